What follows belongs to an exercise in optimizing a design on an open flow for small area; a production flow would make more cautious choices. In this exercise RTL edits were held to simulation tests only and were not proved equivalent to the original. The runs stand in the order in which they began. Some may have run side by side, so a run need not build on the results above it, and the first need not be the original design. The series may have gaps, and a smaller design here may also do less where the tests do not look. Power and IR drop assume default switching activity.

<file path="config.mk">
export PLATFORM = sky130hd
export DESIGN_NAME = sha256_hasher
export DESIGN_NICKNAME = sha256_hasher
export VERILOG_FILES = /design/flow/design.v
export SDC_FILE = /design/flow/constraint.sdc
export NUM_CORES = 4
export LEC_CHECK = 0
export CAP_MARGIN = 20
export CORE_MARGIN = 2
export CORE_UTILIZATION = 35
export PLACE_DENSITY = 0.5
export SLEW_MARGIN = 20
</file>
<file path="constraint.sdc">
create_clock -name core_clock -period 10.0 [get_ports {clk}]
set_input_delay 2.0000 -clock core_clock [delete_from_list [all_inputs] [get_ports {clk}]]
set_output_delay 2.0000 -clock core_clock [all_outputs]
set_load 0.01 [all_outputs]
</file>
<file path="design.v">
`timescale 1ns/1ps
`default_nettype none
package sha256_pkg;
  typedef logic [32-1:0] sha256_word_t;
  typedef logic [512-1:0] sha256_block_t;
  typedef logic [256-1:0] sha256_state_t;
  typedef logic [$clog2(64)-1:0] round_idx_t;
  typedef logic [6-1:0] block_count_t;
  localparam sha256_state_t SHA256_IV = {
    32'h6a09e667, 32'hbb67ae85, 32'h3c6ef372, 32'ha54ff53a,
    32'h510e527f, 32'h9b05688c, 32'h1f83d9ab, 32'h5be0cd19
  };
  function automatic sha256_word_t sha256_k(input round_idx_t t);
    case (t)
      6'd0: sha256_k = 32'h428a2f98;
      6'd1: sha256_k = 32'h71374491;
      6'd2: sha256_k = 32'hb5c0fbcf;
      6'd3: sha256_k = 32'he9b5dba5;
      6'd4: sha256_k = 32'h3956c25b;
      6'd5: sha256_k = 32'h59f111f1;
      6'd6: sha256_k = 32'h923f82a4;
      6'd7: sha256_k = 32'hab1c5ed5;
      6'd8: sha256_k = 32'hd807aa98;
      6'd9: sha256_k = 32'h12835b01;
      6'd10: sha256_k = 32'h243185be;
      6'd11: sha256_k = 32'h550c7dc3;
      6'd12: sha256_k = 32'h72be5d74;
      6'd13: sha256_k = 32'h80deb1fe;
      6'd14: sha256_k = 32'h9bdc06a7;
      6'd15: sha256_k = 32'hc19bf174;
      6'd16: sha256_k = 32'he49b69c1;
      6'd17: sha256_k = 32'hefbe4786;
      6'd18: sha256_k = 32'h0fc19dc6;
      6'd19: sha256_k = 32'h240ca1cc;
      6'd20: sha256_k = 32'h2de92c6f;
      6'd21: sha256_k = 32'h4a7484aa;
      6'd22: sha256_k = 32'h5cb0a9dc;
      6'd23: sha256_k = 32'h76f988da;
      6'd24: sha256_k = 32'h983e5152;
      6'd25: sha256_k = 32'ha831c66d;
      6'd26: sha256_k = 32'hb00327c8;
      6'd27: sha256_k = 32'hbf597fc7;
      6'd28: sha256_k = 32'hc6e00bf3;
      6'd29: sha256_k = 32'hd5a79147;
      6'd30: sha256_k = 32'h06ca6351;
      6'd31: sha256_k = 32'h14292967;
      6'd32: sha256_k = 32'h27b70a85;
      6'd33: sha256_k = 32'h2e1b2138;
      6'd34: sha256_k = 32'h4d2c6dfc;
      6'd35: sha256_k = 32'h53380d13;
      6'd36: sha256_k = 32'h650a7354;
      6'd37: sha256_k = 32'h766a0abb;
      6'd38: sha256_k = 32'h81c2c92e;
      6'd39: sha256_k = 32'h92722c85;
      6'd40: sha256_k = 32'ha2bfe8a1;
      6'd41: sha256_k = 32'ha81a664b;
      6'd42: sha256_k = 32'hc24b8b70;
      6'd43: sha256_k = 32'hc76c51a3;
      6'd44: sha256_k = 32'hd192e819;
      6'd45: sha256_k = 32'hd6990624;
      6'd46: sha256_k = 32'hf40e3585;
      6'd47: sha256_k = 32'h106aa070;
      6'd48: sha256_k = 32'h19a4c116;
      6'd49: sha256_k = 32'h1e376c08;
      6'd50: sha256_k = 32'h2748774c;
      6'd51: sha256_k = 32'h34b0bcb5;
      6'd52: sha256_k = 32'h391c0cb3;
      6'd53: sha256_k = 32'h4ed8aa4a;
      6'd54: sha256_k = 32'h5b9cca4f;
      6'd55: sha256_k = 32'h682e6ff3;
      6'd56: sha256_k = 32'h748f82ee;
      6'd57: sha256_k = 32'h78a5636f;
      6'd58: sha256_k = 32'h84c87814;
      6'd59: sha256_k = 32'h8cc70208;
      6'd60: sha256_k = 32'h90befffa;
      6'd61: sha256_k = 32'ha4506ceb;
      6'd62: sha256_k = 32'hbef9a3f7;
      6'd63: sha256_k = 32'hc67178f2;
      default: sha256_k = 32'h00000000;
    endcase
  endfunction
  function automatic sha256_word_t rotr(input sha256_word_t x, input int n);
    rotr = (x >> n) | (x << (32 - n));
  endfunction
  function automatic sha256_word_t ch(input sha256_word_t x, y, z);
    ch = (x & y) ^ (~x & z);
  endfunction
  function automatic sha256_word_t maj(input sha256_word_t x, y, z);
    maj = (x & y) ^ (x & z) ^ (y & z);
  endfunction
  function automatic sha256_word_t big_sigma0(input sha256_word_t x);
    big_sigma0 = rotr(x, 2) ^ rotr(x, 13) ^ rotr(x, 22);
  endfunction
  function automatic sha256_word_t big_sigma1(input sha256_word_t x);
    big_sigma1 = rotr(x, 6) ^ rotr(x, 11) ^ rotr(x, 25);
  endfunction
  function automatic sha256_word_t small_sigma0(input sha256_word_t x);
    small_sigma0 = rotr(x, 7) ^ rotr(x, 18) ^ (x >> 3);
  endfunction
  function automatic sha256_word_t small_sigma1(input sha256_word_t x);
    small_sigma1 = rotr(x, 17) ^ rotr(x, 19) ^ (x >> 10);
  endfunction
endpackage
`default_nettype wire
`timescale 1ns/1ps
`default_nettype none
module message_schedule (
  input  wire logic                     clk,
  input  wire logic                     block_load,
  input  wire logic                     load,
  input  wire logic                     advance,
  input  wire sha256_pkg::sha256_block_t block,
  output sha256_pkg::sha256_word_t      w_t
);
  localparam int LAST = 16 - 1;
  sha256_pkg::sha256_block_t window;
  sha256_pkg::sha256_word_t  w_new;
  function automatic sha256_pkg::sha256_word_t word(input sha256_pkg::sha256_block_t b,
                                                    input int i);
    word = b[512 - 1 - 32*i -: 32];
  endfunction
  assign w_new = sha256_pkg::small_sigma1(word(window, LAST - 1)) + word(window, LAST - 6) +
                 sha256_pkg::small_sigma0(word(window, 1)) + word(window, 0);
  always_ff @(posedge clk or negedge block_load) begin
    if (!block_load) begin
      window <= '0;
    end else if (load) begin
      window <= block;
    end else if (advance) begin
      window <= {window[512 - 32 - 1:0], w_new};
    end
  end
  assign w_t = word(window, 0);
endmodule
`default_nettype wire
`timescale 1ns/1ps
`default_nettype none
module sha256_core (
  input  wire logic                     clk,
  input  wire logic                     block_load,
  input  wire logic                     core_start,
  input  wire sha256_pkg::sha256_block_t block,
  input  wire sha256_pkg::sha256_state_t chain_value,
  output logic                          core_done,
  output sha256_pkg::sha256_state_t     digest
);
  localparam int STATE_WORDS = 256 / 32;
  typedef enum logic [1:0] {
    CORE_IDLE,
    CORE_ROUNDS,
    CORE_FF
  } core_state_t;
  core_state_t               state;
  sha256_pkg::round_idx_t    round;
  sha256_pkg::sha256_state_t work;
  sha256_pkg::sha256_state_t work_next;
  sha256_pkg::sha256_word_t  w_t;
  sha256_pkg::sha256_word_t  t1;
  sha256_pkg::sha256_word_t  t2;
  logic                      sched_load;
  logic                      sched_advance;
  sha256_pkg::sha256_word_t  wa, wb, wc, wd, we, wf, wg, wh;
  assign {wa, wb, wc, wd, we, wf, wg, wh} = work;
  always_ff @(posedge clk or negedge block_load) begin
    if (!block_load) begin
      state <= CORE_IDLE;
      round <= '0;
    end else begin
      case (state)
        CORE_IDLE: begin
          round <= '0;
          if (core_start) state <= CORE_ROUNDS;
        end
        CORE_ROUNDS: begin
          round <= round + 1'b1;
          if (round == 6'(64 - 1)) state <= CORE_FF;
        end
        CORE_FF: state <= CORE_IDLE;
        default: state <= CORE_IDLE;
      endcase
    end
  end
  always_ff @(posedge clk) begin
    if (state == CORE_IDLE && core_start) begin
      work <= chain_value;
    end else if (state == CORE_ROUNDS) begin
      work <= work_next;
    end
  end
  always_comb begin
    t1 = wh + sha256_pkg::big_sigma1(we) + sha256_pkg::ch(we, wf, wg) +
         sha256_pkg::sha256_k(round) + w_t;
    t2 = sha256_pkg::big_sigma0(wa) + sha256_pkg::maj(wa, wb, wc);
    work_next = {t1 + t2, wa, wb, wc, wd + t1, we, wf, wg};
  end
  assign sched_load    = (state == CORE_IDLE) && !core_start;
  assign sched_advance = (state == CORE_ROUNDS);
  message_schedule u_sched (
    .clk        (clk),
    .block_load (block_load),
    .load       (sched_load),
    .advance    (sched_advance),
    .block      (block),
    .w_t        (w_t)
  );
  always_comb begin
    for (int i = 0; i < STATE_WORDS; i++) begin
      digest[i*32 +: 32] =
        work[i*32 +: 32] +
        chain_value[i*32 +: 32];
    end
  end
  assign core_done = (state == CORE_FF);
endmodule
`default_nettype wire
`timescale 1ns/1ps
`default_nettype none
module hash_chain_ctrl (
  input  wire logic                 clk,
  input  wire logic                 block_load,
  input  wire logic                 block_start,
  input  wire logic                 message_load,
  input  wire logic                 core_done,
  input  wire sha256_pkg::sha256_state_t digest,
  output logic                      core_start,
  output sha256_pkg::sha256_state_t chain_value,
  output logic                      block_ready,
  output logic                      done,
  output sha256_pkg::block_count_t  block_count
);
  typedef enum logic [1:0] {
    CTRL_IDLE,
    CTRL_HASHING,
    CTRL_COMPLETE
  } ctrl_state_t;
  ctrl_state_t state;
  logic        last_block;
  always_ff @(posedge clk or negedge block_load) begin
    if (!block_load) begin
      state       <= CTRL_IDLE;
      core_start  <= 1'b0;
      last_block  <= 1'b0;
      chain_value <= sha256_pkg::SHA256_IV;
      block_count <= '0;
    end else begin
      core_start <= 1'b0;
      case (state)
        CTRL_IDLE: begin
          if (block_start) begin
            core_start <= 1'b1;
            last_block <= !message_load;
            state      <= CTRL_HASHING;
          end
        end
        CTRL_HASHING: begin
          if (core_done) begin
            chain_value <= digest;
            block_count <= block_count + 1'b1;
            state       <= last_block ? CTRL_COMPLETE : CTRL_IDLE;
          end
        end
        CTRL_COMPLETE: state <= CTRL_COMPLETE;
        default:       state <= CTRL_IDLE;
      endcase
    end
  end
  assign block_ready = (state == CTRL_IDLE);
  assign done        = (state == CTRL_COMPLETE);
endmodule
`default_nettype wire
`timescale 1ns/1ps
`default_nettype none
module sha256_hasher (
  input  wire logic                     clk,
  input  wire logic                     block_load,
  input  wire logic                     block_start,
  input  wire logic                     message_load,
  input  wire sha256_pkg::sha256_block_t block,
  output logic                          block_ready,
  output logic                          done,
  output sha256_pkg::sha256_state_t     hash,
  output sha256_pkg::block_count_t      block_count
);
  logic          core_start;
  logic          core_done;
  sha256_pkg::sha256_state_t digest;
  hash_chain_ctrl u_ctrl (
    .clk          (clk),
    .block_load   (block_load),
    .block_start  (block_start),
    .message_load (message_load),
    .core_done    (core_done),
    .digest       (digest),
    .core_start   (core_start),
    .chain_value  (hash),
    .block_ready  (block_ready),
    .done         (done),
    .block_count  (block_count)
  );
  sha256_core u_core (
    .clk         (clk),
    .block_load  (block_load),
    .core_start  (core_start),
    .block       (block),
    .chain_value (hash),
    .core_done   (core_done),
    .digest      (digest)
  );
endmodule
`default_nettype wire
</file>
<file path="run.sh">
#!/bin/bash
# synth_recipe.tcl (not shown) runs the flow's synth.tcl, then flattens the netlist and writes it again
# the make line also repeats each setting of config.mk as NAME=value (left out here)
make -C /OpenROAD-flow-scripts/flow DESIGN_CONFIG=/design/flow/config.mk WORK_HOME=/design/flow/orfs CLKGATE_MAP_FILE= SYNTH_SCRIPT=/design/flow/synth_recipe.tcl finish
</file>
==> flow_summary.ini, run 1 <==
[timing]
timing.slew.headroom_pct = 23.6
fin_crit_sh_pct = 93.3
rsz0062_at_grt = no
setup_viol = 0
fmax_ghz = 0.107
finalHoldViolCount = 0
final.setup.tns_ns = 0
slew_viol_final = 0
fin_worst_skew_ns = 0.0410
layout_min_cycle_time_ns = 9.33
tightest_slew_ns = 1.15

[worst_hold_path]
min_path_cells = 1
hold_path_class = reg2reg
holdCritStartpoint = u_ctrl.last_block$_DFFE_PN0P_
hold_end = u_ctrl.state[1]$_DFFE_PN0P_

[layout]
most-common-layout-cells = nand2_1 (2027), nor2_1 (784), clkdlybuf4s50_1 (778), dfrtp_1 (647), a31oi_1 (517)
final_nets = 10100
area_growth_pct = 21.6
final_common_cell = nand2_1
drive_above_1_share_pct = 6.77

[global_routing]
grt_overflow = 0
grt_pass1_wl_um = 454000
grtUsageMet1_pct = 38.2
use_met2_pct = 50.2
met3_usage_pct = 4.56
busiest_layer = met2
antenna_found_initial = 45
grtUsageTotal_pct = 29.8
grt_max_degree = 224
grt_pass1_vias = 63000

[clock_tree]
cts_buffers = 133
clk_pin_slew_worst_paths_ns = 0.05
cts_buffer_depth = 3
clock_sinks = 1042
htreeDepth = 4
root_buffer = clkbuf_16
clk_latency_ns = 0.83
cts_tree = built

[synth]
synthMuxAreaShare_pct = 0.854
synth_comb_area_leader = simple AND/OR/NAND/NOR gates
synth_compound_gate_area_share_pct = 17.8
yosys.area_share.simple_pct = 18.2
ys_ff_latch = 1042
synth_fp_nets = 9533
synth_edf_count = 256
synth-seq-area-share_pct = 38.6
synth_fa_ha_area_share_pct = 12.6
yosysUniqueCellTypes = 92
synth_area_mm2 = 0.0714
async_flop_share_pct = 75.4
synth_ff_type = dfrtp_1
synth_xor_area_share_pct = 7.17
yosysWarnings = 3
netlist_instances = 8431
syn_area_per_cell_um2 = 8.46

[floorplanning]
start_util_pct = 35.2
rows = 165
ioPinCount = 780
die_w_um = 456
core_area_mm2 = 0.203
die_area_mm2 = 0.208
die_h_um = 456

[detailed_routing]
routed_via_density = 5.46
drt_iter0_markers = 5463
routed-via-count = 64400
firstDrtPassIters = 7
ant_nets = 0
wl_per_cell_um = 26.8
remaining_drc_errors = 0
routed_wl_um = 317000

[placed_design]
dpl.hpwl_um = 247000
io_buffers = 779
gp_congestion = 0.979

[critical_path]
rr_endpoint = u_core.work[253]$_DFFE_PP_
worstPathArrival_ns = 9.90
worstSetupPathType = reg2reg
cpPeakStageDelay_ns = 0.55
timing.rr.start = u_core.round[1]$_DFFE_PN0P_
critPathMaxFanout = 8
crit_required_ns = 10.56
rr_worst_depth = 38
crit_top_cell = fa_1
start_kind = flip-flop
reg2reg_setup_slack_ns = 0.67
crit_slowest_cell = ha_2
end_kind = flip-flop

[run_status]
status = finished clean

[job]
max_cap_viol_count = 0
layout make-up:
type / count / area, um2
fillers: 20300 / 116000
multi-input cells: 6477 / 40500
clock inverters: 49 / 648
inverters: 393 / 1480
well taps: 2672 / 3340
repair buffers: 957 / 9400
diodes: 15 / 37.5
flip-flops and latches: 1042 / 27500
clock buffers: 193 / 3860
logic make-up (layout without fill, tap and decap cells):
group | after synthesis | count (layout)
flip-flops | 1042 | 1042
multiplexers | 48 | 48
AND/OR/NAND/NOR | 3223 | 3223
XOR/XNOR | 582 | 582
other | 0 | 15
adder cells (fa/ha/maj) | 608 | 608
buffers and inverters | 912 | 1592
AO/OA/AOI/OAI | 2016 | 2016
Yosys cell counts, drive strengths merged (136+ instances only):
cell,number,area (um2)
dfstp,136,3570
o21ai,496,2480
fa,195,3900
xnor2,324,2850
nor2,784,2940
xor2,257,2250
nand2,2029,7620
a31oi,517,3230
a21o,184,1380
inv,391,1470
dfrtp,650,16300
a21oi,383,1920
ha,391,4890
edfxtp,256,7690
clkbuf,484,1820
sequential cells by signal, summed over array words and instances, names as in the netlist:
name and cells:
u_core.u_sched.window 512, u_core.state 2, u_ctrl.last_block 1, u_core.round 6, u_ctrl.block_count 6, u_ctrl.core_start 1
u_ctrl.chain_value 256, u_core.work 256, u_ctrl.state 2
critical path: cells and delay by family (launching register included):
family | cells | cell delay, ns
AOI/OAI and AO/OA | 16 | 3.31
DFF | 1 | 0.51
adders and majority gates | 8 | 3.23
and+or+nand+nor | 6 | 0.72
buffers and inverters | 7 | 0.98
xor gates and xnor gates | 1 | 0.34
through the flow:
step / hold WS (ns) / util (%) / worst slack [ns] / instance area (um2) / std cells
after CTS: 0.477 / 42.8 / 0.401 / 86700 / 11800
after global routing: 0.503 / 42.8 / 0.0911 / 86700 / 11800
final: 0.480 / 42.8 / 0.666 / 86800 / 11800
after floorplan: 0.445 / - / 1.41 / 71400 / 8431
after detailed placement: 0.468 / 40.6 / 0.468 / 82100 / 11500
after global placement: 0.460 / 40.6 / 0.642 / 82100 / 11500
layer usage:
layer  vias up  share of wire, %
li1      30000                 -
met1     31800                42
met2      2050                48
met3       473               5.0
met4        42               4.4
met5         -             0.082
how the worst max path moves through the flow:
stage	slack (ns)	to	start	cells after the start
after floorplan	1.41	u_core.work[255]$_DFFE_PP_	u_core.round[1]$_DFFE_PN0P_	32
after global placement	0.64	u_core.work[255]$_DFFE_PP_	u_core.round[1]$_DFFE_PN0P_	38
after detailed placement	0.47	u_core.work[253]$_DFFE_PP_	u_core.round[1]$_DFFE_PN0P_	37
after CTS	0.40	u_core.work[253]$_DFFE_PP_	u_core.round[1]$_DFFE_PN0P_	38
after global routing	0.09	u_core.work[255]$_DFFE_PP_	u_core.round[0]$_DFFE_PN0P_	33
final	0.67	u_core.work[253]$_DFFE_PP_	u_core.round[1]$_DFFE_PN0P_	38
timing repair:
action,in CTS,in global routing
setup buffers,0,4
hold buffers,0,0
setup endpoints to repair,0,3
endpoints found under the hold margin,0,0
gates resized for setup,0,3
Power of run 1 is left out: the tool's default activity adds up to more than one toggle a clock period on the data nets, which glitch-free logic cannot reach.
==> run 2, diff against run 1 <==
==> design.v (replaced) <==
`timescale 1ns/1ps
`default_nettype none
package sha256_pkg;
  typedef logic [32-1:0] sha256_word_t;
  typedef logic [512-1:0] sha256_block_t;
  typedef logic [256-1:0] sha256_state_t;
  typedef logic [$clog2(64)-1:0] round_idx_t;
  typedef logic [6-1:0] block_count_t;
  typedef logic [3:0] digit_t;
  localparam sha256_state_t SHA256_IV = {
    32'h6a09e667, 32'hbb67ae85, 32'h3c6ef372, 32'ha54ff53a,
    32'h510e527f, 32'h9b05688c, 32'h1f83d9ab, 32'h5be0cd19
  };
  function automatic sha256_word_t sha256_k(input round_idx_t t);
    case (t)
      6'd0: sha256_k = 32'h428a2f98;
      6'd1: sha256_k = 32'h71374491;
      6'd2: sha256_k = 32'hb5c0fbcf;
      6'd3: sha256_k = 32'he9b5dba5;
      6'd4: sha256_k = 32'h3956c25b;
      6'd5: sha256_k = 32'h59f111f1;
      6'd6: sha256_k = 32'h923f82a4;
      6'd7: sha256_k = 32'hab1c5ed5;
      6'd8: sha256_k = 32'hd807aa98;
      6'd9: sha256_k = 32'h12835b01;
      6'd10: sha256_k = 32'h243185be;
      6'd11: sha256_k = 32'h550c7dc3;
      6'd12: sha256_k = 32'h72be5d74;
      6'd13: sha256_k = 32'h80deb1fe;
      6'd14: sha256_k = 32'h9bdc06a7;
      6'd15: sha256_k = 32'hc19bf174;
      6'd16: sha256_k = 32'he49b69c1;
      6'd17: sha256_k = 32'hefbe4786;
      6'd18: sha256_k = 32'h0fc19dc6;
      6'd19: sha256_k = 32'h240ca1cc;
      6'd20: sha256_k = 32'h2de92c6f;
      6'd21: sha256_k = 32'h4a7484aa;
      6'd22: sha256_k = 32'h5cb0a9dc;
      6'd23: sha256_k = 32'h76f988da;
      6'd24: sha256_k = 32'h983e5152;
      6'd25: sha256_k = 32'ha831c66d;
      6'd26: sha256_k = 32'hb00327c8;
      6'd27: sha256_k = 32'hbf597fc7;
      6'd28: sha256_k = 32'hc6e00bf3;
      6'd29: sha256_k = 32'hd5a79147;
      6'd30: sha256_k = 32'h06ca6351;
      6'd31: sha256_k = 32'h14292967;
      6'd32: sha256_k = 32'h27b70a85;
      6'd33: sha256_k = 32'h2e1b2138;
      6'd34: sha256_k = 32'h4d2c6dfc;
      6'd35: sha256_k = 32'h53380d13;
      6'd36: sha256_k = 32'h650a7354;
      6'd37: sha256_k = 32'h766a0abb;
      6'd38: sha256_k = 32'h81c2c92e;
      6'd39: sha256_k = 32'h92722c85;
      6'd40: sha256_k = 32'ha2bfe8a1;
      6'd41: sha256_k = 32'ha81a664b;
      6'd42: sha256_k = 32'hc24b8b70;
      6'd43: sha256_k = 32'hc76c51a3;
      6'd44: sha256_k = 32'hd192e819;
      6'd45: sha256_k = 32'hd6990624;
      6'd46: sha256_k = 32'hf40e3585;
      6'd47: sha256_k = 32'h106aa070;
      6'd48: sha256_k = 32'h19a4c116;
      6'd49: sha256_k = 32'h1e376c08;
      6'd50: sha256_k = 32'h2748774c;
      6'd51: sha256_k = 32'h34b0bcb5;
      6'd52: sha256_k = 32'h391c0cb3;
      6'd53: sha256_k = 32'h4ed8aa4a;
      6'd54: sha256_k = 32'h5b9cca4f;
      6'd55: sha256_k = 32'h682e6ff3;
      6'd56: sha256_k = 32'h748f82ee;
      6'd57: sha256_k = 32'h78a5636f;
      6'd58: sha256_k = 32'h84c87814;
      6'd59: sha256_k = 32'h8cc70208;
      6'd60: sha256_k = 32'h90befffa;
      6'd61: sha256_k = 32'ha4506ceb;
      6'd62: sha256_k = 32'hbef9a3f7;
      6'd63: sha256_k = 32'hc67178f2;
      default: sha256_k = 32'h00000000;
    endcase
  endfunction
  function automatic digit_t ch(input digit_t x, y, z);
    ch = (x & y) ^ (~x & z);
  endfunction
  function automatic digit_t maj(input digit_t x, y, z);
    maj = (x & y) ^ (x & z) ^ (y & z);
  endfunction
endpackage
`default_nettype wire
`timescale 1ns/1ps
`default_nettype none
module message_schedule (
  input  wire logic                      clk,
  input  wire logic                      load,       
  input  wire logic                      expand,     
  input  wire logic [2:0]                i,          
  input  wire sha256_pkg::sha256_block_t block,
  output sha256_pkg::digit_t             w_t
);
  logic [511:0] window;
  logic [511:0] block_digits;
  sha256_pkg::digit_t s0, s1, w_new;
  logic         c1_q, c2_q, c3_q;
  logic [4:0]   sum1, sum2, sum3;
  function automatic logic tapbit(input logic [511:0] v, input logic [2:0] ii,
                                  input int base, input int u, input bit shr);
    int m, r;
    m = u / 4;
    r = u % 4;
    if (ii + m >= 8) tapbit = shr ? 1'b0 : v[4*(base + 15 - m) + r];
    else             tapbit = v[4*(base + 7 - m) + r];
  endfunction
  always_comb begin
    for (int q = 0; q < 4; q++) begin
      s0[q] = tapbit(window, i, 112, q + 7, 1'b0) ^ tapbit(window, i, 112, q + 18, 1'b0) ^
              tapbit(window, i, 112, q + 3, 1'b1);
      s1[q] = tapbit(window, i, 8, q + 17, 1'b0) ^ tapbit(window, i, 8, q + 19, 1'b0) ^
              tapbit(window, i, 8, q + 10, 1'b1);
    end
  end
  always_comb begin
    sum1 = {1'b0, s1} + {1'b0, window[4*55 +: 4]} + {4'b0, c1_q & (i != 3'd0)};
    sum2 = {1'b0, sum1[3:0]} + {1'b0, s0} + {4'b0, c2_q & (i != 3'd0)};
    sum3 = {1'b0, sum2[3:0]} + {1'b0, window[4*127 +: 4]} + {4'b0, c3_q & (i != 3'd0)};
    w_new = expand ? sum3[3:0] : 4'b0;
  end
  always_ff @(posedge clk) begin
    c1_q <= sum1[4];
    c2_q <= sum2[4];
    c3_q <= sum3[4];
  end
  always_comb begin
    for (int s = 0; s < 16; s++)
      for (int j = 0; j < 8; j++)
        block_digits[4*(8*s + 7 - j) +: 4] = block[32*s + 4*j +: 4];
  end
  always_ff @(posedge clk) begin
    window <= {window[507:0], w_new} | (block_digits & {512{load}});
  end
  assign w_t = window[4*127 +: 4];
endmodule
`default_nettype wire
`timescale 1ns/1ps
`default_nettype none
module sha256_core (
  input  wire logic                clk,
  input  wire logic [2:0]          i,           
  input  wire logic [5:0]          round,
  input  wire logic                rounds,      
  input  wire logic                feed,        
  input  wire logic                init,        
  input  wire sha256_pkg::digit_t  w_t,
  input  wire sha256_pkg::digit_t  h_tail,      
  input  wire sha256_pkg::digit_t  iv,          
  output sha256_pkg::digit_t       head         
);
  logic [255:0] work;
  sha256_pkg::digit_t sig0, sig1, k_t, ch_t, maj_t, x, y;
  logic [4:0] t1a, t1b, t1c, t1d, t2s, hs, es;
  logic       c1_q, c2_q, c3_q, c4_q, c5_q, ch_q, ce_q;
  logic       first;
  sha256_pkg::sha256_word_t k_word;
  function automatic logic tapbit(input logic [255:0] v, input logic [2:0] ii,
                                  input int base, input int u);
    int m, r;
    m = u / 4;
    r = u % 4;
    if (ii + m >= 8) tapbit = v[4*(base + 15 - m) + r];
    else             tapbit = v[4*(base + 7 - m) + r];
  endfunction
  always_comb begin
    for (int q = 0; q < 4; q++) begin
      sig0[q] = tapbit(work, i, 0, q + 2) ^ tapbit(work, i, 0, q + 13) ^
                tapbit(work, i, 0, q + 22);
      sig1[q] = tapbit(work, i, 32, q + 6) ^ tapbit(work, i, 32, q + 11) ^
                tapbit(work, i, 32, q + 25);
    end
  end
  assign first  = (i == 3'd0);
  assign k_word = sha256_pkg::sha256_k(round);
  assign k_t    = k_word[4*i +: 4];
  assign ch_t   = sha256_pkg::ch(work[4*39 +: 4], work[4*47 +: 4], work[4*55 +: 4]);
  assign maj_t  = sha256_pkg::maj(work[4*7 +: 4], work[4*15 +: 4], work[4*23 +: 4]);
  always_comb begin
    t1a = {1'b0, work[4*63 +: 4]} + {1'b0, sig1} + {4'b0, c1_q & !first};
    t1b = {1'b0, t1a[3:0]} + {1'b0, ch_t} + {4'b0, c2_q & !first};
    t1c = {1'b0, t1b[3:0]} + {1'b0, k_t} + {4'b0, c3_q & !first};
    t1d = {1'b0, t1c[3:0]} + {1'b0, w_t} + {4'b0, c4_q & !first};
    t2s = {1'b0, sig0} + {1'b0, maj_t} + {4'b0, c5_q & !first};
    x  = rounds ? t1d[3:0] : (init ? 4'b0 : work[4*63 +: 4]);
    y  = rounds ? t2s[3:0] : (init ? iv : (feed ? h_tail : 4'b0));
    hs = {1'b0, x} + {1'b0, y} + {4'b0, ch_q & !first};
    es = {1'b0, work[4*31 +: 4]} + {1'b0, rounds ? t1d[3:0] : 4'b0} + {4'b0, ce_q & !first};
  end
  always_ff @(posedge clk) begin
    c1_q <= t1a[4];
    c2_q <= t1b[4];
    c3_q <= t1c[4];
    c4_q <= t1d[4];
    c5_q <= t2s[4];
    ch_q <= hs[4];
    ce_q <= es[4];
    work <= {work[251:128], es[3:0], work[123:0], hs[3:0]};
  end
  assign head = hs[3:0];
endmodule
`default_nettype wire
`timescale 1ns/1ps
`default_nettype none
module hash_chain_ctrl (
  input  wire logic                 clk,
  input  wire logic                 block_load,
  input  wire logic                 block_start,
  input  wire logic                 message_load,
  input  wire sha256_pkg::digit_t   head,          
  output logic                      load,          
  output logic                      expand,        
  output logic [2:0]                i,
  output logic [5:0]                round,
  output logic                      rounds,
  output logic                      feed,
  output logic                      init,
  output sha256_pkg::digit_t        h_tail,
  output sha256_pkg::digit_t        iv,
  output sha256_pkg::sha256_state_t chain_value,
  output logic                      block_ready,
  output logic                      done,
  output sha256_pkg::block_count_t  block_count
);
  typedef enum logic [2:0] {
    CTRL_INIT0,      
    CTRL_INIT1,      
    CTRL_IDLE,
    CTRL_ROUNDS,
    CTRL_FEED,
    CTRL_COMPLETE
  } ctrl_state_t;
  ctrl_state_t  state;
  logic [5:0]   c;
  logic [2:0]   lap;
  logic         last_block;
  logic [255:0] chain;
  assign i           = c[2:0];
  assign round       = {lap, c[5:3]};
  assign block_ready = (state == CTRL_IDLE) && (c == 6'd63);
  assign load        = block_ready && block_start;
  assign rounds      = (state == CTRL_ROUNDS);
  assign expand      = rounds && (lap < 3'd6);
  assign feed        = (state == CTRL_FEED);
  assign init        = (state == CTRL_INIT0) || (state == CTRL_INIT1);
  assign done        = (state == CTRL_COMPLETE);
  assign iv          = sha256_pkg::SHA256_IV[4*c +: 4];
  assign h_tail      = chain[4*63 +: 4];
  always_ff @(posedge clk or negedge block_load) begin
    if (!block_load) begin
      state       <= CTRL_INIT0;
      c           <= '0;
      lap         <= '0;
      last_block  <= 1'b0;
      block_count <= '0;
    end else begin
      c <= c + 1'b1;
      case (state)
        CTRL_INIT0: if (c == 6'd63) state <= CTRL_INIT1;
        CTRL_INIT1: if (c == 6'd63) state <= CTRL_IDLE;
        CTRL_IDLE: begin
          if (load) begin
            last_block  <= !message_load;
            block_count <= block_count + 1'b1;
            lap         <= '0;
            state       <= CTRL_ROUNDS;
          end
        end
        CTRL_ROUNDS: begin
          if (c == 6'd63) begin
            lap <= lap + 1'b1;
            if (lap == 3'd7) state <= CTRL_FEED;
          end
        end
        CTRL_FEED: if (c == 6'd63) state <= last_block ? CTRL_COMPLETE : CTRL_IDLE;
        CTRL_COMPLETE: state <= CTRL_COMPLETE;
        default:       state <= CTRL_INIT0;
      endcase
    end
  end
  always_ff @(posedge clk) begin
    if (init || feed) chain <= {chain[251:0], head};
  end
  always_comb begin
    for (int p = 0; p < 64; p++) chain_value[4*(63 - p) +: 4] = chain[4*p +: 4];
  end
endmodule
`default_nettype wire
`timescale 1ns/1ps
`default_nettype none
module sha256_hasher (
  input  wire logic                     clk,
  input  wire logic                     block_load,
  input  wire logic                     block_start,
  input  wire logic                     message_load,
  input  wire sha256_pkg::sha256_block_t block,
  output logic                          block_ready,
  output logic                          done,
  output sha256_pkg::sha256_state_t     hash,
  output sha256_pkg::block_count_t      block_count
);
  logic               load, expand, rounds, feed, init;
  logic [2:0]         i;
  logic [5:0]         round;
  sha256_pkg::digit_t head, h_tail, iv, w_t;
  hash_chain_ctrl u_ctrl (
    .clk          (clk),
    .block_load   (block_load),
    .block_start  (block_start),
    .message_load (message_load),
    .head         (head),
    .load         (load),
    .expand       (expand),
    .i            (i),
    .round        (round),
    .rounds       (rounds),
    .feed         (feed),
    .init         (init),
    .h_tail       (h_tail),
    .iv           (iv),
    .chain_value  (hash),
    .block_ready  (block_ready),
    .done         (done),
    .block_count  (block_count)
  );
  sha256_core u_core (
    .clk    (clk),
    .i      (i),
    .round  (round),
    .rounds (rounds),
    .feed   (feed),
    .init   (init),
    .w_t    (w_t),
    .h_tail (h_tail),
    .iv     (iv),
    .head   (head)
  );
  message_schedule u_sched (
    .clk    (clk),
    .load   (load),
    .expand (expand),
    .i      (i),
    .block  (block),
    .w_t    (w_t)
  );
endmodule
`default_nettype wire
==> flow_summary.ini, run 2 <==
[clock_tree]
cts_tree = built
ctsHoldBuffers = 0
root_buffer = clkbuf_16
cts_buffers = 109
cts_buffer_depth = 3
clk_latency_ns = 0.72
clock_sinks = 1053
post_cts_resized = 0
htreeDepth = 3
cts_setup_buffers = 0
clk_pin_slew_worst_paths_ns = 0.07

[critical_path]
rr_worst_depth = 20
worstPathArrival_ns = 6.93
rr_endpoint = u_ctrl.chain[3]$_DFFE_PP_
worstSetupPathType = reg2reg
crit_required_ns = 10.41
end_kind = flip-flop
reg2reg_setup_slack_ns = 3.48
start_kind = flip-flop
critPathMaxFanout = 44
timing.rr.start = u_ctrl.c[3]$_DFF_PN0_

[placed_design]
dpl.hpwl_um = 91700
dp_slack_ns = 3.58
gp_congestion = 0.921
io_buffers = 779

[synth]
netlist_instances = 2590
syn_area_per_cell_um2 = 13.4
synth_xor_area_share_pct = 1.72
synth_comb_area_leader = compound AO/OA/AOI/OAI gates
synth_edf_count = 256
synth_ff_type = dfxtp_1
yosys.area_share.simple_pct = 4.71
synth_area_mm2 = 0.0347
yosysUniqueCellTypes = 84
ys_top_cells_by_area = dfxtp_1 (45%), edfxtp_1 (22%), a21o_1 (12%)
yosysWarnings = 3
synth_fp_nets = 3187
yosysTopAreaCell = dfxtp_1
synth-seq-area-share_pct = 68.4
yosysMostFrequentCell = dfxtp_1
synthMuxAreaShare_pct = 1.52
ys_ff_latch = 1053
yosys.area.top_type_share_pct = 44.9
async_flop_share_pct = 1.80
synth_fa_ha_area_share_pct = 3.44
synthTopCellsByCount = dfxtp_1 (778), a21o_1 (534), edfxtp_1 (256)
synth_compound_gate_area_share_pct = 17.6

[global_routing]
antenna_found_initial = 37
grt_pass1_wl_um = 173000
grtUsageTotal_pct = 23.4
grt_max_degree = 246
grt_overflow = 0
grt_pass1_vias = 24700

[detailed_routing]
routed_wl_um = 123000
remaining_drc_errors = 0
drt_iter0_markers = 1818
ant_nets = 0
routed_via_density = 4.97
wl_per_cell_um = 25.8
firstDrtPassIters = 5
routed-via-count = 23600

[layout]
final_common_cell = clkdlybuf4s50_1
final_nets = 3962
fill_cells = 8834
reg_top3 = u_sched.window (512), u_core.work (256), u_ctrl.chain (256)
largest_register_ffs = 512
most-common-layout-cells = clkdlybuf4s50_1 (779), dfxtp_1 (778), a21o_1 (534), edfxtp_1 (256), clkbuf_16 (112)
area_growth_pct = 36.8
regMostFlops = u_sched.window
drive_above_1_share_pct = 7.03

[floorplanning]
die_h_um = 319
rows = 115
ioPinCount = 780
core_area_mm2 = 0.0983
start_util_pct = 35.3
die_w_um = 319
die_area_mm2 = 0.102

[timing]
rsz0062_at_grt = no
fin_worst_skew_ns = 0.0746
finalHoldViolCount = 0
slew_viol_final = 0
timing.slew.headroom_pct = 26.2
layout_min_cycle_time_ns = 6.52
fmax_ghz = 0.153
setup_viol = 0
tightest_slew_ns = 1.10
fin_crit_sh_pct = 65.2
layout_setup_ws_ns = 3.48
final.setup.tns_ns = 0
hold_ws_ns = 0.313

[job]
max_cap_viol_count = 0

[worst_hold_path]
holdCritStartpoint = u_core.work[1]$_DFF_P_
hold_path_class = reg2reg
min_path_cells = 0
hold_end = u_core.work[5]$_DFF_P_

[run_status]
status = finished clean
[run 2: changes by cell type after synthesis, sizes merged, moves of 463 or more]
cell / change
dfrtp: -631
a31oi: -492
nor2: -735
clkbuf: -463
dfxtp: +778
nand2: -1953
[run 2: cells by family (layout without fill, tap and decap cells)]
logic type      after synthesis  in the layout
xor+xnor                     68             68
mux                          47             47
simple gates                314            314
other cells                   0             11
fa+ha+maj                    84             84
flops                      1053           1053
compound gates              838            838
buf+inv                     186           1055
[run 2: worst max-delay path by stage]
| stage | start | to | slack (ns) | cells after the start |
|---|---|---|---|---|
| finish | u_ctrl.c[3]$_DFF_PN0_ | u_ctrl.chain[3]$_DFFE_PP_ | 3.48 | 20 |
| global route | u_ctrl.c[3]$_DFF_PN0_ | u_ctrl.chain[3]$_DFFE_PP_ | 3.17 | 20 |
| CTS | u_ctrl.c[3]$_DFF_PN0_ | u_ctrl.chain[3]$_DFFE_PP_ | 3.51 | 20 |
| detailed placement | u_ctrl.c[3]$_DFF_PN0_ | u_ctrl.chain[3]$_DFFE_PP_ | 3.58 | 20 |
| global placement | u_ctrl.c[3]$_DFF_PN0_ | u_ctrl.chain[3]$_DFFE_PP_ | 3.55 | 20 |
| floorplan | u_ctrl.state[2]$_DFFE_PN0P_ | u_ctrl.chain[0]$_DFFE_PP_ | 1.26 | 3 |
[run 2: final cells by class]
cell class / instances / area [um2] / area share, %
multi-input cells: 1351 / 10100 / 21.2
clock inverters: 51 / 586 / 1.23
diodes: 11 / 27.5 / 0.0580
well taps: 1287 / 1610 / 3.39
clock buffers: 154 / 3210 / 6.77
inverters: 46 / 173 / 0.364
flip-flops and latches: 1053 / 23700 / 50.0
repair buffers: 804 / 8040 / 16.9
[run 2: worst max-delay path, cell delays in order, from the launching register on]
cell and delay, ns:
dfrtp_1 0.32, buf_4 0.45, inv_1 0.50, ha_1 0.89, and2_1 0.51, o21ai_0 0.16
o2111ai_1 0.14, nand3_1 0.09, o211ai_1 0.22, and3_1 0.35, fa_1 0.27, inv_1 0.06
fa_1 0.49, inv_1 0.07, fa_1 0.53, a21oi_1 0.07, o21ai_0 0.33, ha_1 0.31
a21o_1 0.15, a21oi_1 0.18, xnor2_1 0.10
[run 2: per-stage QoR]
step                instance area [um2]  instances  utilization [%]
finish                            47400       4757             48.3
global route                      47400       4752             48.3
CTS                               47400       4746             48.2
detailed placement                43600       4541             44.4
global placement                  43600       4541             44.4
floorplan                         34700       2590                -
[run 2: metal layers]
layer | vias up | part of all wire [%] | GRT usage [%]
met5 | - | 0.19 | 0
li1 | 10900 | - | -
met4 | 36 | 3.5 | 7.76
met2 | 825 | 51 | 41.8
met3 | 262 | 6.5 | 6.36
met1 | 11700 | 39 | 26.8
Power of run 2 is not shown: the default activity estimate is doubtful for this run.
==> run 3, diff against run 2 <==
--- a/design.v
+++ b/design.v
@@ -81,4 +81,13 @@
     endcase
   endfunction
+  function automatic logic [4:0] add4(input digit_t a, b, input logic cin);
+    logic c;
+    c = cin;
+    for (int q = 0; q < 4; q++) begin
+      add4[q] = a[q] ^ b[q] ^ c;
+      c       = (a[q] & b[q]) | (a[q] & c) | (b[q] & c);
+    end
+    add4[4] = c;
+  endfunction
   function automatic digit_t ch(input digit_t x, y, z);
     ch = (x & y) ^ (~x & z);
@@ -121,7 +130,7 @@
   end
   always_comb begin
-    sum1 = {1'b0, s1} + {1'b0, window[4*55 +: 4]} + {4'b0, c1_q & (i != 3'd0)};
-    sum2 = {1'b0, sum1[3:0]} + {1'b0, s0} + {4'b0, c2_q & (i != 3'd0)};
-    sum3 = {1'b0, sum2[3:0]} + {1'b0, window[4*127 +: 4]} + {4'b0, c3_q & (i != 3'd0)};
+    sum1 = sha256_pkg::add4(s1, window[4*55 +: 4], c1_q & (i != 3'd0));
+    sum2 = sha256_pkg::add4(sum1[3:0], s0, c2_q & (i != 3'd0));
+    sum3 = sha256_pkg::add4(sum2[3:0], window[4*127 +: 4], c3_q & (i != 3'd0));
     w_new = expand ? sum3[3:0] : 4'b0;
   end
@@ -184,13 +193,13 @@
   assign maj_t  = sha256_pkg::maj(work[4*7 +: 4], work[4*15 +: 4], work[4*23 +: 4]);
   always_comb begin
-    t1a = {1'b0, work[4*63 +: 4]} + {1'b0, sig1} + {4'b0, c1_q & !first};
-    t1b = {1'b0, t1a[3:0]} + {1'b0, ch_t} + {4'b0, c2_q & !first};
-    t1c = {1'b0, t1b[3:0]} + {1'b0, k_t} + {4'b0, c3_q & !first};
-    t1d = {1'b0, t1c[3:0]} + {1'b0, w_t} + {4'b0, c4_q & !first};
-    t2s = {1'b0, sig0} + {1'b0, maj_t} + {4'b0, c5_q & !first};
+    t1a = sha256_pkg::add4(work[4*63 +: 4], sig1, c1_q & !first);
+    t1b = sha256_pkg::add4(t1a[3:0], ch_t, c2_q & !first);
+    t1c = sha256_pkg::add4(t1b[3:0], k_t, c3_q & !first);
+    t1d = sha256_pkg::add4(t1c[3:0], w_t, c4_q & !first);
+    t2s = sha256_pkg::add4(sig0, maj_t, c5_q & !first);
     x  = rounds ? t1d[3:0] : (init ? 4'b0 : work[4*63 +: 4]);
     y  = rounds ? t2s[3:0] : (init ? iv : (feed ? h_tail : 4'b0));
-    hs = {1'b0, x} + {1'b0, y} + {4'b0, ch_q & !first};
-    es = {1'b0, work[4*31 +: 4]} + {1'b0, rounds ? t1d[3:0] : 4'b0} + {4'b0, ce_q & !first};
+    hs = sha256_pkg::add4(x, y, ch_q & !first);
+    es = sha256_pkg::add4(work[4*31 +: 4], rounds ? t1d[3:0] : 4'b0, ce_q & !first);
   end
   always_ff @(posedge clk) begin
==> flow/run.sh (new file) <==
#!/bin/bash
# The standard layout, with the smallest buffer on the ports and no
# dummy loads in the clock tree. Each tool's output stays in orfs/logs;
# make's own output goes to flow_make.log here.
set -euo pipefail
export BUFFER_PORTS_ARGS="-buffer_cell sky130_fd_sc_hd__buf_1"
export CTS_ARGS="-sink_clustering_enable -repair_clock_nets -dont_use_dummy_load"
bash standard.sh finish > flow_make.log 2>&1
==> standard.sh (new file) <==
#!/bin/bash
# synth_recipe.tcl (not shown) runs the flow's synth.tcl, then flattens the netlist and writes it again
# the make line also repeats each setting of config.mk as NAME=value (left out here)
make -C /OpenROAD-flow-scripts/flow DESIGN_CONFIG=/design/flow/config.mk WORK_HOME=/design/flow/orfs CLKGATE_MAP_FILE= SYNTH_SCRIPT=/design/flow/synth_recipe.tcl "${@:-finish}"
--- a/config.mk
+++ b/config.mk
@@ -8,5 +8,5 @@
 export CAP_MARGIN = 20
 export CORE_MARGIN = 2
-export CORE_UTILIZATION = 35
-export PLACE_DENSITY = 0.5
+export CORE_UTILIZATION = 60
+export PLACE_DENSITY = 0.7
 export SLEW_MARGIN = 20
removed: run.sh
==> flow_summary.ini, run 3 <==
[placed_design]
dpl.hpwl_um = 77900
gp_congestion = 1.06
place_inst = 3933
io_buffers = 779
dp_slack_ns = 3.17

[timing]
fin_worst_skew_ns = 0.0768
finalHoldViolCount = 0
layout_setup_ws_ns = 2.81
rsz0062_at_grt = no
layout_min_cycle_time_ns = 7.19
setup_viol = 0
final.setup.tns_ns = 0
timing.slew.headroom_pct = 27.1
slew_viol_final = 0
fin_crit_sh_pct = 71.9
fmax_ghz = 0.139
tightest_slew_ns = 1.09

[clock_tree]
post_cts_resized = 0
cts_buffers = 95
cts_buffer_depth = 3
clk_latency_ns = 0.67
htreeDepth = 3
clock_sinks = 1053
clk_pin_slew_worst_paths_ns = 0.06
ctsHoldBuffers = 0
root_buffer = clkbuf_16
cts_setup_buffers = 0
cts_tree = built

[power]
power_per_cell_area_mw_per_mm2 = 192
irDropWorstVdd_v = 0.000163
p_leak_nw = 19.3

[detailed_routing]
routed_wl_um = 108000
routed_via_density = 5.83
routed-via-count = 23600
wl_per_cell_um = 26.6
firstDrtPassIters = 6
remaining_drc_errors = 0
drt_iter0_markers = 2397
ant_nets = 0

[critical_path]
critPathMaxFanout = 91
end_kind = flip-flop
worstSetupPathType = reg2reg
start_kind = flip-flop
crit_required_ns = 10.32
worstPathArrival_ns = 7.51

[synth]
yosys.area.top_type_share_pct = 45.8
yosysWarnings = 3
netlist_instances = 2504
yosysUniqueCellTypes = 70
synth_area_mm2 = 0.0340
ys_ff_latch = 1053
yosysMostFrequentCell = dfxtp_1
synth_ff_type = dfxtp_1
ys_top_cells_by_area = dfxtp_1 (46%), edfxtp_1 (23%), a21o_1 (11%)
synthTopCellsByCount = dfxtp_1 (778), a21o_1 (513), edfxtp_1 (256)
synth_edf_count = 256
synth_fp_nets = 3088
yosysTopAreaCell = dfxtp_1
synth-seq-area-share_pct = 69.8
async_flop_share_pct = 1.80
syn_area_per_cell_um2 = 13.6

[floorplanning]
die_h_um = 242
die_w_um = 242
die_area_mm2 = 0.0586
start_util_pct = 60.5
ioPinCount = 780
core_area_mm2 = 0.0563
rows = 87

[global_routing]
grt_pass1_wl_um = 155000
grt_max_degree = 261
antenna_found_initial = 17
grt_pass1_vias = 23800
grtUsageTotal_pct = 35.8
grt_overflow = 0

[layout]
final_common_cell = buf_1
area_growth_pct = 17.6
reg_top3 = u_sched.window (512), u_core.work (256), u_ctrl.chain (256)
drive_above_1_share_pct = 4.49
largest_register_ffs = 512
layoutNonFillerInstCount = 4043
most-common-layout-cells = buf_1 (779), dfxtp_1 (778), a21o_1 (513), edfxtp_1 (256), clkbuf_16 (95)
final_nets = 3861
regMostFlops = u_sched.window

[worst_hold_path]
hold_path_class = reg2reg

[run_status]
status = finished clean

[job]
max_cap_viol_count = 0
run 3: kinds of logic after synthesis:
| kind of cell | count (synthesis) | synth area share (%) |
|---|---|---|
| AO/OA/AOI/OAI | 775 | 16.6 |
| XOR/XNOR | 51 | 1.31 |
| adder cells (fa/ha/maj) | 69 | 3.41 |
| buffers and inverters | 192 | 2.54 |
| flip-flops | 1053 | 69.8 |
| multiplexers | 52 | 1.75 |
| AND/OR/NAND/NOR | 312 | 4.61 |
run 3: where the power goes:
part	leakage, nW	total (W)	switching (W)	internal [W]
sequential	9.67	0.00444	0.0000300	0.00441
combinational	8.45	0.000185	0.0000852	0.000100
clock	1.17	0.00308	0.00141	0.00166
total	19.3	0.00770	0.00153	0.00617
run 3: final timing paths:
path,from,to,slack (ns),cells past startpoint
worst max-delay path,u_ctrl.lap[0]$_DFFE_PN0P_,u_ctrl.chain[3]$_DFFE_PP_,2.81,18
worst min-delay path,u_core.work[35]$_DFF_P_,u_core.work[39]$_DFF_P_,0.27,0
worst max register to register,u_ctrl.lap[0]$_DFFE_PN0P_,u_ctrl.chain[3]$_DFFE_PP_,2.81,18
worst min register to register,u_core.work[35]$_DFF_P_,u_core.work[39]$_DFF_P_,0.27,0
max in group asynchronous,block_load,u_ctrl.c[5]$_DFF_PN0_,8.31,2
min in group asynchronous,block_load,u_ctrl.lap[1]$_DFFE_PN0P_,1.39,2
run 3: routing by layer:
layer | part of all wire [%] | track usage, %
met3 | 9.0 | 9.74
met1 | 37 | 43.5
met2 | 49 | 59.3
met5 | 0.069 | 0
met4 | 5.1 | 17.7
run 3: final cells by class:
class                   instances  area [um2]
diodes                         12        30.0
clock buffers                  95        2380
fillers                      3790       16300
inverters                      57         214
multi-input cells            1259        9450
flip-flops and latches       1053       23700
well taps                     756         946
repair buffers                811        3250
run 3: stage by stage:
| stage | cell area [um2] | hold WS, ns | power [W] | util (%) |
|---|---|---|---|---|
| final | 40000 | 0.270 | 0.00770 | 71.1 |
| after global routing | 40000 | 0.281 | 0.00791 | 71.1 |
| after CTS | 39900 | 0.268 | 0.00773 | 70.9 |
| after detailed placement | 37500 | 0.312 | 0.00471 | 66.7 |
| after global placement | 37500 | 0.310 | 0.00470 | 66.7 |
| after floorplan | 34000 | 0.310 | 0.00459 | - |
run 3: critical path: stages, from the launching register on:
cell       delay (ns)
dfrtp_2          0.72
buf_4            0.81
nor2b_1          0.47
o21ai_0          0.15
a311oi_1         0.35
o221ai_1         0.21
o2bb2ai_1        0.17
nor4_1           0.76
fa_1             0.55
inv_1            0.09
fa_1             0.17
inv_1            0.05
fa_1             0.39
fa_1             0.39
inv_1            0.10
fa_1             0.44
or3_1            0.43
nand2_1          0.14
fa_1             0.44
==> run 4, diff against run 3 <==
--- a/design.v
+++ b/design.v
@@ -105,4 +105,5 @@
   input  wire logic                      expand,     
   input  wire logic [2:0]                i,          
+  input  wire logic [5:0]                t,          
   input  wire sha256_pkg::sha256_block_t block,
   output sha256_pkg::digit_t             w_t
@@ -110,27 +111,41 @@
   logic [511:0] window;
   logic [511:0] block_digits;
-  sha256_pkg::digit_t s0, s1, w_new;
+  sha256_pkg::digit_t s0, s1, w_new, w_t9;
   logic         c1_q, c2_q, c3_q;
   logic [4:0]   sum1, sum2, sum3;
+  logic         blk_t, blk_t1, blk_t9, blk_t14;
+  function automatic logic val(input logic [511:0] v, input logic [2:0] ii,
+                               input int pos, input int r, input logic blk);
+    val = v[4*pos + r] ^ (pos % 2 == 1) ^ (blk & (ii[0] ^ (pos % 2 == 0)));
+  endfunction
   function automatic logic tapbit(input logic [511:0] v, input logic [2:0] ii,
-                                  input int base, input int u, input bit shr);
+                                  input int base, input int u, input bit shr,
+                                  input logic blk);
     int m, r;
     m = u / 4;
     r = u % 4;
-    if (ii + m >= 8) tapbit = shr ? 1'b0 : v[4*(base + 15 - m) + r];
-    else             tapbit = v[4*(base + 7 - m) + r];
+    if (ii + m >= 8) tapbit = shr ? 1'b0 : val(v, ii, base + 15 - m, r, blk);
+    else             tapbit = val(v, ii, base + 7 - m, r, blk);
   endfunction
+  assign blk_t   = (t <= 6'd15);
+  assign blk_t1  = (t <= 6'd14);
+  assign blk_t9  = (t <= 6'd6);
+  assign blk_t14 = (t <= 6'd1);
   always_comb begin
     for (int q = 0; q < 4; q++) begin
-      s0[q] = tapbit(window, i, 112, q + 7, 1'b0) ^ tapbit(window, i, 112, q + 18, 1'b0) ^
-              tapbit(window, i, 112, q + 3, 1'b1);
-      s1[q] = tapbit(window, i, 8, q + 17, 1'b0) ^ tapbit(window, i, 8, q + 19, 1'b0) ^
-              tapbit(window, i, 8, q + 10, 1'b1);
+      s0[q] = tapbit(window, i, 112, q + 7, 1'b0, blk_t1) ^
+              tapbit(window, i, 112, q + 18, 1'b0, blk_t1) ^
+              tapbit(window, i, 112, q + 3, 1'b1, blk_t1);
+      s1[q] = tapbit(window, i, 8, q + 17, 1'b0, blk_t14) ^
+              tapbit(window, i, 8, q + 19, 1'b0, blk_t14) ^
+              tapbit(window, i, 8, q + 10, 1'b1, blk_t14);
+      w_t9[q] = val(window, i, 55, q, blk_t9);
+      w_t[q]  = val(window, i, 127, q, blk_t);
     end
   end
   always_comb begin
-    sum1 = sha256_pkg::add4(s1, window[4*55 +: 4], c1_q & (i != 3'd0));
+    sum1 = sha256_pkg::add4(s1, w_t9, c1_q & (i != 3'd0));
     sum2 = sha256_pkg::add4(sum1[3:0], s0, c2_q & (i != 3'd0));
-    sum3 = sha256_pkg::add4(sum2[3:0], window[4*127 +: 4], c3_q & (i != 3'd0));
+    sum3 = sha256_pkg::add4(sum2[3:0], w_t, c3_q & (i != 3'd0));
     w_new = expand ? sum3[3:0] : 4'b0;
   end
@@ -146,7 +161,15 @@
   end
   always_ff @(posedge clk) begin
-    window <= {window[507:0], w_new} | (block_digits & {512{load}});
+    for (int p = 0; p < 128; p++) begin
+      for (int r = 0; r < 4; r++) begin
+        if (p == 0)
+          window[r] <= load ? ~block_digits[r] : w_new[r];
+        else if (p % 2 == 1)
+          window[4*p + r] <= ~(window[4*(p-1) + r] | (block_digits[4*p + r] & load));
+        else
+          window[4*p + r] <= ~((!load | block_digits[4*p + r]) & window[4*(p-1) + r]);
+      end
+    end
   end
-  assign w_t = window[4*127 +: 4];
 endmodule
 `default_nettype wire
@@ -356,4 +379,5 @@
     .expand (expand),
     .i      (i),
+    .t      (round),
     .block  (block),
     .w_t    (w_t)
==> flow_summary.ini, run 4 <==
[layout]
most-common-layout-cells = buf_1 (779), dfxtp_1 (778), o21ai_0 (326), a21oi_1 (315), edfxtp_1 (256)
reg_top3 = u_sched.window (512), u_core.work (256), u_ctrl.chain (256)
area_growth_pct = 17.8
fill_cells = 3459
drive_above_1_share_pct = 4.61
regMostFlops = u_sched.window
multi_input_area_mm2 = 0.00841
seq_area_mm2 = 0.0237
stdcell_area_mm2 = 0.0388
final_common_cell = buf_1
final_nets = 3903
postLayoutCoreUtil_pct = 71.8
largest_register_ffs = 512
layoutNonFillerInstCount = 4027

[timing]
rsz0062_at_grt = no
setup_viol = 0
timing.slew.headroom_pct = 23.9
tightest_slew_ns = 1.14
slew_viol_final = 0
final.setup.tns_ns = 0
layout_min_cycle_time_ns = 7.40
fin_crit_sh_pct = 74.0
finalHoldViolCount = 0
fmax_ghz = 0.135
fin_worst_skew_ns = 0.0904

[critical_path]
crit_required_ns = 10.31
reg2reg_setup_slack_ns = 2.60
worstPathArrival_ns = 7.72
crit_path_start = u_ctrl.c[4]$_DFF_PN0_
timing.rr.start = u_ctrl.c[4]$_DFF_PN0_
rr_endpoint = u_ctrl.chain[3]$_DFFE_PP_
crit_slowest_cell = ha_1
critPathMaxFanout = 30
worstSetupPathType = reg2reg
cpPeakStageDelay_ns = 0.68
crit_chain = buf_4, inv_1, ha_1, nor2b_1, or3_1, a311oi_1, a311o_1, o211a_1, or4_1, fa_1, fa_1, fa_1, inv_1, fa_1, nand2_1, o22ai_1, a22oi_1, fa_1, inv_1, fa_1
start_kind = flip-flop
rr_worst_depth = 20
end_kind = flip-flop
crit_top_cell = fa_1

[global_routing]
grt_max_degree = 184
antenna_found_initial = 12
grt_pass1_wl_um = 164000
grtUsageTotal_pct = 39.7
grt_pass1_vias = 24700
grt_overflow = 0

[synth]
synth_fa_ha_area_share_pct = 3.49
synth-seq-area-share_pct = 72.0
syn_area_per_cell_um2 = 12.9
synth_xor_area_share_pct = 1.60
yosysMostFrequentCell = dfxtp_1
yosysWarnings = 3
synthMuxAreaShare_pct = 1.74
synth_area_mm2 = 0.0329
ys_top_cells_by_area = dfxtp_1 (47%), edfxtp_1 (23%), o21ai_0 (5.0%)
yosysTopAreaCell = dfxtp_1
synth_ff_type = dfxtp_1
synth_compound_gate_area_share_pct = 13.8
ys_ff_latch = 1053
synth_comb_area_leader = compound AO/OA/AOI/OAI gates
netlist_instances = 2555
synth_fp_nets = 3138
yosys.area.top_type_share_pct = 47.3
synthTopCellsByCount = dfxtp_1 (778), o21ai_0 (326), a21oi_1 (316)
synth_edf_count = 256
yosys.area_share.simple_pct = 4.84
yosysUniqueCellTypes = 75
async_flop_share_pct = 1.80

[clock_tree]
post_cts_resized = 0
htreeDepth = 3
ctsHoldBuffers = 0
root_buffer = clkbuf_16
cts_tree = built
clock_sinks = 1053
cts_setup_buffers = 0
cts_buffer_depth = 3
cts_buffers = 94
clk_latency_ns = 0.67
clk_pin_slew_worst_paths_ns = 0.07

[placed_design]
place_inst = 3920
io_buffers = 779
gp_congestion = 0.988
placed_area_mm2 = 0.0364
dpl.hpwl_um = 79800

[worst_hold_path]
holdCritStartpoint = u_core.work[105]$_DFF_P_
hold_path_class = reg2reg
hold_end = u_core.work[109]$_DFF_P_
min_path_cells = 0

[floorplanning]
rows = 85
die_area_mm2 = 0.0568
ioPinCount = 780
die_w_um = 238
core_area_mm2 = 0.0540
start_util_pct = 61.0
die_h_um = 238

[detailed_routing]
routed_wl_um = 117000
remaining_drc_errors = 0
wl_per_cell_um = 29.1
ant_nets = 0
routed-via-count = 24900
firstDrtPassIters = 9
drt_iter0_markers = 2985
routed_via_density = 6.18

[run_status]
status = finished clean

[job]
max_cap_viol_count = 0
[run 4: cell types whose count changed in the layout (fill, tap and decap cells not counted), sizes merged, moves of 5 or more]
cell,change
nor2,+17
o41ai,+5
a21o,-509
a311oi,-7
o311ai,+5
or2,+6
a21oi,+256
nand2b,-11
o21ai,+279
xor2,+10
mux2i,-8
[run 4: logic make-up after synthesis]
group / Yosys count
compound gates: 806
xor+xnor: 60
fa+ha+maj: 68
buf+inv: 199
flops: 1053
mux: 47
simple gates: 322
[run 4: how the worst max path moves through the flow]
stage	slack [ns]	depth (start not counted)	end
CTS	2.74	20	u_ctrl.chain[3]$_DFFE_PP_
floorplan	1.27	3	u_ctrl.chain[0]$_DFFE_PP_
finish	2.60	20	u_ctrl.chain[3]$_DFFE_PP_
detailed placement	2.81	20	u_ctrl.chain[3]$_DFFE_PP_
global placement	2.85	20	u_ctrl.chain[3]$_DFFE_PP_
global route	2.35	19	u_ctrl.chain[3]$_DFFE_PP_
[run 4: worst max-delay path: cells and delay by family, from the launching register on]
kind,cells,cell delay (ns)
adders and majority gates,7,3.47
and+or+nand+nor,4,1.57
AOI/OAI and AO/OA,5,0.96
buffers and inverters,4,0.76
DFF,1,0.32
[run 4: area by class of cell]
| cell class | instances | share of cell area [%] |
|---|---|---|
| sequential | 1053 | 61.2 |
| multi-input combinational | 1303 | 21.7 |
| timing repair buffer | 812 | 8.21 |
| clock buffer | 94 | 6.06 |
| tap | 696 | 2.24 |
| inverter | 56 | 0.542 |
| antenna | 13 | 0.0838 |
[run 4: layer usage]
| metal | wire length, um | global-route usage [%] | vias to the layer above |
|---|---|---|---|
| met5 | 13 | 0 | - |
| met4 | 5990 | 18.6 | 2 |
| met3 | 11100 | 9.24 | 335 |
| met2 | 55800 | 64.1 | 1679 |
| met1 | 44300 | 51.1 | 12300 |
| li1 | - | - | 10600 |
[run 4: stage by stage]
step	setup slack [ns]	hold slack, ns
6_report	2.60	0.262
5_1_grt	2.35	0.282
3_5_place_dp	2.81	0.312
4_1_cts	2.74	0.280
2_1_floorplan	1.27	0.310
3_3_place_gp	2.85	0.310
Power of run 4 is not shown: the default activity estimate is doubtful for this run.
==> run 5, diff against run 4 <==
--- a/config.mk
+++ b/config.mk
@@ -9,4 +9,5 @@
 export CORE_MARGIN = 2
 export CORE_UTILIZATION = 60
+export CTS_BUF_LIST = sky130_fd_sc_hd__clkbuf_4
 export PLACE_DENSITY = 0.7
 export SLEW_MARGIN = 20
==> flow_summary.ini, run 5 <==
[layout]
largest_register_ffs = 512
final_common_cell = buf_1
final_nets = 3903
reg_top3 = u_sched.window (512), u_core.work (256), u_ctrl.chain (256)
most-common-layout-cells = buf_1 (779), dfxtp_1 (778), o21ai_0 (326), a21oi_1 (315), edfxtp_1 (256)
drive_above_1_share_pct = 4.61
regMostFlops = u_sched.window
area_growth_pct = 17.8

[clock_tree]
cts_setup_buffers = 0
clock_sinks = 1053
htreeDepth = 3
cts_tree = built
cts_buffer_depth = 3
root_buffer = clkbuf_16
post_cts_resized = 0
clk_pin_slew_worst_paths_ns = 0.07
cts_buffers = 94
ctsHoldBuffers = 0
clk_latency_ns = 0.67

[synth]
yosysWarnings = 3
synth-seq-area-share_pct = 72.0
synth_ff_type = dfxtp_1
yosys.area.top_type_share_pct = 47.3
async_flop_share_pct = 1.80
synthTopCellsByCount = dfxtp_1 (778), o21ai_0 (326), a21oi_1 (316)
synth_fp_nets = 3138
netlist_instances = 2555
yosysMostFrequentCell = dfxtp_1
syn_area_per_cell_um2 = 12.9
synth_edf_count = 256
ys_top_cells_by_area = dfxtp_1 (47%), edfxtp_1 (23%), o21ai_0 (5.0%)
synth_area_mm2 = 0.0329
yosysUniqueCellTypes = 75
yosysTopAreaCell = dfxtp_1
ys_ff_latch = 1053

[floorplanning]
die_h_um = 238
start_util_pct = 61.0
ioPinCount = 780
die_area_mm2 = 0.0568
rows = 85
core_area_mm2 = 0.0540
die_w_um = 238

[timing]
slew_viol_final = 0
finalHoldViolCount = 0
layout_min_cycle_time_ns = 7.40
fin_crit_sh_pct = 74.0
fin_worst_skew_ns = 0.0904
fmax_ghz = 0.135
timing.slew.headroom_pct = 23.9
hold_ws_ns = 0.262
tightest_slew_ns = 1.14
setup_viol = 0
final.setup.tns_ns = 0
layout_setup_ws_ns = 2.60
rsz0062_at_grt = no

[critical_path]
end_kind = flip-flop
worstPathArrival_ns = 7.72
reg2reg_setup_slack_ns = 2.60
cpPeakStageDelay_ns = 0.68
worstSetupPathType = reg2reg
crit_top_cell = fa_1
start_kind = flip-flop
crit_required_ns = 10.31
critPathMaxFanout = 30
crit_chain = buf_4, inv_1, ha_1, nor2b_1, or3_1, a311oi_1, a311o_1, o211a_1, or4_1, fa_1, fa_1, fa_1, inv_1, fa_1, nand2_1, o22ai_1, a22oi_1, fa_1, inv_1, fa_1
crit_slowest_cell = ha_1
crit_family = adder cells
path_buf_inv = 4

[detailed_routing]
routed_via_density = 6.18
drt_iter0_markers = 2985
ant_nets = 0
routed-via-count = 24900
firstDrtPassIters = 9
wl_per_cell_um = 29.1
remaining_drc_errors = 0
routed_wl_um = 117000

[placed_design]
io_buffers = 779
gp_congestion = 0.988
dp_slack_ns = 2.81
dpl.hpwl_um = 79800

[run_status]
status = finished clean

[job]
max_cap_viol_count = 0

[global_routing]
grt_pass1_vias = 24700
grtUsageTotal_pct = 39.7
antenna_found_initial = 12
grt_overflow = 0
grt_max_degree = 184
grt_pass1_wl_um = 164000

[worst_hold_path]
hold_path_class = reg2reg
run 5: cell counts in the layout (fill, tap and decap cells not counted):
No cell type changed its count.
run 5: worst paths after layout:
path | start | endpoint | cells past startpoint
worst max-delay path | u_ctrl.c[4]$_DFF_PN0_ | u_ctrl.chain[3]$_DFFE_PP_ | 20
max in group asynchronous | block_load | u_ctrl.lap[1]$_DFFE_PN0P_ | 2
worst min-delay path | u_core.work[105]$_DFF_P_ | u_core.work[109]$_DFF_P_ | 0
min in group asynchronous | block_load | u_ctrl.block_count[0]$_DFFE_PN0P_ | 2
worst max register to register | u_ctrl.c[4]$_DFF_PN0_ | u_ctrl.chain[3]$_DFFE_PP_ | 20
worst min register to register | u_core.work[105]$_DFF_P_ | u_core.work[109]$_DFF_P_ | 0
run 5: worst reg2reg max path, stage by stage (launching register included):
cell	delay, ns
dfrtp_1	0.32
buf_4	0.35
inv_1	0.29
ha_1	0.69
nor2b_1	0.69
or3_1	0.20
a311oi_1	0.08
a311o_1	0.34
o211a_1	0.15
or4_1	0.62
fa_1	0.46
fa_1	0.41
fa_1	0.50
inv_1	0.06
fa_1	0.55
nand2_1	0.08
o22ai_1	0.24
a22oi_1	0.15
fa_1	0.43
inv_1	0.07
fa_1	0.44
run 5: metrics by stage:
step           instances  area [um2]  util (%)
2_1_floorplan       2555       33000         -
3_3_place_gp        3920       36400      67.4
3_5_place_dp        3920       36400      67.4
4_1_cts             4014       38800      71.8
5_1_grt             4022       38800      71.8
6_report            4027       38800      71.8
run 5: layer usage:
layer	routed length [um]	track usage [%]
met2	55800	64.1
met5	13	0
met4	5990	18.6
met3	11100	9.24
met1	44300	51.1
run 5: layout make-up:
class / instances / area [um2]
inverter: 56 / 210
tap: 696 / 871
clock buffer: 94 / 2350
antenna: 13 / 32.5
sequential: 1053 / 23700
multi-input combinational: 1303 / 8410
timing repair buffer: 812 / 3180
fill: 3459 / 15200
run 5: kinds of logic after synthesis:
group	synth area share [%]
simple gates	4.84
fa+ha+maj	3.49
buf+inv	2.50
compound gates	13.8
xor+xnor	1.60
flops	72.0
mux	1.74
Power of run 5 is not shown: the default activity estimate is doubtful for this run.
==> run 6, diff against run 5 <==
==> flow/run.sh (replaced) <==
#!/bin/bash
# The standard layout, with the smallest buffer on the ports and a
# clock tree of small buffers without dummy loads. Each tool's output
# stays in orfs/logs; make's own output goes to flow_make.log here.
set -euo pipefail
export BUFFER_PORTS_ARGS="-buffer_cell sky130_fd_sc_hd__buf_1"
export CTS_ARGS="-sink_clustering_enable -repair_clock_nets -dont_use_dummy_load -buf_list sky130_fd_sc_hd__clkbuf_4"
bash standard.sh finish > flow_make.log 2>&1
--- a/config.mk
+++ b/config.mk
@@ -9,5 +9,4 @@
 export CORE_MARGIN = 2
 export CORE_UTILIZATION = 60
-export CTS_BUF_LIST = sky130_fd_sc_hd__clkbuf_4
 export PLACE_DENSITY = 0.7
 export SLEW_MARGIN = 20
==> flow_summary.ini, run 6 <==
[run_status]
status = finished clean

[synth]
synthTopCellsByCount = dfxtp_1 (778), o21ai_0 (326), a21oi_1 (316)
ys_ff_latch = 1053
yosysMostFrequentCell = dfxtp_1
synth_ff_type = dfxtp_1
synth_area_mm2 = 0.0329
synth_fp_nets = 3138
synth_edf_count = 256
yosys.area.top_type_share_pct = 47.3
synth-seq-area-share_pct = 72.0
yosysWarnings = 3
async_flop_share_pct = 1.80
yosysUniqueCellTypes = 75
netlist_instances = 2555
syn_area_per_cell_um2 = 12.9
ys_top_cells_by_area = dfxtp_1 (47%), edfxtp_1 (23%), o21ai_0 (5.0%)
yosysTopAreaCell = dfxtp_1

[global_routing]
use_met2_pct = 59.6
grt_pass1_vias = 24800
grt_pass1_wl_um = 157000
antenna_found_initial = 12
grtUsageTotal_pct = 37.9
busiest_layer = met2
grt_max_degree = 184
met3_usage_pct = 10.7
grt_overflow = 0
grtUsageMet1_pct = 48.9

[layout]
fill_cells = 3711
final_common_cell = buf_1
regMostFlops = u_sched.window
reg_top3 = u_sched.window (512), u_core.work (256), u_ctrl.chain (256)
drive_above_1_share_pct = 8.39
most-common-layout-cells = buf_1 (779), dfxtp_1 (778), o21ai_0 (326), a21oi_1 (315), edfxtp_1 (256)
area_growth_pct = 15.9
largest_register_ffs = 512
final_nets = 4040

[clock_tree]
clk_latency_ns = 1.06
cts_buffers = 231
cts_setup_buffers = 0
cts_buffer_depth = 3
clock_sinks = 1053
root_buffer = clkbuf_4
cts_tree = built
htreeDepth = 4
ctsHoldBuffers = 0
post_cts_resized = 0
clk_pin_slew_worst_paths_ns = 0.06

[critical_path]
cpPeakStageDelay_ns = 0.68
reg2reg_setup_slack_ns = 2.71
critPathMaxFanout = 30
start_kind = flip-flop
crit_required_ns = 10.66
crit_top_cell = fa_1
worstSetupPathType = reg2reg
rr_worst_depth = 20
crit_family = adder cells
path_buf_inv = 4
crit_slowest_cell = ha_1
timing.rr.start = u_ctrl.c[4]$_DFF_PN0_
rr_endpoint = u_ctrl.chain[3]$_DFFE_PP_
crit_chain = buf_4, inv_1, ha_1, nor2b_1, or3_1, a311oi_1, a311o_1, o211a_1, or4_1, fa_1, fa_1, fa_1, inv_1, fa_1, nand2_1, o22ai_1, a22oi_1, fa_1, inv_1, fa_1
end_kind = flip-flop
worstPathArrival_ns = 7.96

[worst_hold_path]
holdCritStartpoint = u_core.work[100]$_DFF_P_
min_path_cells = 0
hold_end = u_core.work[104]$_DFF_P_
hold_path_class = reg2reg

[detailed_routing]
ant_nets = 0
drt_iter0_markers = 2612
routed_via_density = 5.95
routed_wl_um = 110000
routed-via-count = 24700
firstDrtPassIters = 5
wl_per_cell_um = 26.4
remaining_drc_errors = 0

[floorplanning]
rows = 85
die_w_um = 238
die_h_um = 238
die_area_mm2 = 0.0568
start_util_pct = 61.0
core_area_mm2 = 0.0540
ioPinCount = 780

[timing]
fin_crit_sh_pct = 72.9
layout_min_cycle_time_ns = 7.29
final.setup.tns_ns = 0
tightest_slew_ns = 1.12
fmax_ghz = 0.137
rsz0062_at_grt = no
setup_viol = 0
slew_viol_final = 0
fin_worst_skew_ns = 0.167
finalHoldViolCount = 0
timing.slew.headroom_pct = 25.3

[job]
max_cap_viol_count = 0

[placed_design]
io_buffers = 779
gp_congestion = 0.988
dpl.hpwl_um = 79800
## run 6: layout make-up
| class | instances | area [um2] | share of cell area (%) |
|---|---|---|---|
| Multi-Input combinational cell | 1303 | 8410 | 22.0 |
| Sequential cell | 1053 | 23700 | 62.2 |
| Timing Repair Buffer | 812 | 3180 | 8.34 |
| Inverter | 56 | 210 | 0.551 |
| Clock buffer | 231 | 1730 | 4.54 |
| Tap cell | 696 | 871 | 2.28 |
| Antenna cell | 8 | 20.0 | 0.0524 |
## run 6: per-layer routing
| layer | vias to the layer above | routed length (um) |
|---|---|---|
| li1 | 10900 | - |
| met1 | 12000 | 42000 |
| met2 | 1577 | 51700 |
| met3 | 262 | 11200 |
| met4 | 2 | 4770 |
| met5 | - | 13 |
## run 6: metrics by stage
step / area, um2 / std cells / hold WS [ns] / setup WS (ns) / utilization (%)
6_report: 38200 / 4159 / 0.219 / 2.71 / 70.7
4_1_cts: 38200 / 4151 / 0.224 / 2.79 / 70.6
5_1_grt: 38200 / 4158 / 0.219 / 2.42 / 70.6
2_1_floorplan: 33000 / 2555 / 0.310 / 1.27 / -
3_5_place_dp: 36400 / 3920 / 0.312 / 2.81 / 67.4
3_3_place_gp: 36400 / 3920 / 0.310 / 2.85 / 67.4
## run 6: how the worst max path moves through the flow
stage                                     start                        end  slack (ns)  depth (start not counted)
floorplan           u_ctrl.state[0]$_DFFE_PN0P_  u_ctrl.chain[0]$_DFFE_PP_        1.27                          3
global placement          u_ctrl.c[4]$_DFF_PN0_  u_ctrl.chain[3]$_DFFE_PP_        2.85                         20
detailed placement        u_ctrl.c[4]$_DFF_PN0_  u_ctrl.chain[3]$_DFFE_PP_        2.81                         20
CTS                       u_ctrl.c[4]$_DFF_PN0_  u_ctrl.chain[3]$_DFFE_PP_        2.79                         20
global route              u_ctrl.c[4]$_DFF_PN0_  u_ctrl.chain[3]$_DFFE_PP_        2.42                         19
finish                    u_ctrl.c[4]$_DFF_PN0_  u_ctrl.chain[3]$_DFFE_PP_        2.71                         20
## run 6: logic make-up (layout without fill, tap and decap cells)
family	count (synthesis)	in the layout	share of synthesized area, %
DFF	1053	1053	72.0
AOI/OAI and AO/OA	806	806	13.8
and+or+nand+nor	322	322	4.84
buffers and inverters	199	1099	2.50
adders and majority gates	68	68	3.49
xor gates and xnor gates	60	60	1.60
muxes	47	47	1.74
other	0	8	0
Power of run 6 is not shown: the default activity estimate is doubtful for this run.
==> run 7, diff against run 6 <==
--- a/flow/run.sh
+++ b/flow/run.sh
@@ -5,4 +5,4 @@
 set -euo pipefail
 export BUFFER_PORTS_ARGS="-buffer_cell sky130_fd_sc_hd__buf_1"
-export CTS_ARGS="-sink_clustering_enable -repair_clock_nets -dont_use_dummy_load -buf_list sky130_fd_sc_hd__clkbuf_4"
+export CTS_ARGS="-sink_clustering_enable -repair_clock_nets -dont_use_dummy_load -buf_list {sky130_fd_sc_hd__clkbuf_2 sky130_fd_sc_hd__clkbuf_4 sky130_fd_sc_hd__clkbuf_8}"
 bash standard.sh finish > flow_make.log 2>&1
==> flow_summary.ini, run 7 <==
[run_status]
status = finished clean

[global_routing]
antenna_found_initial = 15
grt_pass1_wl_um = 160000
grt_overflow = 0
grt_max_degree = 184
grt_pass1_vias = 24700
grtUsageTotal_pct = 39.0

[placed_design]
io_buffers = 779
dpl.hpwl_um = 79800
gp_congestion = 0.988

[timing]
rsz0062_at_grt = no
final.setup.tns_ns = 0
fmax_ghz = 0.137
tightest_slew_ns = 1.12
fin_worst_skew_ns = 0.0776
setup_viol = 0
finalHoldViolCount = 0
fin_crit_sh_pct = 72.8
layout_min_cycle_time_ns = 7.28
timing.slew.headroom_pct = 25.1
hold_ws_ns = 0.293
slew_viol_final = 0

[clock_tree]
cts_buffer_depth = 3
post_cts_resized = 0
root_buffer = clkbuf_8
clk_latency_ns = 0.78
htreeDepth = 4
ctsHoldBuffers = 0
cts_tree = built
clk_pin_slew_worst_paths_ns = 0.06
cts_buffers = 148
clock_sinks = 1053
cts_setup_buffers = 0

[synth]
synth_fp_nets = 3138
yosysMostFrequentCell = dfxtp_1
synth_area_mm2 = 0.0329
ys_ff_latch = 1053
synth_ff_type = dfxtp_1
yosysUniqueCellTypes = 75
yosys.area.top_type_share_pct = 47.3
async_flop_share_pct = 1.80
ys_top_cells_by_area = dfxtp_1 (47%), edfxtp_1 (23%), o21ai_0 (5.0%)
syn_area_per_cell_um2 = 12.9
synth-seq-area-share_pct = 72.0
synth_edf_count = 256
netlist_instances = 2555
yosysTopAreaCell = dfxtp_1
synthTopCellsByCount = dfxtp_1 (778), o21ai_0 (326), a21oi_1 (316)
yosysWarnings = 3

[critical_path]
crit_path_start = u_ctrl.c[4]$_DFF_PN0_
crit_slowest_cell = ha_1
crit_top_cell = fa_1
crit_cells = 20
cpPeakStageDelay_ns = 0.69
reg2reg_setup_slack_ns = 2.72
critPathMaxFanout = 30
crit_required_ns = 10.48
path_buf_inv = 4
crit_chain = buf_4, inv_1, ha_1, nor2b_1, or3_1, a311oi_1, a311o_1, o211a_1, or4_1, fa_1, fa_1, fa_1, inv_1, fa_1, nand2_1, o22ai_1, a22oi_1, fa_1, inv_1, fa_1
rr_endpoint = u_ctrl.chain[3]$_DFFE_PP_
worstSetupEndpoint = u_ctrl.chain[3]$_DFFE_PP_
crit_family = adder cells
rr_worst_depth = 20
end_kind = flip-flop
start_kind = flip-flop
worstPathArrival_ns = 7.76
worstSetupPathType = reg2reg
timing.rr.start = u_ctrl.c[4]$_DFF_PN0_

[floorplanning]
core_area_mm2 = 0.0540
die_area_mm2 = 0.0568
ioPinCount = 780
start_util_pct = 61.0
die_h_um = 238
rows = 85
die_w_um = 238

[layout]
final_common_cell = buf_1
reg_top3 = u_sched.window (512), u_core.work (256), u_ctrl.chain (256)
drive_above_1_share_pct = 6.14
most-common-layout-cells = buf_1 (779), dfxtp_1 (778), o21ai_0 (326), a21oi_1 (315), edfxtp_1 (256)
final_nets = 3957
regMostFlops = u_sched.window
largest_register_ffs = 512
area_growth_pct = 16.8

[detailed_routing]
routed-wl-met2_um = 53600
remaining_drc_errors = 0
top_layer_used = met5
drt_iter0_markers = 2799
ant_nets = 0
wl_met3_um = 10800
wl_per_cell_um = 27.7
firstDrtPassIters = 6
routed_via_density = 6.04
routed_wl_um = 113000
routed-via-count = 24600
m1WireLength_um = 43400

[worst_hold_path]
hold_path_class = reg2reg

[job]
max_cap_viol_count = 0
-- run 7: cell counts after synthesis --
Identical to the previous run, type by type.
-- run 7: kinds of logic (layout without fill, tap and decap cells) --
| family | count (synthesis) | after routing | share of synthesized area [%] |
|---|---|---|---|
| compound gates | 806 | 806 | 13.8 |
| xor+xnor | 60 | 60 | 1.60 |
| fa+ha+maj | 68 | 68 | 3.49 |
| buf+inv | 199 | 1016 | 2.50 |
| flops | 1053 | 1053 | 72.0 |
| mux | 47 | 47 | 1.74 |
| other cells | 0 | 11 | 0 |
| simple gates | 322 | 322 | 4.84 |
-- run 7: stage by stage --
step / area (um2) / utilization, % / cells / setup WS, ns
CTS: 38500 / 71.2 / 4068 / 2.82
floorplan: 33000 / - / 2555 / 1.27
detailed placement: 36400 / 67.4 / 3920 / 2.81
finish: 38500 / 71.2 / 4079 / 2.72
global route: 38500 / 71.2 / 4076 / 2.49
global placement: 36400 / 67.4 / 3920 / 2.85
-- run 7: final cells by class --
cell class              instances  area [um2]
flip-flops and latches       1053       23700
clock buffers                 148        2040
multi-input cells            1303        8410
diodes                         11        27.5
repair buffers                812        3180
well taps                     696         871
inverters                      56         210
fillers                      3567       15500
-- run 7: how the worst min path moves through the flow --
stage / start / end / slack, ns / cells past startpoint
final: u_core.work[209]$_DFF_P_ / u_core.work[213]$_DFF_P_ / 0.29 / 0
after CTS: u_core.work[209]$_DFF_P_ / u_core.work[213]$_DFF_P_ / 0.30 / 0
after global routing: u_core.work[232]$_DFF_P_ / u_core.work[236]$_DFF_P_ / 0.31 / 0
after global placement: u_core.work[123]$_DFF_P_ / u_core.work[127]$_DFF_P_ / 0.31 / 0
after detailed placement: u_core.work[119]$_DFF_P_ / u_core.work[123]$_DFF_P_ / 0.31 / 0
after floorplan: u_core.work[96]$_DFF_P_ / u_core.work[100]$_DFF_P_ / 0.31 / 0
-- run 7: metal layers --
layer / vias to the layer above / track usage (%)
li1: 10700 / -
met1: 12100 / 50.0
met2: 1605 / 62.2
met3: 301 / 10.2
met4: 4 / 18.7
met5: - / 0
Power of run 7 is not shown: the default activity estimate is doubtful for this run.
==> run 8, diff against run 7 <==
==> flow/run.sh (replaced) <==
#!/bin/bash
# The standard layout with three changes: ABC maps the logic for area
# (flow/abc_map.script, in a copy of the ORFS scripts), the ports get the
# smallest buffer, and the clock tree uses small buffers and no dummy
# loads. Each tool's output stays in orfs/logs; make's own output goes
# to flow_make.log here.
set -euo pipefail
rm -rf scripts_area
cp -r "$FLOW_HOME/scripts" scripts_area
cp flow/abc_map.script scripts_area/abc_speed.script
export BUFFER_PORTS_ARGS="-buffer_cell sky130_fd_sc_hd__buf_1"
export CTS_ARGS="-sink_clustering_enable -repair_clock_nets -dont_use_dummy_load -buf_list sky130_fd_sc_hd__clkbuf_4 -root_buf sky130_fd_sc_hd__clkbuf_16 -tree_buf sky130_fd_sc_hd__clkbuf_16 -sink_clustering_size 8 -sink_clustering_max_diameter 50"
bash standard.sh SCRIPTS_DIR="$PWD/scripts_area" finish > flow_make.log 2>&1
==> flow/abc_map.script (new file) <==
strash
dc2
dch -f
amap
topo
--- a/config.mk
+++ b/config.mk
@@ -8,5 +8,5 @@
 export CAP_MARGIN = 20
 export CORE_MARGIN = 2
-export CORE_UTILIZATION = 60
-export PLACE_DENSITY = 0.7
+export CORE_UTILIZATION = 72
+export PLACE_DENSITY = 0.8
 export SLEW_MARGIN = 20
==> flow_summary.ini, run 8 <==
[run_status]
status = did not finish
stop_stage = I/O pin placement (3_2_place_iop)
stop_error = [ERROR PPL-0024] Number of IO pins (780) exceeds maximum number of available positions (766). Increase the die perimeter from 852.94um to 1060.80um.

[synth]
yosysMostFrequentCell = dfxtp_1
synthTopCellsByCount = dfxtp_1 (778), a21oi_1 (341), o21ai_0 (331)
ys_top_cells_by_area = dfxtp_1 (49%), edfxtp_1 (24%), a21oi_1 (5.4%)
yosysUniqueCellTypes = 46
synth_ff_type = dfxtp_1
yosysTopAreaCell = dfxtp_1
async_flop_share_pct = 1.80
synth-seq-area-share_pct = 75.3
yosys.area.top_type_share_pct = 49.4
yosysWarnings = 3
synth_fp_nets = 3047
synth_edf_count = 256
syn_area_per_cell_um2 = 12.8
netlist_instances = 2464
synth_area_mm2 = 0.0315
ys_ff_latch = 1053

[floorplanning]
die_h_um = 213
die_w_um = 213
rows = 76
start_util_pct = 73.0
==> run 8: cell count changes after synthesis, moves of 48 or more <==
| cell | before | now |
|---|---|---|
| buf_2 | 48 | 0 |
| clkbuf_1 | 84 | 0 |
| clkinv_1 | 2 | 117 |
| inv_1 | 54 | 0 |
| nor2_1 | 69 | 248 |
| o22ai_1 | 9 | 68 |
==> run 8: cells by family after synthesis <==
kind of cell | synth area share (%)
fa+ha+maj | 3.61
xor+xnor | 0.0278
simple gates | 5.12
compound gates | 14.5
buf+inv | 1.39
flops | 75.3
==> run 9, diff against run 8 <==
--- a/config.mk
+++ b/config.mk
@@ -8,5 +8,5 @@
 export CAP_MARGIN = 20
 export CORE_MARGIN = 2
-export CORE_UTILIZATION = 72
-export PLACE_DENSITY = 0.8
+export CORE_UTILIZATION = 60
+export PLACE_DENSITY = 0.7
 export SLEW_MARGIN = 20
==> flow_summary.ini, run 9 <==
[synth]
ys_top_cells_by_area = dfxtp_1 (49%), edfxtp_1 (24%), a21oi_1 (5.4%)
yosysUniqueCellTypes = 46
synth-seq-area-share_pct = 75.3
async_flop_share_pct = 1.80
syn_area_per_cell_um2 = 12.8
synth_area_mm2 = 0.0315
yosys.area.top_type_share_pct = 49.4
synthTopCellsByCount = dfxtp_1 (778), a21oi_1 (341), o21ai_0 (331)
ys_ff_latch = 1053
yosysMostFrequentCell = dfxtp_1
yosysWarnings = 3
synth_fp_nets = 3047
netlist_instances = 2464
synth_ff_type = dfxtp_1
synth_edf_count = 256
yosysTopAreaCell = dfxtp_1

[global_routing]
grt_pass1_vias = 25100
grtUsageTotal_pct = 42.4
grt_pass1_wl_um = 164000
grt_overflow = 0
grt_max_degree = 155
antenna_found_initial = 19

[timing]
rsz0062_at_grt = no
fin_crit_sh_pct = 87.5
timing.slew.headroom_pct = 28.1
tightest_slew_ns = 1.08
fmax_ghz = 0.114
finalHoldViolCount = 0
setup_viol = 0
fin_worst_skew_ns = 0.0603
final.setup.tns_ns = 0
slew_viol_final = 0
layout_min_cycle_time_ns = 8.75

[clock_tree]
clk_pin_slew_worst_paths_ns = 0.11
clock_sinks = 1053
cts_buffer_depth = 3
htreeDepth = 4
cts_buffers = 151
cts_setup_buffers = 0
ctsHoldBuffers = 0
clk_latency_ns = 0.68
cts_tree = built
root_buffer = clkbuf_16
post_cts_resized = 0

[layout]
final_common_cell = buf_1
drive_above_1_share_pct = 5.84
regMostFlops = u_sched.window
final_nets = 4024
fill_cells = 3376
most-common-layout-cells = buf_1 (779), dfxtp_1 (778), a21oi_1 (341), o21ai_0 (330), edfxtp_1 (256)
reg_top3 = u_sched.window (512), u_core.work (256), u_ctrl.chain (256)
seq_area_mm2 = 0.0237
multi_input_area_mm2 = 0.00736
area_growth_pct = 17.9
largest_register_ffs = 512

[critical_path]
critPathMaxFanout = 19
crit_family = adder cells
worstPathArrival_ns = 9.19
end_kind = flip-flop
crit_slowest_cell = dfrtp_1
path_buf_inv = 6
start_kind = flip-flop
crit_chain = clkinv_1, nor2_1, clkinv_1, nor2_1, clkinv_1, o22ai_1, nand2_1, o21ai_0, fa_1, fa_1, clkinv_1, fa_1, fa_1, fa_1, clkinv_1, fa_1, nor2b_1, a31oi_1, fa_1, clkinv_1, fa_1
cpPeakStageDelay_ns = 0.83
crit_top_cell = fa_1
crit_required_ns = 10.44
worstSetupPathType = reg2reg

[detailed_routing]
firstDrtPassIters = 8
routed_via_density = 6.09
remaining_drc_errors = 0
ant_nets = 0
drt_iter0_markers = 2873
routed-via-count = 25200
wl_per_cell_um = 28.4
routed_wl_um = 118000

[placed_design]
io_buffers = 779
dpl.hpwl_um = 84700
gp_congestion = 1.04

[floorplanning]
die_area_mm2 = 0.0544
core_area_mm2 = 0.0522
rows = 84
start_util_pct = 60.3
die_w_um = 233
die_h_um = 233
ioPinCount = 780

[run_status]
status = finished clean

[worst_hold_path]
hold_path_class = reg2reg

[job]
max_cap_viol_count = 0
## run 9: cell counts after synthesis
Identical to the previous run, type by type.
## run 9: per-layer routing
layer | vias to the layer above | share of wire, % | track usage (%)
met2 | 1928 | 46 | 65.4
li1 | 10700 | - | -
met1 | 12100 | 36 | 50.9
met4 | 14 | 6.9 | 28.9
met5 | - | 0.073 | 0
met3 | 500 | 11 | 13.7
## run 9: worst register-to-register path, cell delays in order, from the launching register on
cell and delay (ns):
dfrtp_1 0.83, clkinv_1 0.20, nor2_1 0.54, clkinv_1 0.61, nor2_1 0.66, clkinv_1 0.56
o22ai_1 0.30, nand2_1 0.08, o21ai_0 0.12, fa_1 0.49, fa_1 0.57, clkinv_1 0.09
fa_1 0.50, fa_1 0.42, fa_1 0.51, clkinv_1 0.10, fa_1 0.57, nor2b_1 0.25
a31oi_1 0.12, fa_1 0.48, clkinv_1 0.08, fa_1 0.42
## run 9: cell families after synthesis
group / count (synthesis) / synth area share, %
xor gates and xnor gates: 1 / 0.0278
AOI/OAI and AO/OA: 836 / 14.5
buffers and inverters: 117 / 1.39
DFF: 1053 / 75.3
adders and majority gates: 67 / 3.61
and+or+nand+nor: 390 / 5.12
## run 9: worst paths after layout
kind / start / slack [ns] / end / cells past startpoint
setup reg to reg: u_ctrl.c[2]$_DFF_PN0_ / 1.25 / u_ctrl.chain[3]$_DFFE_PP_ / 21
setup / recovery: u_ctrl.c[2]$_DFF_PN0_ / 1.25 / u_ctrl.chain[3]$_DFFE_PP_ / 21
hold reg to reg: u_core.work[195]$_DFF_P_ / 0.28 / u_core.work[199]$_DFF_P_ / 0
max in group asynchronous: block_load / 8.40 / u_ctrl.lap[0]$_DFFE_PN0P_ / 2
hold / removal: u_core.work[195]$_DFF_P_ / 0.28 / u_core.work[199]$_DFF_P_ / 0
min in group asynchronous: block_load / 1.33 / u_ctrl.block_count[4]$_DFFE_PN0P_ / 2
## run 9: final cells by class
type	instances	share of cell area, %
clock buffers	151	3.85
well taps	688	2.32
multi-input cells	1294	19.8
flip-flops and latches	1053	63.9
repair buffers	824	8.79
diodes	14	0.0943
inverters	117	1.22
## run 9: through the flow
| step | hold WS [ns] | cells | worst slack (ns) | util [%] | area (um2) |
|---|---|---|---|---|---|
| 5_1_grt | 0.300 | 4133 | 0.883 | 71.1 | 37100 |
| 3_5_place_dp | 0.312 | 3976 | 1.65 | 68.3 | 35700 |
| 2_1_floorplan | 0.310 | 2464 | 0.688 | - | 31500 |
| 3_3_place_gp | 0.310 | 3976 | 2.09 | 68.3 | 35700 |
| 4_1_cts | 0.283 | 4127 | 1.55 | 71.0 | 37100 |
| 6_report | 0.282 | 4141 | 1.25 | 71.1 | 37100 |
Power of run 9 is not shown: the default activity estimate is doubtful for this run.
==> run 10, diff against run 9 <==
--- a/flow/run.sh
+++ b/flow/run.sh
@@ -10,4 +10,4 @@
 cp flow/abc_map.script scripts_area/abc_speed.script
 export BUFFER_PORTS_ARGS="-buffer_cell sky130_fd_sc_hd__buf_1"
-export CTS_ARGS="-sink_clustering_enable -repair_clock_nets -dont_use_dummy_load -buf_list sky130_fd_sc_hd__clkbuf_4 -root_buf sky130_fd_sc_hd__clkbuf_16 -tree_buf sky130_fd_sc_hd__clkbuf_16 -sink_clustering_size 8 -sink_clustering_max_diameter 50"
+export CTS_ARGS="-sink_clustering_enable -repair_clock_nets -dont_use_dummy_load -buf_list sky130_fd_sc_hd__clkbuf_4 -root_buf sky130_fd_sc_hd__clkbuf_16 -tree_buf sky130_fd_sc_hd__clkbuf_16 -sink_clustering_size 10 -sink_clustering_max_diameter 60"
 bash standard.sh SCRIPTS_DIR="$PWD/scripts_area" finish > flow_make.log 2>&1
==> flow_summary.ini, run 10 <==
[layout]
reg_top3 = u_sched.window (512), u_core.work (256), u_ctrl.chain (256)
final_nets = 3989
seq_area_mm2 = 0.0237
stdcell_area_mm2 = 0.0367
most-common-layout-cells = buf_1 (779), dfxtp_1 (778), a21oi_1 (341), o21ai_0 (330), edfxtp_1 (256)
multi_input_area_mm2 = 0.00736
final_common_cell = buf_1
largest_register_ffs = 512
fill_cells = 3483
regMostFlops = u_sched.window
drive_above_1_share_pct = 4.88
area_growth_pct = 16.5

[global_routing]
grt_pass1_vias = 24400
busiest_layer = met2
antenna_found_initial = 15
grt_max_degree = 155
grtUsageMet1_pct = 50.7
grt_pass1_wl_um = 159000
grtUsageTotal_pct = 40.9
grt_overflow = 0
use_met2_pct = 63.7
met3_usage_pct = 11.3

[detailed_routing]
remaining_drc_errors = 0
routed-via-count = 24700
firstDrtPassIters = 8
routed_wl_um = 113000
ant_nets = 0
drt_iter0_markers = 2741
wl_per_cell_um = 27.7
routed_via_density = 6.03

[synth]
syn_area_per_cell_um2 = 12.8
synth_area_mm2 = 0.0315
synthTopCellsByCount = dfxtp_1 (778), a21oi_1 (341), o21ai_0 (331)
async_flop_share_pct = 1.80
yosysTopAreaCell = dfxtp_1
ys_ff_latch = 1053
yosys.area.top_type_share_pct = 49.4
yosysWarnings = 3
synth_ff_type = dfxtp_1
synth_fp_nets = 3047
synth-seq-area-share_pct = 75.3
ys_top_cells_by_area = dfxtp_1 (49%), edfxtp_1 (24%), a21oi_1 (5.4%)
yosysMostFrequentCell = dfxtp_1
netlist_instances = 2464
yosysUniqueCellTypes = 46
synth_edf_count = 256

[critical_path]
timing.rr.start = u_ctrl.c[2]$_DFF_PN0_
rr_endpoint = u_ctrl.chain[3]$_DFFE_PP_
crit_path_start = u_ctrl.c[2]$_DFF_PN0_
crit_slowest_cell = dfrtp_1
worstPathArrival_ns = 8.93
reg2reg_setup_slack_ns = 1.44
critPathMaxFanout = 19
cpPeakStageDelay_ns = 0.80
end_kind = flip-flop
start_kind = flip-flop
rr_worst_depth = 21
worstSetupPathType = reg2reg
crit_top_cell = fa_1
crit_required_ns = 10.37
path_buf_inv = 6
crit_chain = clkinv_1, nor2_1, clkinv_1, nor2_1, clkinv_1, o22ai_1, nand2_1, o21ai_0, fa_1, fa_1, clkinv_1, fa_1, fa_1, fa_1, clkinv_1, fa_1, nor2b_1, a31oi_1, fa_1, clkinv_1, fa_1
crit_family = adder cells

[floorplanning]
core_area_mm2 = 0.0522
ioPinCount = 780
rows = 84
die_h_um = 233
start_util_pct = 60.3
die_w_um = 233
die_area_mm2 = 0.0544

[timing]
rsz0062_at_grt = no
timing.slew.headroom_pct = 27.9
setup_viol = 0
finalHoldViolCount = 0
tightest_slew_ns = 1.08
hold_ws_ns = 0.269
fmax_ghz = 0.117
layout_min_cycle_time_ns = 8.56
fin_worst_skew_ns = 0.0823
slew_viol_final = 0
final.setup.tns_ns = 0
fin_crit_sh_pct = 85.6

[job]
max_cap_viol_count = 0

[run_status]
status = finished clean

[placed_design]
io_buffers = 779
dpl.hpwl_um = 84700
gp_congestion = 1.04
placed_area_mm2 = 0.0357

[clock_tree]
clock_sinks = 1053
post_cts_resized = 0
cts_buffers = 116
ctsHoldBuffers = 0
cts_setup_buffers = 0
clk_latency_ns = 0.63
clk_pin_slew_worst_paths_ns = 0.09
htreeDepth = 3
cts_tree = built
root_buffer = clkbuf_16
cts_buffer_depth = 3

[worst_hold_path]
holdCritStartpoint = u_core.work[195]$_DFF_P_
hold_end = u_core.work[199]$_DFF_P_
min_path_cells = 0
hold_path_class = reg2reg
-- run 10: cell types whose count changed in the layout (fill, tap and decap cells not counted) --
cell,change
clkbuf_16,-8
clkbuf_4,-27
diode_2,-6
-- run 10: how the worst max path moves through the flow --
stage | endpoint | slack (ns) | cells after the start
5_1_grt | u_ctrl.chain[3]$_DFFE_PP_ | 0.92 | 21
2_1_floorplan | u_ctrl.block_count[4]$_DFFE_PN0P_ | 0.69 | 6
4_1_cts | u_ctrl.chain[3]$_DFFE_PP_ | 1.61 | 21
3_3_place_gp | u_ctrl.chain[3]$_DFFE_PP_ | 2.09 | 21
3_5_place_dp | u_ctrl.chain[3]$_DFFE_PP_ | 1.65 | 21
6_report | u_ctrl.chain[3]$_DFFE_PP_ | 1.44 | 21
-- run 10: final cells by class --
cell class / count / area share (%)
diodes: 8 / 0.0545
repair buffers: 824 / 8.89
inverters: 117 / 1.24
clock buffers: 116 / 2.80
multi-input cells: 1294 / 20.0
well taps: 688 / 2.34
flip-flops and latches: 1053 / 64.6
-- run 10: per-stage QoR --
stage / std cells / utilization [%] / setup WS (ns)
4_1_cts: 4092 / 70.3 / 1.61
6_report: 4100 / 70.3 / 1.44
5_1_grt: 4097 / 70.3 / 0.915
2_1_floorplan: 2464 / - / 0.688
3_3_place_gp: 3976 / 68.3 / 2.09
3_5_place_dp: 3976 / 68.3 / 1.65
-- run 10: kinds of logic after synthesis --
group	share of synthesized area, %
flops	75.3
buf+inv	1.39
simple gates	5.12
fa+ha+maj	3.61
compound gates	14.5
xor+xnor	0.0278
-- run 10: layer usage --
layer	share of wire (%)	wire length [um]
met1	36	41300
met2	46	52000
met3	11	12300
met4	6.8	7730
met5	0.072	82
Power of run 10 is not shown: the default activity estimate is doubtful for this run.
==> run 11, diff against run 10 <==
--- a/flow/run.sh
+++ b/flow/run.sh
@@ -10,4 +10,4 @@
 cp flow/abc_map.script scripts_area/abc_speed.script
 export BUFFER_PORTS_ARGS="-buffer_cell sky130_fd_sc_hd__buf_1"
-export CTS_ARGS="-sink_clustering_enable -repair_clock_nets -dont_use_dummy_load -buf_list sky130_fd_sc_hd__clkbuf_4 -root_buf sky130_fd_sc_hd__clkbuf_16 -tree_buf sky130_fd_sc_hd__clkbuf_16 -sink_clustering_size 10 -sink_clustering_max_diameter 60"
+export CTS_ARGS="-sink_clustering_enable -repair_clock_nets -dont_use_dummy_load -buf_list sky130_fd_sc_hd__clkbuf_4 -root_buf sky130_fd_sc_hd__clkbuf_16 -tree_buf sky130_fd_sc_hd__clkbuf_16 -sink_clustering_size 10 -sink_clustering_max_diameter 60 -apply_ndr full"
 bash standard.sh SCRIPTS_DIR="$PWD/scripts_area" finish > flow_make.log 2>&1
==> flow_summary.ini, run 11 <==
[placed_design]
dp_slack_ns = 1.65
dpl.hpwl_um = 84700
io_buffers = 779
gp_congestion = 1.04
placed_area_mm2 = 0.0357

[floorplanning]
ioPinCount = 780
core_area_mm2 = 0.0522
die_w_um = 233
rows = 84
die_area_mm2 = 0.0544
die_h_um = 233
start_util_pct = 60.3

[critical_path]
crit_required_ns = 10.37
worstSetupPathType = reg2reg
crit_chain = clkinv_1, nor2_1, clkinv_1, nor2_1, clkinv_1, o22ai_1, nand2_1, o21ai_0, fa_1, fa_1, clkinv_1, fa_1, fa_1, fa_1, clkinv_1, fa_1, nor2b_1, a31oi_1, fa_1, clkinv_1, fa_1
cpPeakStageDelay_ns = 0.80
start_kind = flip-flop
timing.rr.start = u_ctrl.c[2]$_DFF_PN0_
path_buf_inv = 6
reg2reg_setup_slack_ns = 1.44
rr_endpoint = u_ctrl.chain[3]$_DFFE_PP_
crit_slowest_cell = dfrtp_1
rr_worst_depth = 21
end_kind = flip-flop
critPathMaxFanout = 19
worstPathArrival_ns = 8.93
crit_family = adder cells
crit_top_cell = fa_1

[detailed_routing]
firstDrtPassIters = 8
routed-via-count = 24700
remaining_drc_errors = 0
drt_iter0_markers = 2741
routed_wl_um = 113000
wl_per_cell_um = 27.7
routed_via_density = 6.03
ant_nets = 0

[synth]
synth_fp_nets = 3047
yosysMostFrequentCell = dfxtp_1
netlist_instances = 2464
syn_area_per_cell_um2 = 12.8
async_flop_share_pct = 1.80
synth_compound_gate_area_share_pct = 14.5
yosysWarnings = 3
yosysTopAreaCell = dfxtp_1
synthMuxAreaShare_pct = 0
synth_comb_area_leader = compound AO/OA/AOI/OAI gates
yosysUniqueCellTypes = 46
yosys.area_share.simple_pct = 5.12
synth_fa_ha_area_share_pct = 3.61
ys_ff_latch = 1053
synth_area_mm2 = 0.0315
synth_ff_type = dfxtp_1
synth_xor_area_share_pct = 0.0278
yosys.area.top_type_share_pct = 49.4
synthTopCellsByCount = dfxtp_1 (778), a21oi_1 (341), o21ai_0 (331)
ys_top_cells_by_area = dfxtp_1 (49%), edfxtp_1 (24%), a21oi_1 (5.4%)
synth_edf_count = 256
synth-seq-area-share_pct = 75.3

[layout]
stdcell_area_mm2 = 0.0367
reg_top3 = u_sched.window (512), u_core.work (256), u_ctrl.chain (256)
final_common_cell = buf_1
drive_above_1_share_pct = 4.88
area_growth_pct = 16.5
multi_input_area_mm2 = 0.00736
largest_register_ffs = 512
regMostFlops = u_sched.window
fill_cells = 3483
postLayoutCoreUtil_pct = 70.3
most-common-layout-cells = buf_1 (779), dfxtp_1 (778), a21oi_1 (341), o21ai_0 (330), edfxtp_1 (256)
seq_area_mm2 = 0.0237
final_nets = 3989

[worst_hold_path]
hold_path_class = reg2reg
holdCritStartpoint = u_core.work[195]$_DFF_P_
hold_end = u_core.work[199]$_DFF_P_
min_path_cells = 0

[clock_tree]
clk_latency_ns = 0.63
cts_tree = built
root_buffer = clkbuf_16
cts_buffers = 116
clk_pin_slew_worst_paths_ns = 0.09
clock_sinks = 1053
post_cts_resized = 0
cts_buffer_depth = 3
ctsHoldBuffers = 0
cts_setup_buffers = 0
htreeDepth = 3

[timing]
tightest_slew_ns = 1.08
fin_worst_skew_ns = 0.0823
fmax_ghz = 0.117
rsz0062_at_grt = no
layout_setup_ws_ns = 1.44
slew_viol_final = 0
final.setup.tns_ns = 0
setup_viol = 0
finalHoldViolCount = 0
fin_crit_sh_pct = 85.6
layout_min_cycle_time_ns = 8.56
timing.slew.headroom_pct = 27.9

[run_status]
status = finished clean

[global_routing]
grtUsageTotal_pct = 40.9
grt_overflow = 0
grt_max_degree = 155
grt_pass1_wl_um = 159000
grt_pass1_vias = 24400
antenna_found_initial = 15

[job]
max_cap_viol_count = 0
==> run 11: cell counts after synthesis <==
Identical to the previous run, type by type.
==> run 11: logic make-up after synthesis <==
kind of cell               after synthesis
DFF                                   1053
AOI/OAI and AO/OA                      836
and+or+nand+nor                        390
buffers and inverters                  117
adders and majority gates               67
xor gates and xnor gates                 1
==> run 11: worst max-delay path by stage <==
stage | to | slack [ns] | cells past startpoint | from
finish | u_ctrl.chain[3]$_DFFE_PP_ | 1.44 | 21 | u_ctrl.c[2]$_DFF_PN0_
global route | u_ctrl.chain[3]$_DFFE_PP_ | 0.92 | 21 | u_ctrl.c[2]$_DFF_PN0_
detailed placement | u_ctrl.chain[3]$_DFFE_PP_ | 1.65 | 21 | u_ctrl.c[2]$_DFF_PN0_
CTS | u_ctrl.chain[3]$_DFFE_PP_ | 1.61 | 21 | u_ctrl.c[2]$_DFF_PN0_
global placement | u_ctrl.chain[3]$_DFFE_PP_ | 2.09 | 21 | u_ctrl.c[2]$_DFF_PN0_
floorplan | u_ctrl.block_count[4]$_DFFE_PN0P_ | 0.69 | 6 | block_start
==> run 11: layer usage <==
metal	global-route usage, %	routed length, um	vias to the layer above
met5	0	82	-
met4	25.7	7730	14
met3	11.3	12300	434
met2	63.7	52000	1819
met1	50.7	41300	11900
li1	-	-	10600
==> run 11: area by class of cell <==
class | instances | area share (%)
well taps | 688 | 2.34
clock buffers | 116 | 2.80
inverters | 117 | 1.24
repair buffers | 824 | 8.89
flip-flops and latches | 1053 | 64.6
multi-input cells | 1294 | 20.0
diodes | 8 | 0.0545
==> run 11: per-stage QoR <==
step | hold slack [ns] | std cells
finish | 0.269 | 4100
CTS | 0.272 | 4092
global route | 0.280 | 4097
global placement | 0.310 | 3976
detailed placement | 0.312 | 3976
floorplan | 0.310 | 2464
Power of run 11 is not shown: the default activity estimate is doubtful for this run.
==> run 12, diff against run 11 <==
--- a/flow/run.sh
+++ b/flow/run.sh
@@ -9,5 +9,7 @@
 cp -r "$FLOW_HOME/scripts" scripts_area
 cp flow/abc_map.script scripts_area/abc_speed.script
+# Smaller buffers for high-fanout nets: the larger plain buffers are left out
+export DONT_USE_CELLS="sky130_fd_sc_hd__buf_4 sky130_fd_sc_hd__buf_6 sky130_fd_sc_hd__buf_8 sky130_fd_sc_hd__buf_12 sky130_fd_sc_hd__buf_16"
 export BUFFER_PORTS_ARGS="-buffer_cell sky130_fd_sc_hd__buf_1"
-export CTS_ARGS="-sink_clustering_enable -repair_clock_nets -dont_use_dummy_load -buf_list sky130_fd_sc_hd__clkbuf_4 -root_buf sky130_fd_sc_hd__clkbuf_16 -tree_buf sky130_fd_sc_hd__clkbuf_16 -sink_clustering_size 10 -sink_clustering_max_diameter 60 -apply_ndr full"
+export CTS_ARGS="-sink_clustering_enable -repair_clock_nets -dont_use_dummy_load -buf_list sky130_fd_sc_hd__clkbuf_4 -root_buf sky130_fd_sc_hd__clkbuf_16 -tree_buf sky130_fd_sc_hd__clkbuf_16 -sink_clustering_size 10 -sink_clustering_max_diameter 60"
 bash standard.sh SCRIPTS_DIR="$PWD/scripts_area" finish > flow_make.log 2>&1
==> flow_summary.ini, run 12 <==
[timing]
timing.slew.headroom_pct = 27.9
rsz0062_at_grt = no
slew_viol_final = 0
hold_ws_ns = 0.269
tightest_slew_ns = 1.08
setup_viol = 0
fmax_ghz = 0.117
finalHoldViolCount = 0
layout_min_cycle_time_ns = 8.56
layout_setup_ws_ns = 1.44
final.setup.tns_ns = 0
fin_crit_sh_pct = 85.6
fin_worst_skew_ns = 0.0823

[clock_tree]
cts_setup_buffers = 0
root_buffer = clkbuf_16
post_cts_resized = 0
cts_tree = built
cts_buffers = 116
clk_pin_slew_worst_paths_ns = 0.09
ctsHoldBuffers = 0
clock_sinks = 1053
clk_latency_ns = 0.63
htreeDepth = 3
cts_buffer_depth = 3

[floorplanning]
rows = 84
core_area_mm2 = 0.0522
die_area_mm2 = 0.0544
die_w_um = 233
start_util_pct = 60.3
ioPinCount = 780
die_h_um = 233

[critical_path]
start_kind = flip-flop
crit_family = adder cells
crit_required_ns = 10.37
crit_chain = clkinv_1, nor2_1, clkinv_1, nor2_1, clkinv_1, o22ai_1, nand2_1, o21ai_0, fa_1, fa_1, clkinv_1, fa_1, fa_1, fa_1, clkinv_1, fa_1, nor2b_1, a31oi_1, fa_1, clkinv_1, fa_1
worstPathArrival_ns = 8.93
crit_top_cell = fa_1
cpPeakStageDelay_ns = 0.80
critPathMaxFanout = 19
crit_slowest_cell = dfrtp_1
path_buf_inv = 6
worstSetupPathType = reg2reg
end_kind = flip-flop

[layout]
reg_top3 = u_sched.window (512), u_core.work (256), u_ctrl.chain (256)
regMostFlops = u_sched.window
final_common_cell = buf_1
layoutNonFillerInstCount = 4100
area_growth_pct = 16.5
largest_register_ffs = 512
drive_above_1_share_pct = 4.88
most-common-layout-cells = buf_1 (779), dfxtp_1 (778), a21oi_1 (341), o21ai_0 (330), edfxtp_1 (256)
final_nets = 3989

[synth]
yosysWarnings = 3
synth-seq-area-share_pct = 75.3
yosysMostFrequentCell = dfxtp_1
synth_edf_count = 256
syn_area_per_cell_um2 = 12.8
async_flop_share_pct = 1.80
netlist_instances = 2464
ys_top_cells_by_area = dfxtp_1 (49%), edfxtp_1 (24%), a21oi_1 (5.4%)
synth_area_mm2 = 0.0315
synthTopCellsByCount = dfxtp_1 (778), a21oi_1 (341), o21ai_0 (331)
synth_ff_type = dfxtp_1
synth_fp_nets = 3047
yosys.area.top_type_share_pct = 49.4
yosysTopAreaCell = dfxtp_1
yosysUniqueCellTypes = 46
ys_ff_latch = 1053

[detailed_routing]
routed_via_density = 6.03
ant_nets = 0
wl_per_cell_um = 27.7
routed_wl_um = 113000
firstDrtPassIters = 8
drt_iter0_markers = 2741
routed-via-count = 24700
remaining_drc_errors = 0

[global_routing]
grt_pass1_vias = 24400
grt_overflow = 0
antenna_found_initial = 15
grt_pass1_wl_um = 159000
grt_max_degree = 155
grtUsageTotal_pct = 40.9

[placed_design]
gp_congestion = 1.04
dpl.hpwl_um = 84700
io_buffers = 779
dp_slack_ns = 1.65
place_inst = 3976

[job]
max_cap_viol_count = 0

[run_status]
status = finished clean

[worst_hold_path]
hold_path_class = reg2reg
==> run 12: cell counts after synthesis <==
Identical to the previous run, type by type.
==> run 12: per-stage QoR <==
step	utilization, %	cell area, um2
after floorplan	-	31500
after global placement	68.3	35700
after detailed placement	68.3	35700
after CTS	70.3	36700
after global routing	70.3	36700
final	70.3	36700
==> run 12: worst register-to-register path: cells and delay by family (launching register included) <==
kind	cells	cell delay (ns)
buffers and inverters	6	1.59
adders and majority gates	8	3.87
DFF	1	0.80
and+or+nand+nor	4	1.51
AOI/OAI and AO/OA	3	0.54
==> run 12: logic make-up after synthesis <==
family                     after synthesis  synth area share [%]
DFF                                   1053                  75.3
AOI/OAI and AO/OA                      836                  14.5
and+or+nand+nor                        390                  5.12
buffers and inverters                  117                  1.39
adders and majority gates               67                  3.61
xor gates and xnor gates                 1                0.0278
==> run 12: per-layer routing <==
metal  up-vias  wire [um]  GRT usage [%]
li1      10600          -              -
met1     11900      41300           50.7
met2      1819      52000           63.7
met3       434      12300           11.3
met4        14       7730           25.7
met5         -         82              0
==> run 12: final timing paths <==
check	startpoint	endpoint	cells after the start	slack [ns]
worst max-delay path	u_ctrl.c[2]$_DFF_PN0_	u_ctrl.chain[3]$_DFFE_PP_	21	1.44
worst min-delay path	u_core.work[195]$_DFF_P_	u_core.work[199]$_DFF_P_	0	0.27
worst max register to register	u_ctrl.c[2]$_DFF_PN0_	u_ctrl.chain[3]$_DFFE_PP_	21	1.44
worst min register to register	u_core.work[195]$_DFF_P_	u_core.work[199]$_DFF_P_	0	0.27
max in group asynchronous	block_load	u_ctrl.lap[0]$_DFFE_PN0P_	2	8.36
min in group asynchronous	block_load	u_ctrl.c[3]$_DFF_PN0_	2	1.37
==> run 12: cell type report <==
type | instances | area [um2]
Tap cell | 688 | 861
Timing Repair Buffer | 824 | 3270
Antenna cell | 8 | 20.0
Multi-Input combinational cell | 1294 | 7360
Clock buffer | 116 | 1030
Inverter | 117 | 454
Sequential cell | 1053 | 23700
Fill cell | 3483 | 15500
Power of run 12 is not shown: the default activity estimate is doubtful for this run.
==> run 13, diff against run 12 <==
==> flow/run.sh (replaced) <==
#!/bin/bash
# The standard layout with three changes: ABC maps the logic for area
# (flow/abc_map.script, in a copy of the ORFS scripts), the ports get the
# smallest buffer, and the clock tree uses small buffers and no dummy
# loads. Each tool's output stays in orfs/logs; make's own output goes
# to flow_make.log here.
set -euo pipefail
rm -rf scripts_area
cp -r "$FLOW_HOME/scripts" scripts_area
cp flow/abc_map.script scripts_area/abc_speed.script
export BUFFER_PORTS_ARGS="-buffer_cell sky130_fd_sc_hd__buf_1"
export CTS_ARGS="-sink_clustering_enable -repair_clock_nets -dont_use_dummy_load -buf_list sky130_fd_sc_hd__clkbuf_4 -sink_clustering_size 10 -sink_clustering_max_diameter 60"
bash standard.sh SCRIPTS_DIR="$PWD/scripts_area" finish > flow_make.log 2>&1
==> flow_summary.ini, run 13 <==
[detailed_routing]
wl_per_cell_um = 27.4
routed_via_density = 5.97
routed-via-count = 24500
routed_wl_um = 113000
drt_iter0_markers = 2624
ant_nets = 0
remaining_drc_errors = 0
firstDrtPassIters = 8

[critical_path]
end_kind = flip-flop
crit_required_ns = 10.66
critPathMaxFanout = 19
crit_path_start = u_ctrl.c[2]$_DFF_PN0_
start_kind = flip-flop
timing.rr.start = u_ctrl.c[2]$_DFF_PN0_
worstPathArrival_ns = 9.26
worstSetupPathType = reg2reg

[clock_tree]
clock_sinks = 1053
cts_tree = built
clk_pin_slew_worst_paths_ns = 0.09
cts_buffers = 116
post_cts_resized = 0
root_buffer = clkbuf_4
htreeDepth = 3
ctsHoldBuffers = 0
clk_latency_ns = 0.93
cts_buffer_depth = 3
cts_setup_buffers = 0

[layout]
fill_cells = 3500
layoutNonFillerInstCount = 4104
stdcell_area_mm2 = 0.0366
largest_register_ffs = 512
drive_above_1_share_pct = 4.88
final_nets = 3989
regMostFlops = u_sched.window
area_growth_pct = 16.1
most-common-layout-cells = buf_1 (779), dfxtp_1 (778), a21oi_1 (341), o21ai_0 (330), edfxtp_1 (256)
final_common_cell = buf_1
reg_top3 = u_sched.window (512), u_core.work (256), u_ctrl.chain (256)

[timing]
timing.slew.headroom_pct = 32.0
layout_min_cycle_time_ns = 8.60
slew_viol_final = 0
setup_viol = 0
final.setup.tns_ns = 0
layout_setup_ws_ns = 1.40
fin_worst_skew_ns = 0.111
tightest_slew_ns = 1.02
finalHoldViolCount = 0
fin_crit_sh_pct = 86.0
rsz0062_at_grt = no
fmax_ghz = 0.116

[floorplanning]
start_util_pct = 60.3
die_area_mm2 = 0.0544
core_area_mm2 = 0.0522
ioPinCount = 780
die_h_um = 233
rows = 84
die_w_um = 233

[global_routing]
grt_overflow = 0
grt_pass1_vias = 24300
grt_max_degree = 155
antenna_found_initial = 16
grtUsageTotal_pct = 40.5
grt_pass1_wl_um = 158000

[placed_design]
dp_slack_ns = 1.65
gp_congestion = 1.04
placed_area_mm2 = 0.0357
dpl.hpwl_um = 84700
io_buffers = 779
place_inst = 3976

[synth]
yosys.area.top_type_share_pct = 49.4
synth_ff_type = dfxtp_1
yosysMostFrequentCell = dfxtp_1
ys_ff_latch = 1053
ys_top_cells_by_area = dfxtp_1 (49%), edfxtp_1 (24%), a21oi_1 (5.4%)
yosysTopAreaCell = dfxtp_1
synth_area_mm2 = 0.0315
synth_edf_count = 256
yosysUniqueCellTypes = 46
synthTopCellsByCount = dfxtp_1 (778), a21oi_1 (341), o21ai_0 (331)
netlist_instances = 2464
async_flop_share_pct = 1.80
synth_fp_nets = 3047
syn_area_per_cell_um2 = 12.8
synth-seq-area-share_pct = 75.3
yosysWarnings = 3

[worst_hold_path]
hold_path_class = reg2reg
holdCritStartpoint = u_core.work[195]$_DFF_P_

[run_status]
status = finished clean

[job]
max_cap_viol_count = 0
[run 13: through the flow]
step,hold WS [ns],utilization (%)
4_1_cts,0.273,70.0
2_1_floorplan,0.310,-
3_5_place_dp,0.312,68.3
5_1_grt,0.281,70.0
3_3_place_gp,0.310,68.3
6_report,0.271,70.0
[run 13: path summary, 6_finish.rpt]
kind	end	slack, ns	depth (start not counted)
worst max-delay path	u_ctrl.chain[3]$_DFFE_PP_	1.40	21
worst min-delay path	u_core.work[199]$_DFF_P_	0.27	0
worst max register to register	u_ctrl.chain[3]$_DFFE_PP_	1.40	21
worst min register to register	u_core.work[199]$_DFF_P_	0.27	0
max in group asynchronous	u_ctrl.lap[0]$_DFFE_PN0P_	8.64	2
min in group asynchronous	u_ctrl.last_block$_DFFE_PN0P_	1.07	2
[run 13: worst max-delay path, cell delays in order (launching register included)]
cell,delay (ns)
dfrtp_1,0.79
clkinv_1,0.20
nor2_1,0.53
clkinv_1,0.60
nor2_1,0.67
clkinv_1,0.58
o22ai_1,0.31
nand2_1,0.08
o21ai_0,0.12
fa_1,0.49
fa_1,0.56
clkinv_1,0.08
fa_1,0.48
fa_1,0.41
fa_1,0.51
clkinv_1,0.10
fa_1,0.55
nor2b_1,0.27
a31oi_1,0.11
fa_1,0.46
clkinv_1,0.07
fa_1,0.42
[run 13: layout make-up]
class | count | area [um2] | area share, %
Antenna cell | 12 | 30.0 | 0.0821
Clock buffer | 116 | 871 | 2.38
Inverter | 117 | 454 | 1.24
Multi-Input combinational cell | 1294 | 7360 | 20.1
Sequential cell | 1053 | 23700 | 64.9
Tap cell | 688 | 861 | 2.35
Timing Repair Buffer | 824 | 3270 | 8.93
[run 13: cell families after synthesis]
kind of cell / share of synthesized area, %
simple gates: 5.12
xor+xnor: 0.0278
compound gates: 14.5
buf+inv: 1.39
fa+ha+maj: 3.61
flops: 75.3
[run 13: per-layer routing]
layer	global-route usage, %	share of wire (%)
met5	0.735	0.098
met4	25.4	6.8
met3	11.4	10
met2	62.6	46
met1	50.5	37
Power of run 13 is not shown: the default activity estimate is doubtful for this run.

afterwards: timing with drivers on the ports:
The results above use ideal ports. As a check the final layouts listed here were re-extracted and re-timed, cells and wires unchanged.
Step 1, drivers: a clkbuf_16 drives clk and a buf_2 each remaining input, both assumed.
Step 2, shift: input delay + t, output delay - t, t = (earliest + latest rising clock arrival at the registers) / 2. This alone moves slack from input paths to output paths.
a / b / c = ideal / step 1 / step 2; a / b = the first two.
run	t (ns)	setup slack, ns	worst data-port slew with drivers (ns)
run 1	0.909	0.666 / 0.666 / 0.666	0.23
run 2	0.751	3.479 / 3.479 / 3.479	0.19
run 3	0.692	2.810 / 2.810 / 2.810	0.13
run 4	0.686	2.598 / 2.598 / 2.598	0.16
run 5	0.686	2.598 / 2.598 / 2.598	0.16
run 6	1.040	2.709 / 2.709 / 2.709	0.16
run 7	0.801	2.719 / 2.719 / 2.719	0.16
run 9	0.730	1.254 / 1.254 / 1.254	0.18
run 10	0.663	1.436 / 1.436 / 1.436	0.16
run 11	0.663	1.436 / 1.436 / 1.436	0.16
run 12	0.663	1.436 / 1.436 / 1.436	0.16
run 13	0.942	1.402 / 1.402 / 1.402	0.18
After both steps every run listed still meets setup and hold.
